This design comes from an exercise in tuning for small area and a short achievable clock period on the open sky130 flow, not from production work. Function was checked by simulation only, so behaviour that the tests miss may differ from the original. Runs are listed by start time; runs that overlapped did not see each other's results, and the first one shown may already differ from the original design. The series may have gaps, and a smaller design here may also do less where the tests do not look.

`flow/run.sh`:
```
#!/bin/bash
# synth_recipe.tcl (not shown) runs the flow's synth.tcl, then flattens the netlist and writes it again
# the make line also repeats each setting of config.mk as NAME=value (left out here)
make -C /OpenROAD-flow-scripts/flow DESIGN_CONFIG=/design/flow/config.mk WORK_HOME=/design/flow/orfs CLKGATE_MAP_FILE= SYNTH_SCRIPT=/design/flow/synth_recipe.tcl finish
```
`flow/config.mk`:
```
export PLATFORM = sky130hd
export DESIGN_NAME = core_top
export DESIGN_NICKNAME = core_top
export VERILOG_FILES = /design/flow/design.v
export SDC_FILE = /design/flow/constraint.sdc
export NUM_CORES = 4
export LEC_CHECK = 0
export CAP_MARGIN = 40
export CORE_MARGIN = 2
export CORE_UTILIZATION = 40
export SLEW_MARGIN = 40
```
`flow/design.v`:
```
package rv_pkg;
    localparam int xlen       = 32;     
    localparam int reg_addr_w = 5;      
    localparam int num_regs   = 32;     
    localparam int pc_step    = 4;      
    localparam logic [6:0] f7_base = 7'b0000000;
    localparam logic [6:0] f7_alt  = 7'b0100000;     
    localparam logic [2:0] f3_add = 3'b000;     
    localparam logic [2:0] f3_sll = 3'b001;
    localparam logic [2:0] f3_sr  = 3'b101;     
    typedef logic [xlen-1:0]       xlen_t;
    typedef logic [reg_addr_w-1:0] reg_idx_t;
    typedef enum logic [6:0] {
        op_reg   = 7'b0110011,     
        op_imm   = 7'b0010011,     
        op_lui   = 7'b0110111,
        op_auipc = 7'b0010111
    } opcode_e;
    typedef enum logic [3:0] {
        alu_and    = 4'b0000,
        alu_or     = 4'b0001,
        alu_add    = 4'b0010,
        alu_sll    = 4'b0011,
        alu_slt    = 4'b0100,
        alu_sltu   = 4'b0101,
        alu_sub    = 4'b0110,
        alu_xor    = 4'b0111,
        alu_srl    = 4'b1000,
        alu_sra    = 4'b1010,
        alu_pass_b = 4'b1111      
    } alu_op_e;
    typedef struct packed {
        logic     valid;        
        reg_idx_t rd;
        reg_idx_t rs1;
        reg_idx_t rs2;
        alu_op_e  alu_op;
        logic     src1_pc;      
        logic     src2_imm;     
        xlen_t    rs1_data;
        xlen_t    rs2_data;
        xlen_t    imm;          
        xlen_t    pc;
    } id_ex_t;
    typedef struct packed {
        logic     en;
        reg_idx_t rd;
        xlen_t    data;
    } wb_t;
endpackage
`timescale 1ns/1ns
module alu (
    input  rv_pkg::alu_op_e op,
    input  rv_pkg::xlen_t   a,
    input  rv_pkg::xlen_t   b,
    output rv_pkg::xlen_t   result
);
    logic [4:0] shamt;     
    assign shamt = b[4:0];
    always_comb begin
        case (op)
            rv_pkg::alu_add: begin
                result = a + b;
            end
            rv_pkg::alu_sub: begin
                result = a - b;
            end
            rv_pkg::alu_and: begin
                result = a & b;
            end
            rv_pkg::alu_or: begin
                result = a | b;
            end
            rv_pkg::alu_xor: begin
                result = a ^ b;
            end
            rv_pkg::alu_sll: begin
                result = a << shamt;
            end
            rv_pkg::alu_srl: begin
                result = a >> shamt;     
            end
            rv_pkg::alu_sra: begin
                result = $signed(a) >>> shamt;        
            end
            rv_pkg::alu_slt: begin
                result = {31'b0, $signed(a) < $signed(b)};
            end
            rv_pkg::alu_sltu: begin
                result = {31'b0, a < b};
            end
            rv_pkg::alu_pass_b: begin
                result = b;     
            end
            default: begin
                result = '0;
            end
        endcase
    end
endmodule
`timescale 1ns/1ns
module fetch_decode (
    input  logic     clk,
    input  logic     rst,
    input  rv_pkg::xlen_t    prg_data,     
    input  rv_pkg::xlen_t    rs1_data,     
    input  rv_pkg::xlen_t    rs2_data,
    output rv_pkg::xlen_t    pc,
    output rv_pkg::reg_idx_t rs1,          
    output rv_pkg::reg_idx_t rs2,
    output rv_pkg::id_ex_t   id_ex         
);
    rv_pkg::xlen_t      inst;        
    rv_pkg::xlen_t      inst_pc;     
    logic [6:0] opcode;
    logic [2:0] funct3;
    logic [6:0] funct7;
    rv_pkg::reg_idx_t   rd;
    rv_pkg::xlen_t      imm_i;
    rv_pkg::xlen_t      imm_u;
    logic       legal;       
    rv_pkg::id_ex_t     id_ex_d;
    function automatic rv_pkg::alu_op_e f3_to_op(input logic [2:0] f3, input logic alt);
        rv_pkg::alu_op_e op;
        case (f3)
            3'b000:  op = alt ? rv_pkg::alu_sub : rv_pkg::alu_add;
            3'b001:  op = rv_pkg::alu_sll;
            3'b010:  op = rv_pkg::alu_slt;
            3'b011:  op = rv_pkg::alu_sltu;
            3'b100:  op = rv_pkg::alu_xor;
            3'b101:  op = alt ? rv_pkg::alu_sra : rv_pkg::alu_srl;
            3'b110:  op = rv_pkg::alu_or;
            default: op = rv_pkg::alu_and;
        endcase
        f3_to_op = op;
    endfunction
    always_ff @(posedge clk or negedge rst) begin
        if (!rst) begin
            pc      <= '0;
            inst    <= '0;     
            inst_pc <= '0;
        end else begin
            pc      <= pc + rv_pkg::xlen_t'(rv_pkg::pc_step);     
            inst    <= prg_data;
            inst_pc <= pc;
        end
    end
    assign opcode = inst[6:0];
    assign rd     = inst[11:7];
    assign funct3 = inst[14:12];
    assign funct7 = inst[31:25];
    assign rs1    = inst[19:15];
    assign rs2    = inst[24:20];
    assign imm_i = {{20{inst[31]}}, inst[31:20]};     
    assign imm_u = {inst[31:12], 12'b0};
    always_comb begin
        legal            = 1'b0;
        id_ex_d          = '0;
        id_ex_d.rd       = rd;
        id_ex_d.rs1      = rs1;
        id_ex_d.rs2      = rs2;
        id_ex_d.rs1_data = rs1_data;
        id_ex_d.rs2_data = rs2_data;
        id_ex_d.pc       = inst_pc;
        case (opcode)
            rv_pkg::op_reg: begin
                id_ex_d.alu_op = f3_to_op(funct3, funct7[5]);
                legal = (funct7 == rv_pkg::f7_base) ||
                        (funct7 == rv_pkg::f7_alt && (funct3 == rv_pkg::f3_add || funct3 == rv_pkg::f3_sr));
            end
            rv_pkg::op_imm: begin
                id_ex_d.src2_imm = 1'b1;
                id_ex_d.imm      = imm_i;
                id_ex_d.alu_op = f3_to_op(funct3, (funct3 == rv_pkg::f3_sr) && funct7[5]);
                case (funct3)
                    rv_pkg::f3_sll:  legal = (funct7 == rv_pkg::f7_base);
                    rv_pkg::f3_sr:   legal = (funct7 == rv_pkg::f7_base) || (funct7 == rv_pkg::f7_alt);
                    default: legal = 1'b1;
                endcase
            end
            rv_pkg::op_lui: begin
                id_ex_d.src2_imm = 1'b1;
                id_ex_d.imm      = imm_u;
                id_ex_d.alu_op   = rv_pkg::alu_pass_b;
                legal            = 1'b1;
            end
            rv_pkg::op_auipc: begin
                id_ex_d.src1_pc  = 1'b1;     
                id_ex_d.src2_imm = 1'b1;
                id_ex_d.imm      = imm_u;
                id_ex_d.alu_op   = rv_pkg::alu_add;
                legal            = 1'b1;
            end
            default: legal = 1'b0;     
        endcase
        id_ex_d.valid = legal && (rd != '0);     
    end
    always_ff @(posedge clk or negedge rst) begin
        if (!rst) begin
            id_ex <= '0;
        end else begin
            id_ex <= id_ex_d;
        end
    end
endmodule
`timescale 1ns/1ns
module reg_file (
    input  logic     clk,
    input  logic     rst,
    input  rv_pkg::reg_idx_t rs1,
    input  rv_pkg::reg_idx_t rs2,
    input  rv_pkg::wb_t      wb,           
    output rv_pkg::xlen_t    rs1_data,
    output rv_pkg::xlen_t    rs2_data
);
    rv_pkg::xlen_t regs [rv_pkg::num_regs];
    function automatic rv_pkg::xlen_t read_port(input rv_pkg::reg_idx_t idx, input rv_pkg::wb_t wr, input rv_pkg::xlen_t stored);
        if (idx == '0) read_port = '0;
        else if (wr.en && wr.rd == idx) read_port = wr.data;
        else read_port = stored;
    endfunction
    always_ff @(posedge clk or negedge rst) begin
        if (!rst) begin
            for (int i = 0; i < rv_pkg::num_regs; i++) begin
                regs[i] <= '0;
            end
        end else if (wb.en) begin
            regs[wb.rd] <= wb.data;     
        end
    end
    assign rs1_data = read_port(rs1, wb, regs[rs1]);
    assign rs2_data = read_port(rs2, wb, regs[rs2]);
endmodule
`timescale 1ns/1ns
module execute (
    input  logic   clk,
    input  logic   rst,
    input  rv_pkg::id_ex_t id_ex,     
    output rv_pkg::wb_t    wb         
);
    rv_pkg::wb_t   mem_q;        
    rv_pkg::wb_t   wb_q;         
    rv_pkg::xlen_t src1_val;     
    rv_pkg::xlen_t src2_val;     
    rv_pkg::xlen_t op_a;
    rv_pkg::xlen_t op_b;
    rv_pkg::xlen_t alu_res;
    function automatic rv_pkg::xlen_t fwd(input rv_pkg::reg_idx_t src, input rv_pkg::xlen_t reg_val,
                                  input rv_pkg::wb_t mem_s, input rv_pkg::wb_t wb_s);
        if (mem_s.en && mem_s.rd == src) fwd = mem_s.data;
        else if (wb_s.en && wb_s.rd == src) fwd = wb_s.data;
        else fwd = reg_val;
    endfunction
    assign src1_val = fwd(id_ex.rs1, id_ex.rs1_data, mem_q, wb_q);
    assign src2_val = fwd(id_ex.rs2, id_ex.rs2_data, mem_q, wb_q);
    assign op_a = id_ex.src1_pc  ? id_ex.pc  : src1_val;     
    assign op_b = id_ex.src2_imm ? id_ex.imm : src2_val;
    alu u_alu (
        .op     (id_ex.alu_op),
        .a      (op_a),
        .b      (op_b),
        .result (alu_res)
    );
    always_ff @(posedge clk or negedge rst) begin
        if (!rst) begin
            mem_q <= '0;
            wb_q  <= '0;
        end else begin
            mem_q.en   <= id_ex.valid;
            mem_q.rd   <= id_ex.rd;
            mem_q.data <= alu_res;
            wb_q       <= mem_q;
        end
    end
    assign wb = wb_q;     
endmodule
`timescale 1ns/1ns
module core_top (
    input  logic  clk,
    input  logic  rst,
    input  rv_pkg::xlen_t prg_data,     
    output rv_pkg::xlen_t pc,
    output rv_pkg::wb_t   wb            
);
    rv_pkg::reg_idx_t rs1;
    rv_pkg::reg_idx_t rs2;
    rv_pkg::xlen_t    rs1_data;
    rv_pkg::xlen_t    rs2_data;
    rv_pkg::id_ex_t   id_ex;
    fetch_decode u_fetch_decode (
        .clk      (clk),
        .rst      (rst),
        .prg_data (prg_data),
        .rs1_data (rs1_data),
        .rs2_data (rs2_data),
        .pc       (pc),
        .rs1      (rs1),
        .rs2      (rs2),
        .id_ex    (id_ex)
    );
    reg_file u_reg_file (
        .clk      (clk),
        .rst      (rst),
        .rs1      (rs1),
        .rs2      (rs2),
        .wb       (wb),
        .rs1_data (rs1_data),
        .rs2_data (rs2_data)
    );
    execute u_execute (
        .clk   (clk),
        .rst   (rst),
        .id_ex (id_ex),
        .wb    (wb)
    );
endmodule
```
`flow/constraint.sdc`:
```
create_clock -name core_clock -period 8.0 [get_ports {clk}]
set_input_delay 1.6000 -clock core_clock [delete_from_list [all_inputs] [get_ports {clk}]]
set_output_delay 1.6000 -clock core_clock [all_outputs]
set_load 0.01 [all_outputs]
```
==> impl_results.md, run 1 <==
- Ys Warns: 5
- Number of global-route vias before repair: 58333
- Die Ht: 418 um
- Final std cells w/o fill: 8349
- Core Util, Final: 46.0%
- Post CTS Setup Buffer Count: 0
- Drt pass-1 iters: 13
- CTS tree: built
- Endpoints failing setup: 0
- Post-Route WL: 329000 um
- Clock latency (worst-skew pair): 830 ps
- Clk slew on worst S/H paths: approximately 70 ps
- Unrepaired setup endpoints after global routing: false
- Most frequent cells in the layout: 1300 x dfrtp_1, 1019 x mux2_2, 530 x a22oi_1
- Total track usage: 36.6%
- FP Rows: 151
- First-pass GRT wire length: about 460000 um
- DRC viols: 0
- CTS sink cnt: 1308
- Post-synth ARST share: 100%
- Slew @ Worst Pin: 1060 ps
- # port buffers: 101
- Die Span X: 418 um
- Tcrit/Tclk final: 85.7%
- DR iter-0 viols: 11432
- CP Data Required Time: 8680 ps
- Synthesized flop and latch total: 1308
- Slew Limit Headroom: between 20% and 30%
- Post-cts sizing count: 0
- Via count: 61412
- CP arrival: 7530 ps
- IO Count: ~100
- CTS root buf: clkbuf_16
- Mapped Area: 68600 um2
- Core Area: around 170000 um2
- GR Overflow Total: 0
- Hold-fix buffers at CTS: 0
- Cell family with most CP delay: simple AND/OR/NAND/NOR gates
- Largest net degree at the start of global routing: 147
- Dominant synthesized flop cell: dfrtp_1
- Cts bufs inserted: 143
- Layout cell share with drive strength beyond 1: a little over a quarter
- Antenna-violating nets left: 0
- Final setup TNS: 0 ps
- Routed length per placed instance: between 30 and 40 um
- Die Footprint: 175000 um2
- Critical Path Fanout Max: 28
- Commonest non-fill, non-tap cell in the layout: dfrtp_1
- Mean Syn Cell Area: 11.2 um2
- Max Freq: 146 MHz
- Post-Syn Instances: between 6000 and 7000
- Buf+Inv Stages, Crit Path: 2
- Clk buf depth: 3
- Status: finished clean
- Post-synth top area share: a little under half
- Final Hold Fails: 0
- Nets: between 6000 and 7000
- Crit-path slowest cell: dfrtp_1
- Clk_skew: 43.1 ps
- Number of synthesized flops with an enable pin: 0
- Initial antenna violation count: 15
- Max Cap Viol: 0
- Initial Utilization: 40.4%
- H-tree Lvls: 4
- Fin. max-slew vios: 0
- WS Path Type: reg -> reg
- DP HPWL: 196000 um
- Crit. End Element: flip-flop
- Slowest stage delay, CP: 830 ps
- Synth area leaders: dfrtp_1 48%, mux2_2 17%, a22oi_1 5.8%
- Vias/cell: 7.36
- Synth-to-Final Area Change: 14.0%
- Startpoint Class: flip-flop
- Crit-path cells: xor2_1 > or4_4 > nor2_8 > buf_4 > mux2i_1 > a221o_1 > inv_1 > ha_1 > and2_1 > o311ai_0 > nand4_1 > nand3_1 > o311ai_0 > a221oi_1 > nor2_1 > nor3_1 > a21oi_1 > nor2_1 > or4_1
- Min-Delay Path Class: reg -> reg
- Yosys top cell by area: dfrtp_1
- Sequential share of the synthesized area: 47.7%
- Minimum clock period: approximately 6900 ps
- Yosys cell types: 86
- Hold WS: 330 ps
- Final GP Congestion: 1.03
- Cell Count Post-Placement: 8071
-- synth_stat cells (25+ instances only) --
master	count
dfrtp_1	1308
mux2_2	1019
a22oi_1	530
clkbuf_1	471
nor2_1	323
a221oi_1	252
a21oi_1	201
mux2i_1	180
a22o_1	163
nand4_1	150
o21ai_0	149
nand2_1	144
nand3_1	138
inv_1	112
ha_1	103
nor3_1	100
buf_1	89
a222oi_1	64
xnor2_1	49
a211oi_1	48
nor4_1	41
a21o_1	34
o221ai_1	30
buf_2	28
a221o_1	27
o211ai_1	27
o22ai_1	25
-- final cells by class --
cell class | count | area [um2]
well taps | 2218 | 2780
diodes | 14 | 35.0
clock buffers | 214 | 4290
repair buffers | 323 | 3180
flip-flops and latches | 1308 | 32700
clock inverters | 45 | 652
fillers | 15351 | 91700
multi-input cells | 4111 | 34100
inverters | 116 | 435
-- sequential cells by signal, summed over array words and instances (netlist names) --
name and count:
u_execute.mem_q 38, u_execute.wb_q 38, u_fetch_decode.id_ex 148, u_fetch_decode.inst 32
u_fetch_decode.inst_pc 30, u_fetch_decode.pc 30, u_reg_file.regs 992
-- worst reg2reg max path: stages, from the launching register on --
cell and delay [ps]:
dfrtp_1 830, xor2_1 200, or4_4 620, nor2_8 180, buf_4 500, mux2i_1 280, a221o_1 330, inv_1 140
ha_1 460, and2_1 260, o311ai_0 340, nand4_1 220, nand3_1 270, o311ai_0 780, a221oi_1 320, nor2_1 180
nor3_1 60, a21oi_1 150, nor2_1 50, or4_1 550
-- per-layer routing --
layer  routed length, um  part of all wire (%)  global-route usage (%)
met1              120000                    37                    45.8
met2              135000                    41                    51.6
met3               46300                    14                    14.8
met4               26800                   8.1                    24.7
met5                 126                 0.038                   0.222
-- through the flow --
step | area (um2) | worst slack [ps]
final | 78200 | 1150
after global routing | 78100 | 930
after CTS | 77900 | 1340
after detailed placement | 73000 | 1340
after global placement | 72500 | 1470
after floorplan | 68600 | 2780
-- cell families after synthesis --
family                   Yosys count  share of synthesized area (%)
multiplexers                    1201                           19.4
other                              1                        0.00547
buffers and inverters            712                           4.04
flip-flops                      1308                           47.7
XOR/XNOR                          73                          0.932
adder cells (fa/ha/maj)          105                           1.94
AO/OA/AOI/OAI                   1688                           18.5
AND/OR/NAND/NOR                 1042                           7.48
-- final timing paths --
| path | slack [ps] | from | endpoint | depth (start not counted) |
|---|---|---|---|---|
| worst max-delay path | 1150 | u_execute.wb_q[32]$_DFF_PN0_ | u_execute.mem_q[28]$_DFF_PN0_ | 19 |
| worst min-delay path | 330 | u_fetch_decode.inst_pc[6]$_DFF_PN0_ | u_fetch_decode.id_ex[6]$_DFF_PN0_ | 0 |
| min in group asynchronous | 790 | rst | u_reg_file.regs[20][15]$_DFFE_PN0P_ | 1 |
| max in group asynchronous | 5400 | rst | u_execute.mem_q[26]$_DFF_PN0_ | 4 |
| worst min register to register | 330 | u_fetch_decode.inst_pc[6]$_DFF_PN0_ | u_fetch_decode.id_ex[6]$_DFF_PN0_ | 0 |
| worst max register to register | 1150 | u_execute.wb_q[32]$_DFF_PN0_ | u_execute.mem_q[28]$_DFF_PN0_ | 19 |
Power of run 1 is not shown: the default activity estimate is doubtful for this run.
==> run 2: changes to the inputs <==
==> flow/design.v (replaced) <==
package rv_pkg;
    localparam int xlen       = 32;     
    localparam int reg_addr_w = 5;      
    typedef logic [xlen-1:0]       xlen_t;
    typedef logic [reg_addr_w-1:0] reg_idx_t;
    typedef struct packed {
        logic     en;
        reg_idx_t rd;
        xlen_t    data;
    } wb_t;
endpackage
`timescale 1ns/1ns
module alu (
    input  logic [31:0] a,
    input  logic [31:0] sa,         
    input  logic [31:0] b,
    input  logic        sub,        
    input  logic        s_add,      
    input  logic        s_lt,       
    input  logic        sgn,        
    input  logic        s_x,        
    input  logic        s_n,        
    input  logic        s_sll,
    input  logic        s_sr,       
    input  logic        arith,      
    output logic [31:0] result
);
    logic [31:0] bx;
    logic [32:0] sum;
    logic        lt;
    logic [32:0] sr_x;
    logic [31:0] sr_r;
    logic [31:0] sl_r;
    assign bx  = b ^ {32{sub}};
    assign sum = {1'b0, a} + {1'b0, bx} + {32'b0, sub};
    assign lt  = (a[31] ^ b[31]) ? (sgn ? a[31] : b[31]) : ~sum[32];
    assign sr_x = $signed({arith & sa[31], sa}) >>> b[4:0];
    assign sr_r = sr_x[31:0];
    always_comb begin
        for (int i = 0; i < 32; i++) sl_r[i] = sr_r[31-i];
    end
    assign result = ({32{s_add}} & sum[31:0])
                  | ({32{s_lt}}  & {31'b0, lt})
                  | ({32{s_x}}   & (a ^ b))
                  | ({32{s_n}}   & (a & b))
                  | ({32{s_sll}} & sl_r)
                  | ({32{s_sr}}  & sr_r);
endmodule
`timescale 1ns/1ns
module fetch_decode (
    input  logic          clk,
    input  logic          rst,
    input  logic [31:0]   prg_data,
    input  rv_pkg::wb_t   mem_s,      
    output logic [31:0]   pc,
    output logic          ex_v,       
    output logic [4:0]    ex_rd,
    output logic [31:0]   ex_a,       
    output logic [31:0]   ex_b,
    output logic          ex_fa,      
    output logic          ex_fb,
    output logic          ex_sub,
    output logic          ex_s_add,
    output logic          ex_s_lt,
    output logic          ex_sgn,
    output logic          ex_s_x,      
    output logic          ex_s_n,      
    output logic          ex_s_sll,
    output logic          ex_s_sr,
    output logic          ex_arith
);
    logic [29:0] pc_q;          
    logic [31:0] inst;          
    logic        inst_v;        
    logic [6:0]  opcode;
    logic [2:0]  f3;
    logic [6:0]  f7;
    logic [4:0]  rd;
    logic [4:0]  rs1;
    logic [4:0]  rs2;
    logic        is_op;
    logic        is_imm;
    logic        is_lui;
    logic        is_auipc;
    logic        alu_inst;      
    logic        legal;
    logic        sub;
    logic [31:0] imm_i;
    logic [31:0] imm_u;
    logic [19:0] upper_m1;      
    logic [31:0] rf1;
    logic [31:0] rf2;
    logic [31:0] v1;
    logic [31:0] v2;
    logic [31:0] v1_rev;
    logic        sll;
    assign pc = {pc_q, 2'b00};
    always_ff @(posedge clk or negedge rst) begin
        if (!rst) begin
            pc_q   <= '0;
            inst_v <= 1'b0;
        end else begin
            pc_q   <= pc_q + 30'd1;
            inst_v <= 1'b1;
        end
    end
    always_ff @(posedge clk) begin
        inst <= prg_data;
    end
    assign opcode = inst[6:0];
    assign rd     = inst[11:7];
    assign f3     = inst[14:12];
    assign rs1    = inst[19:15];
    assign rs2    = inst[24:20];
    assign f7     = inst[31:25];
    assign is_op    = opcode == 7'b0110011;
    assign is_imm   = opcode == 7'b0010011;
    assign is_lui   = opcode == 7'b0110111;
    assign is_auipc = opcode == 7'b0010111;
    assign alu_inst = is_op | is_imm;
    always_comb begin
        legal = is_lui | is_auipc;
        if (is_op) begin
            legal = (f7 == 7'b0000000) || (f7 == 7'b0100000 && (f3 == 3'b000 || f3 == 3'b101));
        end else if (is_imm) begin
            if (f3 == 3'b001)      legal = (f7 == 7'b0000000);
            else if (f3 == 3'b101) legal = (f7 == 7'b0000000) || (f7 == 7'b0100000);
            else                   legal = 1'b1;
        end
    end
    assign sub = alu_inst & ((f3 == 3'b010) | (f3 == 3'b011) | (is_op & (f3 == 3'b000) & f7[5]));
    assign sll = alu_inst & (f3 == 3'b001);
    always_comb begin
        for (int i = 0; i < 32; i++) v1_rev[i] = v1[31-i];
    end
    assign imm_i    = {{20{inst[31]}}, inst[31:20]};
    assign imm_u    = {inst[31:12], 12'b0};
    assign upper_m1 = inst[31:12] - 20'd1;
    reg_file u_reg_file (
        .clk (clk),
        .rst (rst),
        .we  (mem_s.en),
        .wa  (mem_s.rd),
        .wd  (mem_s.data),
        .ra1 (rs1),
        .ra2 (rs2),
        .rd1 (rf1),
        .rd2 (rf2)
    );
    assign v1 = (mem_s.en && mem_s.rd == rs1) ? mem_s.data : rf1;
    assign v2 = (mem_s.en && mem_s.rd == rs2) ? mem_s.data : rf2;
    always_ff @(posedge clk or negedge rst) begin
        if (!rst) begin
            ex_v <= 1'b0;
        end else begin
            ex_v <= inst_v & legal & (rd != 5'd0);
        end
    end
    always_ff @(posedge clk) begin
        ex_rd  <= rd;
        ex_fa  <= alu_inst & ex_v & (ex_rd == rs1);
        ex_fb  <= is_op & ex_v & (ex_rd == rs2);
        ex_a   <= is_lui ? 32'd0 : is_auipc ? pc : sll ? v1_rev : v1;
        ex_b   <= is_op ? v2 : is_imm ? imm_i : is_lui ? imm_u : {upper_m1, 12'hffc};
        ex_sub   <= sub;
        ex_s_add <= ~alu_inst | (f3 == 3'b000);
        ex_s_lt  <= alu_inst & (f3[2:1] == 2'b01);
        ex_sgn   <= ~f3[0];
        ex_s_x   <= alu_inst & ((f3 == 3'b100) | (f3 == 3'b110));
        ex_s_n   <= alu_inst & ((f3 == 3'b110) | (f3 == 3'b111));
        ex_s_sll <= sll;
        ex_s_sr  <= alu_inst & (f3 == 3'b101);
        ex_arith <= f7[5];
    end
endmodule
`timescale 1ns/1ns
module reg_file (
    input  logic        clk,
    input  logic        rst,
    input  logic        we,
    input  logic [4:0]  wa,
    input  logic [31:0] wd,
    input  logic [4:0]  ra1,
    input  logic [4:0]  ra2,
    output logic [31:0] rd1,
    output logic [31:0] rd2
);
    logic [31:0] regs [1:31];
    logic [31:1] written;
    for (genvar i = 1; i < 32; i++) begin : g_reg
        always_ff @(posedge clk or negedge rst) begin
            if (!rst) begin
                written[i] <= 1'b0;
            end else if (we && wa == i) begin
                written[i] <= 1'b1;
            end
        end
        always_ff @(posedge clk) begin
            if (we && wa == i) regs[i] <= wd;
        end
    end
    logic [31:0] sel1;
    logic [31:0] sel2;
    logic [31:0] regs0 [0:31];
    always_comb begin
        for (int i = 0; i < 32; i++) begin
            sel1[i] = (ra1 == i) && (i != 0) && written[i];
            sel2[i] = (ra2 == i) && (i != 0) && written[i];
        end
        regs0[0] = '0;
        for (int i = 1; i < 32; i++) regs0[i] = regs[i];
    end
    for (genvar k = 0; k < 32; k++) begin : g_bit
        logic [31:0] col;
        for (genvar i = 0; i < 32; i++) begin : g_col
            assign col[i] = regs0[i][k];
        end
        rf_read_bit u_rd1 (.sel(sel1), .d(col), .y(rd1[k]));
        rf_read_bit u_rd2 (.sel(sel2), .d(col), .y(rd2[k]));
    end
endmodule
module rf_read_bit (
    input  logic [31:0] sel,
    input  logic [31:0] d,
    output logic        y
);
    logic [10:0] t;     
    logic [2:0]  u;
    rf_aoi222 u_t0  (.a({sel[1],  d[1]}),  .b({sel[2],  d[2]}),  .c({sel[3],  d[3]}),  .y(t[0]));
    rf_aoi222 u_t1  (.a({sel[4],  d[4]}),  .b({sel[5],  d[5]}),  .c({sel[6],  d[6]}),  .y(t[1]));
    rf_aoi222 u_t2  (.a({sel[7],  d[7]}),  .b({sel[8],  d[8]}),  .c({sel[9],  d[9]}),  .y(t[2]));
    rf_aoi222 u_t3  (.a({sel[10], d[10]}), .b({sel[11], d[11]}), .c({sel[12], d[12]}), .y(t[3]));
    rf_aoi222 u_t4  (.a({sel[13], d[13]}), .b({sel[14], d[14]}), .c({sel[15], d[15]}), .y(t[4]));
    rf_aoi222 u_t5  (.a({sel[16], d[16]}), .b({sel[17], d[17]}), .c({sel[18], d[18]}), .y(t[5]));
    rf_aoi222 u_t6  (.a({sel[19], d[19]}), .b({sel[20], d[20]}), .c({sel[21], d[21]}), .y(t[6]));
    rf_aoi222 u_t7  (.a({sel[22], d[22]}), .b({sel[23], d[23]}), .c({sel[24], d[24]}), .y(t[7]));
    rf_aoi222 u_t8  (.a({sel[25], d[25]}), .b({sel[26], d[26]}), .c({sel[27], d[27]}), .y(t[8]));
    rf_aoi222 u_t9  (.a({sel[28], d[28]}), .b({sel[29], d[29]}), .c({sel[30], d[30]}), .y(t[9]));
    rf_aoi22  u_t10 (.a({sel[31], d[31]}), .b({1'b0, 1'b0}), .y(t[10]));
    rf_nand4 u_u0 (.a(t[3:0]), .y(u[0]));
    rf_nand4 u_u1 (.a(t[7:4]), .y(u[1]));
    rf_nand4 u_u2 (.a({1'b1, t[10:8]}), .y(u[2]));
    assign y = |u;
endmodule
module rf_aoi222 (
    input  logic [1:0] a,
    input  logic [1:0] b,
    input  logic [1:0] c,
    output logic       y
);
    assign y = ~((a[1] & a[0]) | (b[1] & b[0]) | (c[1] & c[0]));
endmodule
module rf_aoi22 (
    input  logic [1:0] a,
    input  logic [1:0] b,
    output logic       y
);
    assign y = ~((a[1] & a[0]) | (b[1] & b[0]));
endmodule
module rf_nand4 (
    input  logic [3:0] a,
    output logic       y
);
    assign y = ~&a;
endmodule
`timescale 1ns/1ns
module execute (
    input  logic          clk,
    input  logic          rst,
    input  logic          ex_v,
    input  logic [4:0]    ex_rd,
    input  logic [31:0]   ex_a,
    input  logic [31:0]   ex_b,
    input  logic          ex_fa,
    input  logic          ex_fb,
    input  logic          ex_sub,
    input  logic          ex_s_add,
    input  logic          ex_s_lt,
    input  logic          ex_sgn,
    input  logic          ex_s_x,
    input  logic          ex_s_n,
    input  logic          ex_s_sll,
    input  logic          ex_s_sr,
    input  logic          ex_arith,
    output rv_pkg::wb_t   mem_s,
    output rv_pkg::wb_t   wb_s
);
    logic [31:0] a;
    logic [31:0] b;
    logic [31:0] sa;
    logic [31:0] fwd_rev;
    logic [31:0] res;
    always_comb begin
        for (int i = 0; i < 32; i++) fwd_rev[i] = mem_s.data[31-i];
    end
    assign a  = ex_fa ? mem_s.data : ex_a;
    assign sa = ex_fa ? (ex_s_sll ? fwd_rev : mem_s.data) : ex_a;
    assign b  = ex_fb ? mem_s.data : ex_b;
    alu u_alu (
        .a      (a),
        .sa     (sa),
        .b      (b),
        .sub    (ex_sub),
        .s_add  (ex_s_add),
        .s_lt   (ex_s_lt),
        .sgn    (ex_sgn),
        .s_x    (ex_s_x),
        .s_n    (ex_s_n),
        .s_sll  (ex_s_sll),
        .s_sr   (ex_s_sr),
        .arith  (ex_arith),
        .result (res)
    );
    always_ff @(posedge clk or negedge rst) begin
        if (!rst) begin
            mem_s.en <= 1'b0;
            wb_s.en  <= 1'b0;
        end else begin
            mem_s.en <= ex_v;
            wb_s.en  <= mem_s.en;
        end
    end
    always_ff @(posedge clk) begin
        mem_s.rd   <= ex_rd;
        mem_s.data <= res;
        wb_s.rd    <= mem_s.rd;
        wb_s.data  <= mem_s.data;
    end
endmodule
`timescale 1ns/1ns
module core_top (
    input  logic  clk,
    input  logic  rst,
    input  rv_pkg::xlen_t prg_data,     
    output rv_pkg::xlen_t pc,
    output rv_pkg::wb_t   wb            
);
    rv_pkg::wb_t mem_s;
    rv_pkg::wb_t wb_s;
    logic        ex_v;
    logic [4:0]  ex_rd;
    logic [31:0] ex_a;
    logic [31:0] ex_b;
    logic        ex_fa;
    logic        ex_fb;
    logic        ex_sub;
    logic        ex_s_add;
    logic        ex_s_lt;
    logic        ex_sgn;
    logic        ex_s_x;
    logic        ex_s_n;
    logic        ex_s_sll;
    logic        ex_s_sr;
    logic        ex_arith;
    fetch_decode u_fetch_decode (.*);
    execute      u_execute (.*);
    assign wb = wb_s;
endmodule
==> flow/config.mk (replaced) <==
export PLATFORM = sky130hd
export DESIGN_NAME = core_top
export DESIGN_NICKNAME = core_top
export VERILOG_FILES = /design/flow/design.v
export SDC_FILE = /design/flow/constraint.sdc
export NUM_CORES = 4
export LEC_CHECK = 0
export CAP_MARGIN = 20
export CORE_MARGIN = 2
export CORE_UTILIZATION = 50
export SETUP_SLACK_MARGIN = 5
export SLEW_MARGIN = 20
export SYNTH_HIERARCHICAL = 1
==> run 2 against run 1 <==
- sequential cell count down 65
- via count down 23%
- first-iteration DRC count up 5.6%
- critical endpoint is now u_fetch_decode.ex_a[30]$_SDFF_PN0_
==> impl_results.md, run 2 <==
- Status: finished clean
- Drt pass-1 iters: 13 (unchanged)
- Clock latency (worst-skew pair): 780 ps (-50 ps)
- Clk buf depth: 3 (unchanged)
- CP arrival: 4320 ps (-3210 ps)
- Crit. End Element: flip-flop
- Largest net degree at the start of global routing: 66 (-55%)
- Fin. max-slew vios: 0 (unchanged)
- Most frequent cells in the layout: 992 x edfxtp_1, 664 x a222oi_1, 238 x buf_4
- Crit-path cells: buf_8 > and3b_2 > and3_4 > buf_4 > buf_12 > buf_12 > a222oi_1 > nand4_1 > or3_4 > o211ai_1 > a21oi_1
- Slew @ Worst Pin: 1140 ps (+77.6 ps)
- Synth-to-Final Area Change: 25.9%
- Slew Limit Headroom: 24.1% (-5.0 points)
- Core Util, Final: 63.6% (+18 points)
- H-tree Lvls: 4 (unchanged)
- IO Count: 104 (unchanged)
- Die Footprint: 115000 um2 (-34%)
- Routed length per placed instance: 42.8 um (+8.5%)
- Mapped Area: 56100 um2 (-18%)
- Post-Syn Instances: 3897 (-36%)
- Post-Route WL: 263000 um (-20%)
- DP HPWL: 138000 um (-29%)
- Core Area: 111000 um2 (-35%)
- FP Rows: 122 (-19%)
- Die Span X: 339 um (-19%)
- Final GP Congestion: 1.03 (-0.21%)
- Place WS: 3490 ps (+2150 ps)
- Initial antenna violation count: 37 (+22)
- Max Cap Viol: 0 (unchanged)
- Cell family with most CP delay: simple AND/OR/NAND/NOR gates
- Crit-path slowest cell: nand4_1
- CTS tree: built
- Min-Delay Path Class: reg -> reg
- Mean Syn Cell Area: 14.4 um2 (+29%)
- Worst Slack Setup Final: 4330 ps (+3180 ps)
- Buf+Inv Stages, Crit Path: 4 (+2)
- CP Data Required Time: 8650 ps (-30 ps)
- Clk_skew: 25.9 ps (-17.2 ps)
- Biggest register: u_fetch_decode.u_reg_file.regs
- Final setup TNS: 0 ps (unchanged)
- DR iter-0 viols: 12075 (+5.6%)
- First-pass GRT wire length: 343000 um (-25%)
- Slowest stage delay, CP: 740 ps (-90 ps)
- Layout cell share with drive strength beyond 1: 27.3% (+0.26 points)
- Wire length on met1: 85000 um (-29%)
- Nets: 4614 (-25%)
- WL met2: 106000 um (-22%)
- Commonest non-fill, non-tap cell in the layout: edfxtp_1
- WS Path Type: reg -> reg
- Tcrit/Tclk final: 45.9% (-40 points)
- # port buffers: 101 (unchanged)
- Vias/cell: 7.70 (+4.6%)
- Max reg flops: 992 (unchanged)
- Unrepaired setup endpoints after global routing: true
- Critical Path Fanout Max: 5 (-82%)
- Most frequent CP cell: buf_12
- Met3 routed WL: 46000 um (-0.62%)
- Top Metal Used: met5
- GR Overflow Total: 0 (unchanged)
- Hold-fix buffers at CTS: 0 (unchanged)
- Clk slew on worst S/H paths: 60 ps (about the same)
- Initial Utilization: 50.5% (+10 points)
- Final Hold Fails: 0 (unchanged)
- Ys Warns: 14 (+9)
- Hold WS: 356 ps (+26.6 ps)
- Antenna-violating nets left: 0 (unchanged)
- Total track usage: 43.1% (+6.4 points)
- CTS root buf: clkbuf_16
- DRC viols: 0 (unchanged)
- Endpoints failing setup: 0 (unchanged)
- Via count: 47239 (-23%)
- Largest registers: u_fetch_decode.u_reg_file.regs x992, u_execute.mem_s x38, u_execute.wb_s x38
- Startpoint Class: flip-flop
- Die Ht: 339 um (-19%)
- Max Freq: 272 MHz (+87%)
- Cts bufs inserted: 136 (-4.9%)
- Number of global-route vias before repair: 42506 (-27%)
- Minimum clock period: 3670 ps (-3180 ps)
- CTS sink cnt: 1243 (-5.0%)
- R2r setup slk: 4330 ps (+3180 ps)
[run 2: repair_timing]
| item | in CTS | in global routing |
|---|---|---|
| cloned | 47 | 13 |
| gates resized for setup | 635 | 188 |
| setup buffers | 153 | 119 |
| setup endpoints to repair | 203 | 180 |
| pin swaps | 245 | 237 |
[run 2: per-stage QoR]
stage / instance area, um2 / std cells
2_1_floorplan: 56500 / 3962
3_3_place_gp: 59600 / 5526
3_5_place_dp: 59600 / 5526
4_1_cts: 68400 / 5978
5_1_grt: 70500 / 6115
6_report: 70600 / 6138
[run 2: path summary, 6_finish.rpt]
check,end,start,cells after the start
max in group asynchronous,u_fetch_decode.u_reg_file.written[29]$_DFFE_PN0P_,rst,2
setup / recovery,u_fetch_decode.ex_a[30]$_SDFF_PN0_,u_fetch_decode.inst[16]$_DFF_P_,11
setup reg to reg,u_fetch_decode.ex_a[30]$_SDFF_PN0_,u_fetch_decode.inst[16]$_DFF_P_,11
min in group asynchronous,u_fetch_decode.pc_q[16]$_DFF_PN0_,rst,2
hold / removal,u_fetch_decode.ex_rd[2]$_DFF_P_,u_fetch_decode.inst[9]$_DFF_P_,0
hold reg to reg,u_fetch_decode.ex_rd[2]$_DFF_P_,u_fetch_decode.inst[9]$_DFF_P_,0
[run 2: final cells by class]
cell class | instances | area [um2]
clock buffers | 179 | 3780
diodes | 27 | 67.6
inverters | 23 | 95.1
flip-flops and latches | 1243 | 35300
clock inverters | 73 | 604
fillers | 8214 | 40400
multi-input cells | 2558 | 22200
repair inverters | 1 | 5.00
well taps | 1488 | 1860
repair buffers | 546 | 6690
[run 2: routing by layer]
layer	GRT usage [%]	vias up
met2	59.9	4817
met5	0	-
met4	31.5	18
met1	53.2	22968
li1	-	18294
met3	18.6	1142
Power of run 2 is not shown: the default activity estimate is doubtful for this run.
==> run 3: changes to the inputs <==
==> flow/design.v (replaced) <==
package rv_pkg;
    localparam int xlen       = 32;     
    localparam int reg_addr_w = 5;      
    typedef logic [xlen-1:0]       xlen_t;
    typedef logic [reg_addr_w-1:0] reg_idx_t;
    typedef struct packed {
        logic     en;
        reg_idx_t rd;
        xlen_t    data;
    } wb_t;
endpackage
`timescale 1ns/1ns
module alu (
    input  logic [31:0] a,
    input  logic [31:0] bx,
    input  logic [4:0]  shamt,      
    input  logic        sub,
    input  logic        s_add,      
    input  logic        s_lt,       
    input  logic        sgn,        
    input  logic        s_x,        
    input  logic        s_n,        
    input  logic        s_sll,
    input  logic        s_sr,       
    input  logic        arith,      
    output logic [31:0] result
);
    logic [31:0] np;         
    logic [31:0] ng;         
    logic [31:0] sum;
    logic        ncout;
    logic        b31;        
    logic [32:0] sr_x;
    logic [31:0] sr_r;
    logic [31:0] sl_r;
    logic [31:0] rest;
    ks_add32 u_add (
        .a     (a),
        .b     (bx),
        .cin   (sub),
        .np    (np),
        .ng    (ng),
        .sum   (sum),
        .ncout (ncout)
    );
    logic        lt_diff;    
    logic        lt_sign;    
    logic        lt_c;       
    assign b31     = ~bx[31];
    assign lt_diff = a[31] ^ b31;
    assign lt_sign = sgn ? a[31] : b31;
    assign lt_c    = s_lt & ~lt_diff;
    assign sr_x = $signed({arith & a[31], a}) >>> shamt;
    assign sr_r = sr_x[31:0];
    assign sl_r = a << shamt;
    assign rest = ({32{s_lt & lt_diff}} & {31'b0, lt_sign})
                | ({32{s_x}}   & ~np)
                | ({32{s_n}}   & ~ng)
                | ({32{s_sll}} & sl_r)
                | ({32{s_sr}}  & sr_r);
    alu_res_bit0 u_res0 (.s(s_add), .sum(sum[0]), .c(lt_c), .nc(ncout), .rest(rest[0]), .y(result[0]));
    for (genvar k = 1; k < 32; k++) begin : g_res
        alu_res_bit u_res (.s(s_add), .sum(sum[k]), .rest(rest[k]), .y(result[k]));
    end
endmodule
module alu_res_bit0 (
    input  logic s,
    input  logic sum,
    input  logic c,
    input  logic nc,
    input  logic rest,
    output logic y
);
    assign y = (s & sum) | (c & nc) | rest;
endmodule
module alu_res_bit (
    input  logic s,
    input  logic sum,
    input  logic rest,
    output logic y
);
    assign y = (s & sum) | rest;
endmodule
module ks_add32 (
    input  logic [31:0] a,
    input  logic [31:0] b,
    input  logic        cin,
    output logic [31:0] np,       
    output logic [31:0] ng,       
    output logic [31:0] sum,
    output logic        ncout     
);
    logic g0_0;
    logic g0_1, p0_1;
    logic g0_2, p0_2;
    logic g0_3, p0_3;
    logic g0_4, p0_4;
    logic g0_5, p0_5;
    logic g0_6, p0_6;
    logic g0_7, p0_7;
    logic g0_8, p0_8;
    logic g0_9, p0_9;
    logic g0_10, p0_10;
    logic g0_11, p0_11;
    logic g0_12, p0_12;
    logic g0_13, p0_13;
    logic g0_14, p0_14;
    logic g0_15, p0_15;
    logic g0_16, p0_16;
    logic g0_17, p0_17;
    logic g0_18, p0_18;
    logic g0_19, p0_19;
    logic g0_20, p0_20;
    logic g0_21, p0_21;
    logic g0_22, p0_22;
    logic g0_23, p0_23;
    logic g0_24, p0_24;
    logic g0_25, p0_25;
    logic g0_26, p0_26;
    logic g0_27, p0_27;
    logic g0_28, p0_28;
    logic g0_29, p0_29;
    logic g0_30, p0_30;
    logic g0_31, p0_31;
    logic g0_32, p0_32;
    logic g1_0;
    logic g1_1;
    logic g1_2, p1_2;
    logic g1_3, p1_3;
    logic g1_4, p1_4;
    logic g1_5, p1_5;
    logic g1_6, p1_6;
    logic g1_7, p1_7;
    logic g1_8, p1_8;
    logic g1_9, p1_9;
    logic g1_10, p1_10;
    logic g1_11, p1_11;
    logic g1_12, p1_12;
    logic g1_13, p1_13;
    logic g1_14, p1_14;
    logic g1_15, p1_15;
    logic g1_16, p1_16;
    logic g1_17, p1_17;
    logic g1_18, p1_18;
    logic g1_19, p1_19;
    logic g1_20, p1_20;
    logic g1_21, p1_21;
    logic g1_22, p1_22;
    logic g1_23, p1_23;
    logic g1_24, p1_24;
    logic g1_25, p1_25;
    logic g1_26, p1_26;
    logic g1_27, p1_27;
    logic g1_28, p1_28;
    logic g1_29, p1_29;
    logic g1_30, p1_30;
    logic g1_31, p1_31;
    logic g1_32, p1_32;
    logic g2_0;
    logic g2_1;
    logic g2_2;
    logic g2_3;
    logic g2_4, p2_4;
    logic g2_5, p2_5;
    logic g2_6, p2_6;
    logic g2_7, p2_7;
    logic g2_8, p2_8;
    logic g2_9, p2_9;
    logic g2_10, p2_10;
    logic g2_11, p2_11;
    logic g2_12, p2_12;
    logic g2_13, p2_13;
    logic g2_14, p2_14;
    logic g2_15, p2_15;
    logic g2_16, p2_16;
    logic g2_17, p2_17;
    logic g2_18, p2_18;
    logic g2_19, p2_19;
    logic g2_20, p2_20;
    logic g2_21, p2_21;
    logic g2_22, p2_22;
    logic g2_23, p2_23;
    logic g2_24, p2_24;
    logic g2_25, p2_25;
    logic g2_26, p2_26;
    logic g2_27, p2_27;
    logic g2_28, p2_28;
    logic g2_29, p2_29;
    logic g2_30, p2_30;
    logic g2_31, p2_31;
    logic g2_32, p2_32;
    logic g3_0;
    logic g3_1;
    logic g3_2;
    logic g3_3;
    logic g3_4;
    logic g3_5;
    logic g3_6;
    logic g3_7;
    logic g3_8, p3_8;
    logic g3_9, p3_9;
    logic g3_10, p3_10;
    logic g3_11, p3_11;
    logic g3_12, p3_12;
    logic g3_13, p3_13;
    logic g3_14, p3_14;
    logic g3_15, p3_15;
    logic g3_16, p3_16;
    logic g3_17, p3_17;
    logic g3_18, p3_18;
    logic g3_19, p3_19;
    logic g3_20, p3_20;
    logic g3_21, p3_21;
    logic g3_22, p3_22;
    logic g3_23, p3_23;
    logic g3_24, p3_24;
    logic g3_25, p3_25;
    logic g3_26, p3_26;
    logic g3_27, p3_27;
    logic g3_28, p3_28;
    logic g3_29, p3_29;
    logic g3_30, p3_30;
    logic g3_31, p3_31;
    logic g3_32, p3_32;
    logic g4_0;
    logic g4_1;
    logic g4_2;
    logic g4_3;
    logic g4_4;
    logic g4_5;
    logic g4_6;
    logic g4_7;
    logic g4_8;
    logic g4_9;
    logic g4_10;
    logic g4_11;
    logic g4_12;
    logic g4_13;
    logic g4_14;
    logic g4_15;
    logic g4_16, p4_16;
    logic g4_17, p4_17;
    logic g4_18, p4_18;
    logic g4_19, p4_19;
    logic g4_20, p4_20;
    logic g4_21, p4_21;
    logic g4_22, p4_22;
    logic g4_23, p4_23;
    logic g4_24, p4_24;
    logic g4_25, p4_25;
    logic g4_26, p4_26;
    logic g4_27, p4_27;
    logic g4_28, p4_28;
    logic g4_29, p4_29;
    logic g4_30, p4_30;
    logic g4_31, p4_31;
    logic g4_32, p4_32;
    logic g5_0;
    logic g5_1;
    logic g5_2;
    logic g5_3;
    logic g5_4;
    logic g5_5;
    logic g5_6;
    logic g5_7;
    logic g5_8;
    logic g5_9;
    logic g5_10;
    logic g5_11;
    logic g5_12;
    logic g5_13;
    logic g5_14;
    logic g5_15;
    logic g5_16;
    logic g5_17;
    logic g5_18;
    logic g5_19;
    logic g5_20;
    logic g5_21;
    logic g5_22;
    logic g5_23;
    logic g5_24;
    logic g5_25;
    logic g5_26;
    logic g5_27;
    logic g5_28;
    logic g5_29;
    logic g5_30;
    logic g5_31;
    logic g5_32, p5_32;
    logic g6_32;
    ks_inv u_c (.a(cin), .y(g0_0));
    ks_nand u_g0 (.a(a[0]), .b(b[0]), .y(g0_1));
    ks_xnor u_p0 (.a(a[0]), .b(b[0]), .y(p0_1));
    assign np[0] = p0_1;
    assign ng[0] = g0_1;
    ks_nand u_g1 (.a(a[1]), .b(b[1]), .y(g0_2));
    ks_xnor u_p1 (.a(a[1]), .b(b[1]), .y(p0_2));
    assign np[1] = p0_2;
    assign ng[1] = g0_2;
    ks_nand u_g2 (.a(a[2]), .b(b[2]), .y(g0_3));
    ks_xnor u_p2 (.a(a[2]), .b(b[2]), .y(p0_3));
    assign np[2] = p0_3;
    assign ng[2] = g0_3;
    ks_nand u_g3 (.a(a[3]), .b(b[3]), .y(g0_4));
    ks_xnor u_p3 (.a(a[3]), .b(b[3]), .y(p0_4));
    assign np[3] = p0_4;
    assign ng[3] = g0_4;
    ks_nand u_g4 (.a(a[4]), .b(b[4]), .y(g0_5));
    ks_xnor u_p4 (.a(a[4]), .b(b[4]), .y(p0_5));
    assign np[4] = p0_5;
    assign ng[4] = g0_5;
    ks_nand u_g5 (.a(a[5]), .b(b[5]), .y(g0_6));
    ks_xnor u_p5 (.a(a[5]), .b(b[5]), .y(p0_6));
    assign np[5] = p0_6;
    assign ng[5] = g0_6;
    ks_nand u_g6 (.a(a[6]), .b(b[6]), .y(g0_7));
    ks_xnor u_p6 (.a(a[6]), .b(b[6]), .y(p0_7));
    assign np[6] = p0_7;
    assign ng[6] = g0_7;
    ks_nand u_g7 (.a(a[7]), .b(b[7]), .y(g0_8));
    ks_xnor u_p7 (.a(a[7]), .b(b[7]), .y(p0_8));
    assign np[7] = p0_8;
    assign ng[7] = g0_8;
    ks_nand u_g8 (.a(a[8]), .b(b[8]), .y(g0_9));
    ks_xnor u_p8 (.a(a[8]), .b(b[8]), .y(p0_9));
    assign np[8] = p0_9;
    assign ng[8] = g0_9;
    ks_nand u_g9 (.a(a[9]), .b(b[9]), .y(g0_10));
    ks_xnor u_p9 (.a(a[9]), .b(b[9]), .y(p0_10));
    assign np[9] = p0_10;
    assign ng[9] = g0_10;
    ks_nand u_g10 (.a(a[10]), .b(b[10]), .y(g0_11));
    ks_xnor u_p10 (.a(a[10]), .b(b[10]), .y(p0_11));
    assign np[10] = p0_11;
    assign ng[10] = g0_11;
    ks_nand u_g11 (.a(a[11]), .b(b[11]), .y(g0_12));
    ks_xnor u_p11 (.a(a[11]), .b(b[11]), .y(p0_12));
    assign np[11] = p0_12;
    assign ng[11] = g0_12;
    ks_nand u_g12 (.a(a[12]), .b(b[12]), .y(g0_13));
    ks_xnor u_p12 (.a(a[12]), .b(b[12]), .y(p0_13));
    assign np[12] = p0_13;
    assign ng[12] = g0_13;
    ks_nand u_g13 (.a(a[13]), .b(b[13]), .y(g0_14));
    ks_xnor u_p13 (.a(a[13]), .b(b[13]), .y(p0_14));
    assign np[13] = p0_14;
    assign ng[13] = g0_14;
    ks_nand u_g14 (.a(a[14]), .b(b[14]), .y(g0_15));
    ks_xnor u_p14 (.a(a[14]), .b(b[14]), .y(p0_15));
    assign np[14] = p0_15;
    assign ng[14] = g0_15;
    ks_nand u_g15 (.a(a[15]), .b(b[15]), .y(g0_16));
    ks_xnor u_p15 (.a(a[15]), .b(b[15]), .y(p0_16));
    assign np[15] = p0_16;
    assign ng[15] = g0_16;
    ks_nand u_g16 (.a(a[16]), .b(b[16]), .y(g0_17));
    ks_xnor u_p16 (.a(a[16]), .b(b[16]), .y(p0_17));
    assign np[16] = p0_17;
    assign ng[16] = g0_17;
    ks_nand u_g17 (.a(a[17]), .b(b[17]), .y(g0_18));
    ks_xnor u_p17 (.a(a[17]), .b(b[17]), .y(p0_18));
    assign np[17] = p0_18;
    assign ng[17] = g0_18;
    ks_nand u_g18 (.a(a[18]), .b(b[18]), .y(g0_19));
    ks_xnor u_p18 (.a(a[18]), .b(b[18]), .y(p0_19));
    assign np[18] = p0_19;
    assign ng[18] = g0_19;
    ks_nand u_g19 (.a(a[19]), .b(b[19]), .y(g0_20));
    ks_xnor u_p19 (.a(a[19]), .b(b[19]), .y(p0_20));
    assign np[19] = p0_20;
    assign ng[19] = g0_20;
    ks_nand u_g20 (.a(a[20]), .b(b[20]), .y(g0_21));
    ks_xnor u_p20 (.a(a[20]), .b(b[20]), .y(p0_21));
    assign np[20] = p0_21;
    assign ng[20] = g0_21;
    ks_nand u_g21 (.a(a[21]), .b(b[21]), .y(g0_22));
    ks_xnor u_p21 (.a(a[21]), .b(b[21]), .y(p0_22));
    assign np[21] = p0_22;
    assign ng[21] = g0_22;
    ks_nand u_g22 (.a(a[22]), .b(b[22]), .y(g0_23));
    ks_xnor u_p22 (.a(a[22]), .b(b[22]), .y(p0_23));
    assign np[22] = p0_23;
    assign ng[22] = g0_23;
    ks_nand u_g23 (.a(a[23]), .b(b[23]), .y(g0_24));
    ks_xnor u_p23 (.a(a[23]), .b(b[23]), .y(p0_24));
    assign np[23] = p0_24;
    assign ng[23] = g0_24;
    ks_nand u_g24 (.a(a[24]), .b(b[24]), .y(g0_25));
    ks_xnor u_p24 (.a(a[24]), .b(b[24]), .y(p0_25));
    assign np[24] = p0_25;
    assign ng[24] = g0_25;
    ks_nand u_g25 (.a(a[25]), .b(b[25]), .y(g0_26));
    ks_xnor u_p25 (.a(a[25]), .b(b[25]), .y(p0_26));
    assign np[25] = p0_26;
    assign ng[25] = g0_26;
    ks_nand u_g26 (.a(a[26]), .b(b[26]), .y(g0_27));
    ks_xnor u_p26 (.a(a[26]), .b(b[26]), .y(p0_27));
    assign np[26] = p0_27;
    assign ng[26] = g0_27;
    ks_nand u_g27 (.a(a[27]), .b(b[27]), .y(g0_28));
    ks_xnor u_p27 (.a(a[27]), .b(b[27]), .y(p0_28));
    assign np[27] = p0_28;
    assign ng[27] = g0_28;
    ks_nand u_g28 (.a(a[28]), .b(b[28]), .y(g0_29));
    ks_xnor u_p28 (.a(a[28]), .b(b[28]), .y(p0_29));
    assign np[28] = p0_29;
    assign ng[28] = g0_29;
    ks_nand u_g29 (.a(a[29]), .b(b[29]), .y(g0_30));
    ks_xnor u_p29 (.a(a[29]), .b(b[29]), .y(p0_30));
    assign np[29] = p0_30;
    assign ng[29] = g0_30;
    ks_nand u_g30 (.a(a[30]), .b(b[30]), .y(g0_31));
    ks_xnor u_p30 (.a(a[30]), .b(b[30]), .y(p0_31));
    assign np[30] = p0_31;
    assign ng[30] = g0_31;
    ks_nand u_g31 (.a(a[31]), .b(b[31]), .y(g0_32));
    ks_xnor u_p31 (.a(a[31]), .b(b[31]), .y(p0_32));
    assign np[31] = p0_32;
    assign ng[31] = g0_32;
    ks_inv u_i1_0 (.a(g0_0), .y(g1_0));
    ks_oai_g u_n1_1 (.gh(g0_1), .ph(p0_1), .gl(g0_0), .g(g1_1));
    ks_oai u_n1_2 (.gh(g0_2), .ph(p0_2), .gl(g0_1), .pl(p0_1), .g(g1_2), .p(p1_2));
    ks_oai u_n1_3 (.gh(g0_3), .ph(p0_3), .gl(g0_2), .pl(p0_2), .g(g1_3), .p(p1_3));
    ks_oai u_n1_4 (.gh(g0_4), .ph(p0_4), .gl(g0_3), .pl(p0_3), .g(g1_4), .p(p1_4));
    ks_oai u_n1_5 (.gh(g0_5), .ph(p0_5), .gl(g0_4), .pl(p0_4), .g(g1_5), .p(p1_5));
    ks_oai u_n1_6 (.gh(g0_6), .ph(p0_6), .gl(g0_5), .pl(p0_5), .g(g1_6), .p(p1_6));
    ks_oai u_n1_7 (.gh(g0_7), .ph(p0_7), .gl(g0_6), .pl(p0_6), .g(g1_7), .p(p1_7));
    ks_oai u_n1_8 (.gh(g0_8), .ph(p0_8), .gl(g0_7), .pl(p0_7), .g(g1_8), .p(p1_8));
    ks_oai u_n1_9 (.gh(g0_9), .ph(p0_9), .gl(g0_8), .pl(p0_8), .g(g1_9), .p(p1_9));
    ks_oai u_n1_10 (.gh(g0_10), .ph(p0_10), .gl(g0_9), .pl(p0_9), .g(g1_10), .p(p1_10));
    ks_oai u_n1_11 (.gh(g0_11), .ph(p0_11), .gl(g0_10), .pl(p0_10), .g(g1_11), .p(p1_11));
    ks_oai u_n1_12 (.gh(g0_12), .ph(p0_12), .gl(g0_11), .pl(p0_11), .g(g1_12), .p(p1_12));
    ks_oai u_n1_13 (.gh(g0_13), .ph(p0_13), .gl(g0_12), .pl(p0_12), .g(g1_13), .p(p1_13));
    ks_oai u_n1_14 (.gh(g0_14), .ph(p0_14), .gl(g0_13), .pl(p0_13), .g(g1_14), .p(p1_14));
    ks_oai u_n1_15 (.gh(g0_15), .ph(p0_15), .gl(g0_14), .pl(p0_14), .g(g1_15), .p(p1_15));
    ks_oai u_n1_16 (.gh(g0_16), .ph(p0_16), .gl(g0_15), .pl(p0_15), .g(g1_16), .p(p1_16));
    ks_oai u_n1_17 (.gh(g0_17), .ph(p0_17), .gl(g0_16), .pl(p0_16), .g(g1_17), .p(p1_17));
    ks_oai u_n1_18 (.gh(g0_18), .ph(p0_18), .gl(g0_17), .pl(p0_17), .g(g1_18), .p(p1_18));
    ks_oai u_n1_19 (.gh(g0_19), .ph(p0_19), .gl(g0_18), .pl(p0_18), .g(g1_19), .p(p1_19));
    ks_oai u_n1_20 (.gh(g0_20), .ph(p0_20), .gl(g0_19), .pl(p0_19), .g(g1_20), .p(p1_20));
    ks_oai u_n1_21 (.gh(g0_21), .ph(p0_21), .gl(g0_20), .pl(p0_20), .g(g1_21), .p(p1_21));
    ks_oai u_n1_22 (.gh(g0_22), .ph(p0_22), .gl(g0_21), .pl(p0_21), .g(g1_22), .p(p1_22));
    ks_oai u_n1_23 (.gh(g0_23), .ph(p0_23), .gl(g0_22), .pl(p0_22), .g(g1_23), .p(p1_23));
    ks_oai u_n1_24 (.gh(g0_24), .ph(p0_24), .gl(g0_23), .pl(p0_23), .g(g1_24), .p(p1_24));
    ks_oai u_n1_25 (.gh(g0_25), .ph(p0_25), .gl(g0_24), .pl(p0_24), .g(g1_25), .p(p1_25));
    ks_oai u_n1_26 (.gh(g0_26), .ph(p0_26), .gl(g0_25), .pl(p0_25), .g(g1_26), .p(p1_26));
    ks_oai u_n1_27 (.gh(g0_27), .ph(p0_27), .gl(g0_26), .pl(p0_26), .g(g1_27), .p(p1_27));
    ks_oai u_n1_28 (.gh(g0_28), .ph(p0_28), .gl(g0_27), .pl(p0_27), .g(g1_28), .p(p1_28));
    ks_oai u_n1_29 (.gh(g0_29), .ph(p0_29), .gl(g0_28), .pl(p0_28), .g(g1_29), .p(p1_29));
    ks_oai u_n1_30 (.gh(g0_30), .ph(p0_30), .gl(g0_29), .pl(p0_29), .g(g1_30), .p(p1_30));
    ks_oai u_n1_31 (.gh(g0_31), .ph(p0_31), .gl(g0_30), .pl(p0_30), .g(g1_31), .p(p1_31));
    ks_oai u_n1_32 (.gh(g0_32), .ph(p0_32), .gl(g0_31), .pl(p0_31), .g(g1_32), .p(p1_32));
    ks_inv u_i2_0 (.a(g1_0), .y(g2_0));
    ks_inv u_i2_1 (.a(g1_1), .y(g2_1));
    ks_aoi_g u_n2_2 (.gh(g1_2), .ph(p1_2), .gl(g1_0), .g(g2_2));
    ks_aoi_g u_n2_3 (.gh(g1_3), .ph(p1_3), .gl(g1_1), .g(g2_3));
    ks_aoi u_n2_4 (.gh(g1_4), .ph(p1_4), .gl(g1_2), .pl(p1_2), .g(g2_4), .p(p2_4));
    ks_aoi u_n2_5 (.gh(g1_5), .ph(p1_5), .gl(g1_3), .pl(p1_3), .g(g2_5), .p(p2_5));
    ks_aoi u_n2_6 (.gh(g1_6), .ph(p1_6), .gl(g1_4), .pl(p1_4), .g(g2_6), .p(p2_6));
    ks_aoi u_n2_7 (.gh(g1_7), .ph(p1_7), .gl(g1_5), .pl(p1_5), .g(g2_7), .p(p2_7));
    ks_aoi u_n2_8 (.gh(g1_8), .ph(p1_8), .gl(g1_6), .pl(p1_6), .g(g2_8), .p(p2_8));
    ks_aoi u_n2_9 (.gh(g1_9), .ph(p1_9), .gl(g1_7), .pl(p1_7), .g(g2_9), .p(p2_9));
    ks_aoi u_n2_10 (.gh(g1_10), .ph(p1_10), .gl(g1_8), .pl(p1_8), .g(g2_10), .p(p2_10));
    ks_aoi u_n2_11 (.gh(g1_11), .ph(p1_11), .gl(g1_9), .pl(p1_9), .g(g2_11), .p(p2_11));
    ks_aoi u_n2_12 (.gh(g1_12), .ph(p1_12), .gl(g1_10), .pl(p1_10), .g(g2_12), .p(p2_12));
    ks_aoi u_n2_13 (.gh(g1_13), .ph(p1_13), .gl(g1_11), .pl(p1_11), .g(g2_13), .p(p2_13));
    ks_aoi u_n2_14 (.gh(g1_14), .ph(p1_14), .gl(g1_12), .pl(p1_12), .g(g2_14), .p(p2_14));
    ks_aoi u_n2_15 (.gh(g1_15), .ph(p1_15), .gl(g1_13), .pl(p1_13), .g(g2_15), .p(p2_15));
    ks_aoi u_n2_16 (.gh(g1_16), .ph(p1_16), .gl(g1_14), .pl(p1_14), .g(g2_16), .p(p2_16));
    ks_aoi u_n2_17 (.gh(g1_17), .ph(p1_17), .gl(g1_15), .pl(p1_15), .g(g2_17), .p(p2_17));
    ks_aoi u_n2_18 (.gh(g1_18), .ph(p1_18), .gl(g1_16), .pl(p1_16), .g(g2_18), .p(p2_18));
    ks_aoi u_n2_19 (.gh(g1_19), .ph(p1_19), .gl(g1_17), .pl(p1_17), .g(g2_19), .p(p2_19));
    ks_aoi u_n2_20 (.gh(g1_20), .ph(p1_20), .gl(g1_18), .pl(p1_18), .g(g2_20), .p(p2_20));
    ks_aoi u_n2_21 (.gh(g1_21), .ph(p1_21), .gl(g1_19), .pl(p1_19), .g(g2_21), .p(p2_21));
    ks_aoi u_n2_22 (.gh(g1_22), .ph(p1_22), .gl(g1_20), .pl(p1_20), .g(g2_22), .p(p2_22));
    ks_aoi u_n2_23 (.gh(g1_23), .ph(p1_23), .gl(g1_21), .pl(p1_21), .g(g2_23), .p(p2_23));
    ks_aoi u_n2_24 (.gh(g1_24), .ph(p1_24), .gl(g1_22), .pl(p1_22), .g(g2_24), .p(p2_24));
    ks_aoi u_n2_25 (.gh(g1_25), .ph(p1_25), .gl(g1_23), .pl(p1_23), .g(g2_25), .p(p2_25));
    ks_aoi u_n2_26 (.gh(g1_26), .ph(p1_26), .gl(g1_24), .pl(p1_24), .g(g2_26), .p(p2_26));
    ks_aoi u_n2_27 (.gh(g1_27), .ph(p1_27), .gl(g1_25), .pl(p1_25), .g(g2_27), .p(p2_27));
    ks_aoi u_n2_28 (.gh(g1_28), .ph(p1_28), .gl(g1_26), .pl(p1_26), .g(g2_28), .p(p2_28));
    ks_aoi u_n2_29 (.gh(g1_29), .ph(p1_29), .gl(g1_27), .pl(p1_27), .g(g2_29), .p(p2_29));
    ks_aoi u_n2_30 (.gh(g1_30), .ph(p1_30), .gl(g1_28), .pl(p1_28), .g(g2_30), .p(p2_30));
    ks_aoi u_n2_31 (.gh(g1_31), .ph(p1_31), .gl(g1_29), .pl(p1_29), .g(g2_31), .p(p2_31));
    ks_aoi u_n2_32 (.gh(g1_32), .ph(p1_32), .gl(g1_30), .pl(p1_30), .g(g2_32), .p(p2_32));
    ks_inv u_i3_0 (.a(g2_0), .y(g3_0));
    ks_inv u_i3_1 (.a(g2_1), .y(g3_1));
    ks_inv u_i3_2 (.a(g2_2), .y(g3_2));
    ks_inv u_i3_3 (.a(g2_3), .y(g3_3));
    ks_oai_g u_n3_4 (.gh(g2_4), .ph(p2_4), .gl(g2_0), .g(g3_4));
    ks_oai_g u_n3_5 (.gh(g2_5), .ph(p2_5), .gl(g2_1), .g(g3_5));
    ks_oai_g u_n3_6 (.gh(g2_6), .ph(p2_6), .gl(g2_2), .g(g3_6));
    ks_oai_g u_n3_7 (.gh(g2_7), .ph(p2_7), .gl(g2_3), .g(g3_7));
    ks_oai u_n3_8 (.gh(g2_8), .ph(p2_8), .gl(g2_4), .pl(p2_4), .g(g3_8), .p(p3_8));
    ks_oai u_n3_9 (.gh(g2_9), .ph(p2_9), .gl(g2_5), .pl(p2_5), .g(g3_9), .p(p3_9));
    ks_oai u_n3_10 (.gh(g2_10), .ph(p2_10), .gl(g2_6), .pl(p2_6), .g(g3_10), .p(p3_10));
    ks_oai u_n3_11 (.gh(g2_11), .ph(p2_11), .gl(g2_7), .pl(p2_7), .g(g3_11), .p(p3_11));
    ks_oai u_n3_12 (.gh(g2_12), .ph(p2_12), .gl(g2_8), .pl(p2_8), .g(g3_12), .p(p3_12));
    ks_oai u_n3_13 (.gh(g2_13), .ph(p2_13), .gl(g2_9), .pl(p2_9), .g(g3_13), .p(p3_13));
    ks_oai u_n3_14 (.gh(g2_14), .ph(p2_14), .gl(g2_10), .pl(p2_10), .g(g3_14), .p(p3_14));
    ks_oai u_n3_15 (.gh(g2_15), .ph(p2_15), .gl(g2_11), .pl(p2_11), .g(g3_15), .p(p3_15));
    ks_oai u_n3_16 (.gh(g2_16), .ph(p2_16), .gl(g2_12), .pl(p2_12), .g(g3_16), .p(p3_16));
    ks_oai u_n3_17 (.gh(g2_17), .ph(p2_17), .gl(g2_13), .pl(p2_13), .g(g3_17), .p(p3_17));
    ks_oai u_n3_18 (.gh(g2_18), .ph(p2_18), .gl(g2_14), .pl(p2_14), .g(g3_18), .p(p3_18));
    ks_oai u_n3_19 (.gh(g2_19), .ph(p2_19), .gl(g2_15), .pl(p2_15), .g(g3_19), .p(p3_19));
    ks_oai u_n3_20 (.gh(g2_20), .ph(p2_20), .gl(g2_16), .pl(p2_16), .g(g3_20), .p(p3_20));
    ks_oai u_n3_21 (.gh(g2_21), .ph(p2_21), .gl(g2_17), .pl(p2_17), .g(g3_21), .p(p3_21));
    ks_oai u_n3_22 (.gh(g2_22), .ph(p2_22), .gl(g2_18), .pl(p2_18), .g(g3_22), .p(p3_22));
    ks_oai u_n3_23 (.gh(g2_23), .ph(p2_23), .gl(g2_19), .pl(p2_19), .g(g3_23), .p(p3_23));
    ks_oai u_n3_24 (.gh(g2_24), .ph(p2_24), .gl(g2_20), .pl(p2_20), .g(g3_24), .p(p3_24));
    ks_oai u_n3_25 (.gh(g2_25), .ph(p2_25), .gl(g2_21), .pl(p2_21), .g(g3_25), .p(p3_25));
    ks_oai u_n3_26 (.gh(g2_26), .ph(p2_26), .gl(g2_22), .pl(p2_22), .g(g3_26), .p(p3_26));
    ks_oai u_n3_27 (.gh(g2_27), .ph(p2_27), .gl(g2_23), .pl(p2_23), .g(g3_27), .p(p3_27));
    ks_oai u_n3_28 (.gh(g2_28), .ph(p2_28), .gl(g2_24), .pl(p2_24), .g(g3_28), .p(p3_28));
    ks_oai u_n3_29 (.gh(g2_29), .ph(p2_29), .gl(g2_25), .pl(p2_25), .g(g3_29), .p(p3_29));
    ks_oai u_n3_30 (.gh(g2_30), .ph(p2_30), .gl(g2_26), .pl(p2_26), .g(g3_30), .p(p3_30));
    ks_oai u_n3_31 (.gh(g2_31), .ph(p2_31), .gl(g2_27), .pl(p2_27), .g(g3_31), .p(p3_31));
    ks_oai u_n3_32 (.gh(g2_32), .ph(p2_32), .gl(g2_28), .pl(p2_28), .g(g3_32), .p(p3_32));
    ks_inv u_i4_0 (.a(g3_0), .y(g4_0));
    ks_inv u_i4_1 (.a(g3_1), .y(g4_1));
    ks_inv u_i4_2 (.a(g3_2), .y(g4_2));
    ks_inv u_i4_3 (.a(g3_3), .y(g4_3));
    ks_inv u_i4_4 (.a(g3_4), .y(g4_4));
    ks_inv u_i4_5 (.a(g3_5), .y(g4_5));
    ks_inv u_i4_6 (.a(g3_6), .y(g4_6));
    ks_inv u_i4_7 (.a(g3_7), .y(g4_7));
    ks_aoi_g u_n4_8 (.gh(g3_8), .ph(p3_8), .gl(g3_0), .g(g4_8));
    ks_aoi_g u_n4_9 (.gh(g3_9), .ph(p3_9), .gl(g3_1), .g(g4_9));
    ks_aoi_g u_n4_10 (.gh(g3_10), .ph(p3_10), .gl(g3_2), .g(g4_10));
    ks_aoi_g u_n4_11 (.gh(g3_11), .ph(p3_11), .gl(g3_3), .g(g4_11));
    ks_aoi_g u_n4_12 (.gh(g3_12), .ph(p3_12), .gl(g3_4), .g(g4_12));
    ks_aoi_g u_n4_13 (.gh(g3_13), .ph(p3_13), .gl(g3_5), .g(g4_13));
    ks_aoi_g u_n4_14 (.gh(g3_14), .ph(p3_14), .gl(g3_6), .g(g4_14));
    ks_aoi_g u_n4_15 (.gh(g3_15), .ph(p3_15), .gl(g3_7), .g(g4_15));
    ks_aoi u_n4_16 (.gh(g3_16), .ph(p3_16), .gl(g3_8), .pl(p3_8), .g(g4_16), .p(p4_16));
    ks_aoi u_n4_17 (.gh(g3_17), .ph(p3_17), .gl(g3_9), .pl(p3_9), .g(g4_17), .p(p4_17));
    ks_aoi u_n4_18 (.gh(g3_18), .ph(p3_18), .gl(g3_10), .pl(p3_10), .g(g4_18), .p(p4_18));
    ks_aoi u_n4_19 (.gh(g3_19), .ph(p3_19), .gl(g3_11), .pl(p3_11), .g(g4_19), .p(p4_19));
    ks_aoi u_n4_20 (.gh(g3_20), .ph(p3_20), .gl(g3_12), .pl(p3_12), .g(g4_20), .p(p4_20));
    ks_aoi u_n4_21 (.gh(g3_21), .ph(p3_21), .gl(g3_13), .pl(p3_13), .g(g4_21), .p(p4_21));
    ks_aoi u_n4_22 (.gh(g3_22), .ph(p3_22), .gl(g3_14), .pl(p3_14), .g(g4_22), .p(p4_22));
    ks_aoi u_n4_23 (.gh(g3_23), .ph(p3_23), .gl(g3_15), .pl(p3_15), .g(g4_23), .p(p4_23));
    ks_aoi u_n4_24 (.gh(g3_24), .ph(p3_24), .gl(g3_16), .pl(p3_16), .g(g4_24), .p(p4_24));
    ks_aoi u_n4_25 (.gh(g3_25), .ph(p3_25), .gl(g3_17), .pl(p3_17), .g(g4_25), .p(p4_25));
    ks_aoi u_n4_26 (.gh(g3_26), .ph(p3_26), .gl(g3_18), .pl(p3_18), .g(g4_26), .p(p4_26));
    ks_aoi u_n4_27 (.gh(g3_27), .ph(p3_27), .gl(g3_19), .pl(p3_19), .g(g4_27), .p(p4_27));
    ks_aoi u_n4_28 (.gh(g3_28), .ph(p3_28), .gl(g3_20), .pl(p3_20), .g(g4_28), .p(p4_28));
    ks_aoi u_n4_29 (.gh(g3_29), .ph(p3_29), .gl(g3_21), .pl(p3_21), .g(g4_29), .p(p4_29));
    ks_aoi u_n4_30 (.gh(g3_30), .ph(p3_30), .gl(g3_22), .pl(p3_22), .g(g4_30), .p(p4_30));
    ks_aoi u_n4_31 (.gh(g3_31), .ph(p3_31), .gl(g3_23), .pl(p3_23), .g(g4_31), .p(p4_31));
    ks_aoi u_n4_32 (.gh(g3_32), .ph(p3_32), .gl(g3_24), .pl(p3_24), .g(g4_32), .p(p4_32));
    ks_inv u_i5_0 (.a(g4_0), .y(g5_0));
    ks_inv u_i5_1 (.a(g4_1), .y(g5_1));
    ks_inv u_i5_2 (.a(g4_2), .y(g5_2));
    ks_inv u_i5_3 (.a(g4_3), .y(g5_3));
    ks_inv u_i5_4 (.a(g4_4), .y(g5_4));
    ks_inv u_i5_5 (.a(g4_5), .y(g5_5));
    ks_inv u_i5_6 (.a(g4_6), .y(g5_6));
    ks_inv u_i5_7 (.a(g4_7), .y(g5_7));
    ks_inv u_i5_8 (.a(g4_8), .y(g5_8));
    ks_inv u_i5_9 (.a(g4_9), .y(g5_9));
    ks_inv u_i5_10 (.a(g4_10), .y(g5_10));
    ks_inv u_i5_11 (.a(g4_11), .y(g5_11));
    ks_inv u_i5_12 (.a(g4_12), .y(g5_12));
    ks_inv u_i5_13 (.a(g4_13), .y(g5_13));
    ks_inv u_i5_14 (.a(g4_14), .y(g5_14));
    ks_inv u_i5_15 (.a(g4_15), .y(g5_15));
    ks_oai_g u_n5_16 (.gh(g4_16), .ph(p4_16), .gl(g4_0), .g(g5_16));
    ks_oai_g u_n5_17 (.gh(g4_17), .ph(p4_17), .gl(g4_1), .g(g5_17));
    ks_oai_g u_n5_18 (.gh(g4_18), .ph(p4_18), .gl(g4_2), .g(g5_18));
    ks_oai_g u_n5_19 (.gh(g4_19), .ph(p4_19), .gl(g4_3), .g(g5_19));
    ks_oai_g u_n5_20 (.gh(g4_20), .ph(p4_20), .gl(g4_4), .g(g5_20));
    ks_oai_g u_n5_21 (.gh(g4_21), .ph(p4_21), .gl(g4_5), .g(g5_21));
    ks_oai_g u_n5_22 (.gh(g4_22), .ph(p4_22), .gl(g4_6), .g(g5_22));
    ks_oai_g u_n5_23 (.gh(g4_23), .ph(p4_23), .gl(g4_7), .g(g5_23));
    ks_oai_g u_n5_24 (.gh(g4_24), .ph(p4_24), .gl(g4_8), .g(g5_24));
    ks_oai_g u_n5_25 (.gh(g4_25), .ph(p4_25), .gl(g4_9), .g(g5_25));
    ks_oai_g u_n5_26 (.gh(g4_26), .ph(p4_26), .gl(g4_10), .g(g5_26));
    ks_oai_g u_n5_27 (.gh(g4_27), .ph(p4_27), .gl(g4_11), .g(g5_27));
    ks_oai_g u_n5_28 (.gh(g4_28), .ph(p4_28), .gl(g4_12), .g(g5_28));
    ks_oai_g u_n5_29 (.gh(g4_29), .ph(p4_29), .gl(g4_13), .g(g5_29));
    ks_oai_g u_n5_30 (.gh(g4_30), .ph(p4_30), .gl(g4_14), .g(g5_30));
    ks_oai_g u_n5_31 (.gh(g4_31), .ph(p4_31), .gl(g4_15), .g(g5_31));
    ks_oai u_n5_32 (.gh(g4_32), .ph(p4_32), .gl(g4_16), .pl(p4_16), .g(g5_32), .p(p5_32));
    ks_aoi_g u_n6_32 (.gh(g5_32), .ph(p5_32), .gl(g5_0), .g(g6_32));
    ks_xnor u_s0 (.a(p0_1), .b(g5_0), .y(sum[0]));
    ks_xnor u_s1 (.a(p0_2), .b(g5_1), .y(sum[1]));
    ks_xnor u_s2 (.a(p0_3), .b(g5_2), .y(sum[2]));
    ks_xnor u_s3 (.a(p0_4), .b(g5_3), .y(sum[3]));
    ks_xnor u_s4 (.a(p0_5), .b(g5_4), .y(sum[4]));
    ks_xnor u_s5 (.a(p0_6), .b(g5_5), .y(sum[5]));
    ks_xnor u_s6 (.a(p0_7), .b(g5_6), .y(sum[6]));
    ks_xnor u_s7 (.a(p0_8), .b(g5_7), .y(sum[7]));
    ks_xnor u_s8 (.a(p0_9), .b(g5_8), .y(sum[8]));
    ks_xnor u_s9 (.a(p0_10), .b(g5_9), .y(sum[9]));
    ks_xnor u_s10 (.a(p0_11), .b(g5_10), .y(sum[10]));
    ks_xnor u_s11 (.a(p0_12), .b(g5_11), .y(sum[11]));
    ks_xnor u_s12 (.a(p0_13), .b(g5_12), .y(sum[12]));
    ks_xnor u_s13 (.a(p0_14), .b(g5_13), .y(sum[13]));
    ks_xnor u_s14 (.a(p0_15), .b(g5_14), .y(sum[14]));
    ks_xnor u_s15 (.a(p0_16), .b(g5_15), .y(sum[15]));
    ks_xnor u_s16 (.a(p0_17), .b(g5_16), .y(sum[16]));
    ks_xnor u_s17 (.a(p0_18), .b(g5_17), .y(sum[17]));
    ks_xnor u_s18 (.a(p0_19), .b(g5_18), .y(sum[18]));
    ks_xnor u_s19 (.a(p0_20), .b(g5_19), .y(sum[19]));
    ks_xnor u_s20 (.a(p0_21), .b(g5_20), .y(sum[20]));
    ks_xnor u_s21 (.a(p0_22), .b(g5_21), .y(sum[21]));
    ks_xnor u_s22 (.a(p0_23), .b(g5_22), .y(sum[22]));
    ks_xnor u_s23 (.a(p0_24), .b(g5_23), .y(sum[23]));
    ks_xnor u_s24 (.a(p0_25), .b(g5_24), .y(sum[24]));
    ks_xnor u_s25 (.a(p0_26), .b(g5_25), .y(sum[25]));
    ks_xnor u_s26 (.a(p0_27), .b(g5_26), .y(sum[26]));
    ks_xnor u_s27 (.a(p0_28), .b(g5_27), .y(sum[27]));
    ks_xnor u_s28 (.a(p0_29), .b(g5_28), .y(sum[28]));
    ks_xnor u_s29 (.a(p0_30), .b(g5_29), .y(sum[29]));
    ks_xnor u_s30 (.a(p0_31), .b(g5_30), .y(sum[30]));
    ks_xnor u_s31 (.a(p0_32), .b(g5_31), .y(sum[31]));
    assign ncout = g6_32;
endmodule
module ks_nand (
    input  logic a,
    input  logic b,
    output logic y
);
    assign y = ~(a & b);
endmodule
module ks_aoi (
    input  logic gh,
    input  logic ph,
    input  logic gl,
    input  logic pl,
    output logic g,
    output logic p
);
    assign g = ~(gh | (ph & gl));
    assign p = ~(ph & pl);
endmodule
module ks_aoi_g (
    input  logic gh,
    input  logic ph,
    input  logic gl,
    output logic g
);
    assign g = ~(gh | (ph & gl));
endmodule
module ks_oai (
    input  logic gh,
    input  logic ph,
    input  logic gl,
    input  logic pl,
    output logic g,
    output logic p
);
    assign g = ~(gh & (ph | gl));
    assign p = ~(ph | pl);
endmodule
module ks_oai_g (
    input  logic gh,
    input  logic ph,
    input  logic gl,
    output logic g
);
    assign g = ~(gh & (ph | gl));
endmodule
module ks_inv (
    input  logic a,
    output logic y
);
    assign y = ~a;
endmodule
module ks_xnor (
    input  logic a,
    input  logic b,
    output logic y
);
    assign y = ~(a ^ b);
endmodule
`timescale 1ns/1ns
module fetch_decode (
    input  logic          clk,
    input  logic          rst,
    input  logic [31:0]   prg_data,
    input  rv_pkg::wb_t   mem_s,      
    output logic [31:0]   pc,
    output logic          ex_v,       
    output logic [4:0]    ex_rd,
    output logic [31:0]   ex_a,
    output logic [31:0]   ex_b,
    output logic          ex_fa,      
    output logic          ex_fb,
    output logic          ex_sub,
    output logic          ex_s_add,
    output logic          ex_s_lt,
    output logic          ex_sgn,
    output logic          ex_s_x,     
    output logic          ex_s_n,     
    output logic          ex_s_sll,
    output logic          ex_s_sr,
    output logic          ex_arith
);
    logic [29:0] pc_q;          
    logic [29:0] inst_pc;       
    logic [31:0] inst;          
    logic        inst_v;        
    logic [6:0]  opcode;
    logic [2:0]  f3;
    logic [6:0]  f7;
    logic [4:0]  rd;
    logic [4:0]  rs1;
    logic [4:0]  rs2;
    logic        is_op;
    logic        is_imm;
    logic        is_lui;
    logic        is_auipc;
    logic        alu_inst;      
    logic        legal;
    logic        sub;
    logic        sll;
    logic        fa;
    logic        fb;
    logic        imm_i_q;       
    logic [31:0] imm;
    logic [31:0] v1;
    logic [31:0] v2;
    logic [6:0]  f_opcode;
    logic [4:0]  f_rs1;
    logic [4:0]  f_rs2;
    logic        f_alu;         
    logic        f_op;          
    logic        f_auipc;
    logic        f_mhit1;       
    logic        f_mhit2;
    logic [31:1] wr_next;
    logic [32:0] sel1_d;
    logic [32:0] sel2_d;
    logic [32:0] sel1;          
    logic [32:0] sel2;
    assign pc = {pc_q, 2'b00};
    always_ff @(posedge clk or negedge rst) begin
        if (!rst) begin
            pc_q   <= '0;
            inst_v <= 1'b0;
        end else begin
            pc_q   <= pc_q + 30'd1;
            inst_v <= 1'b1;
        end
    end
    always_ff @(posedge clk) begin
        inst    <= prg_data;
        inst_pc <= pc_q;
        imm_i_q <= f_opcode == 7'b0010011;
    end
    assign f_opcode = prg_data[6:0];
    assign f_rs1    = prg_data[19:15];
    assign f_rs2    = prg_data[24:20];
    assign f_op     = f_opcode == 7'b0110011;
    assign f_alu    = f_op | (f_opcode == 7'b0010011);
    assign f_auipc  = f_opcode == 7'b0010111;
    assign f_mhit1  = ex_v && ex_rd == f_rs1;
    assign f_mhit2  = ex_v && ex_rd == f_rs2;
    always_comb begin
        sel1_d[0]  = f_alu & f_mhit1;
        sel1_d[32] = f_auipc;
        sel2_d[0]  = f_op & f_mhit2;
        sel2_d[32] = ~f_op;
        for (int i = 1; i < 32; i++) begin
            sel1_d[i] = f_alu & ~f_mhit1 & (f_rs1 == i) & wr_next[i];
            sel2_d[i] = f_op  & ~f_mhit2 & (f_rs2 == i) & wr_next[i];
        end
    end
    always_ff @(posedge clk) begin
        sel1 <= sel1_d;
        sel2 <= sel2_d;
    end
    assign opcode = inst[6:0];
    assign rd     = inst[11:7];
    assign f3     = inst[14:12];
    assign rs1    = inst[19:15];
    assign rs2    = inst[24:20];
    assign f7     = inst[31:25];
    assign is_op    = opcode == 7'b0110011;
    assign is_imm   = opcode == 7'b0010011;
    assign is_lui   = opcode == 7'b0110111;
    assign is_auipc = opcode == 7'b0010111;
    assign alu_inst = is_op | is_imm;
    always_comb begin
        legal = is_lui | is_auipc;
        if (is_op) begin
            legal = (f7 == 7'b0000000) || (f7 == 7'b0100000 && (f3 == 3'b000 || f3 == 3'b101));
        end else if (is_imm) begin
            if (f3 == 3'b001)      legal = (f7 == 7'b0000000);
            else if (f3 == 3'b101) legal = (f7 == 7'b0000000) || (f7 == 7'b0100000);
            else                   legal = 1'b1;
        end
    end
    assign sub = alu_inst & ((f3 == 3'b010) | (f3 == 3'b011) | (is_op & (f3 == 3'b000) & f7[5]));
    assign sll = alu_inst & (f3 == 3'b001);
    assign imm = imm_i_q ? {{20{inst[31]}}, inst[31:20]} : {inst[31:12], 12'b0};
    assign fa = alu_inst & ex_v & (ex_rd == rs1);
    assign fb = is_op & ex_v & (ex_rd == rs2);
    reg_file u_reg_file (
        .clk     (clk),
        .rst     (rst),
        .we      (mem_s.en),
        .wa      (mem_s.rd),
        .wd      (mem_s.data),
        .wr_next (wr_next),
        .sel1    (sel1),
        .xa1_d   (mem_s.data),
        .xb1_d   ({inst_pc, 2'b00}),
        .sel2    (sel2),
        .xa2_d   (mem_s.data),
        .xb2_d   (imm),
        .rd1     (v1),
        .rd2     (v2)
    );
    always_ff @(posedge clk or negedge rst) begin
        if (!rst) begin
            ex_v <= 1'b0;
        end else begin
            ex_v <= inst_v & legal & (rd != 5'd0);
        end
    end
    always_ff @(posedge clk) begin
        ex_rd     <= rd;
        ex_fa     <= fa;
        ex_fb     <= fb;
        ex_a      <= v1;
        ex_b      <= v2;
        ex_sub    <= sub;
        ex_s_add  <= ~alu_inst | (f3 == 3'b000);
        ex_s_lt   <= alu_inst & (f3[2:1] == 2'b01);
        ex_sgn    <= ~f3[0];
        ex_s_x    <= alu_inst & ((f3 == 3'b100) | (f3 == 3'b110));
        ex_s_n    <= alu_inst & ((f3 == 3'b110) | (f3 == 3'b111));
        ex_s_sll  <= sll;
        ex_s_sr   <= alu_inst & (f3 == 3'b101);
        ex_arith  <= f7[5];
    end
endmodule
`timescale 1ns/1ns
module reg_file (
    input  logic        clk,
    input  logic        rst,
    input  logic        we,
    input  logic [4:0]  wa,
    input  logic [31:0] wd,
    output logic [31:1] wr_next,   
    input  logic [32:0] sel1,      
    input  logic [31:0] xa1_d,
    input  logic [31:0] xb1_d,
    input  logic [32:0] sel2,
    input  logic [31:0] xa2_d,
    input  logic [31:0] xb2_d,
    output logic [31:0] rd1,
    output logic [31:0] rd2
);
    logic [31:0] regs [1:31];
    logic [31:1] written;
    for (genvar i = 1; i < 32; i++) begin : g_reg
        always_ff @(posedge clk or negedge rst) begin
            if (!rst) begin
                written[i] <= 1'b0;
            end else if (we && wa == i) begin
                written[i] <= 1'b1;
            end
        end
        always_ff @(posedge clk) begin
            if (we && wa == i) regs[i] <= wd;
        end
        assign wr_next[i] = written[i] | (we && wa == i);
    end
    for (genvar k = 0; k < 32; k++) begin : g_bit
        logic [32:0] col1;
        logic [32:0] col2;
        for (genvar i = 1; i < 32; i++) begin : g_col
            assign col1[i] = regs[i][k];
            assign col2[i] = regs[i][k];
        end
        assign col1[0]  = xa1_d[k];
        assign col1[32] = xb1_d[k];
        assign col2[0]  = xa2_d[k];
        assign col2[32] = xb2_d[k];
        rf_read_bit u_rd1 (.sel(sel1), .d(col1), .y(rd1[k]));
        rf_read_bit u_rd2 (.sel(sel2), .d(col2), .y(rd2[k]));
    end
endmodule
module rf_read_bit (
    input  logic [32:0] sel,
    input  logic [32:0] d,
    output logic        y
);
    logic [10:0] t;     
    logic [2:0]  u;
    for (genvar i = 0; i < 11; i++) begin : g_t
        rf_aoi222 u_t (.a({sel[3*i],   d[3*i]}),
                       .b({sel[3*i+1], d[3*i+1]}),
                       .c({sel[3*i+2], d[3*i+2]}),
                       .y(t[i]));
    end
    rf_nand4 u_u0 (.a(t[3:0]), .y(u[0]));
    rf_nand4 u_u1 (.a(t[7:4]), .y(u[1]));
    rf_nand3 u_u2 (.a(t[10:8]), .y(u[2]));
    assign y = |u;
endmodule
module rf_aoi222 (
    input  logic [1:0] a,
    input  logic [1:0] b,
    input  logic [1:0] c,
    output logic       y
);
    assign y = ~((a[1] & a[0]) | (b[1] & b[0]) | (c[1] & c[0]));
endmodule
module rf_nand4 (
    input  logic [3:0] a,
    output logic       y
);
    assign y = ~&a;
endmodule
module rf_nand3 (
    input  logic [2:0] a,
    output logic       y
);
    assign y = ~&a;
endmodule
`timescale 1ns/1ns
module execute (
    input  logic          clk,
    input  logic          rst,
    input  logic          ex_v,
    input  logic [4:0]    ex_rd,
    input  logic [31:0]   ex_a,
    input  logic [31:0]   ex_b,
    input  logic          ex_fa,
    input  logic          ex_fb,
    input  logic          ex_sub,
    input  logic          ex_s_add,
    input  logic          ex_s_lt,
    input  logic          ex_sgn,
    input  logic          ex_s_x,
    input  logic          ex_s_n,
    input  logic          ex_s_sll,
    input  logic          ex_s_sr,
    input  logic          ex_arith,
    output rv_pkg::wb_t   mem_s,
    output rv_pkg::wb_t   wb_s
);
    logic [31:0] a;
    logic [31:0] bx;         
    logic [31:0] res;
    logic [4:0]  shamt;
    assign a  = ex_fa ? mem_s.data : ex_a;
    logic [31:0] fwd_x;      
    logic [31:0] ex_bx;      
    for (genvar k = 0; k < 32; k++) begin : g_fx
        ex_xor u_fx (.a(mem_s.data[k]), .b(ex_sub), .y(fwd_x[k]));
        ex_xor u_bx (.a(ex_b[k]), .b(ex_sub), .y(ex_bx[k]));
    end
    assign bx = ex_fb ? fwd_x : ex_bx;
    assign shamt = ex_fb ? mem_s.data[4:0] : ex_b[4:0];
    alu u_alu (
        .a      (a),
        .bx     (bx),
        .shamt  (shamt),
        .sub    (ex_sub),
        .s_add  (ex_s_add),
        .s_lt   (ex_s_lt),
        .sgn    (ex_sgn),
        .s_x    (ex_s_x),
        .s_n    (ex_s_n),
        .s_sll  (ex_s_sll),
        .s_sr   (ex_s_sr),
        .arith  (ex_arith),
        .result (res)
    );
    always_ff @(posedge clk or negedge rst) begin
        if (!rst) begin
            mem_s.en <= 1'b0;
            wb_s.en  <= 1'b0;
        end else begin
            mem_s.en <= ex_v;
            wb_s.en  <= mem_s.en;
        end
    end
    always_ff @(posedge clk) begin
        mem_s.rd   <= ex_rd;
        mem_s.data <= res;
        wb_s.rd    <= mem_s.rd;
        wb_s.data  <= mem_s.data;
    end
endmodule
module ex_xor (
    input  logic a,
    input  logic b,
    output logic y
);
    assign y = a ^ b;
endmodule
`timescale 1ns/1ns
module core_top (
    input  logic  clk,
    input  logic  rst,
    input  rv_pkg::xlen_t prg_data,     
    output rv_pkg::xlen_t pc,
    output rv_pkg::wb_t   wb            
);
    rv_pkg::wb_t mem_s;
    rv_pkg::wb_t wb_s;
    logic        ex_v;
    logic [4:0]  ex_rd;
    logic [31:0] ex_a;
    logic [31:0] ex_b;
    logic        ex_fa;
    logic        ex_fb;
    logic        ex_sub;
    logic        ex_s_add;
    logic        ex_s_lt;
    logic        ex_sgn;
    logic        ex_s_x;
    logic        ex_s_n;
    logic        ex_s_sll;
    logic        ex_s_sr;
    logic        ex_arith;
    fetch_decode u_fetch_decode (.*);
    execute      u_execute (.*);
    assign wb = wb_s;
endmodule
--- a/flow/config.mk
+++ b/flow/config.mk
@@ -7,7 +7,9 @@
 export LEC_CHECK = 0
 export CAP_MARGIN = 20
 export CORE_MARGIN = 2
-export CORE_UTILIZATION = 50
+export CORE_UTILIZATION = 45
+export CTS_CLUSTER_DIAMETER = 60
+export CTS_CLUSTER_SIZE = 30
 export SETUP_SLACK_MARGIN = 5
 export SLEW_MARGIN = 20
 export SYNTH_HIERARCHICAL = 1
==> run 3 against run 2 <==
- sequential cell count is 97 higher
- first-iteration DRC count is 4.2% lower
- non-clock buffer count shrank 235
- area after synthesis is 2.0% higher
- sequential share of layout area up 6.7 points
- critical path depth is the same
- synthesized cell count shrank 0.28%
- clock skew increased by 38 ps
- via count shrank 6.2%
- die area increased by 13%
- highest routed layer unchanged
==> impl_results.md, run 3 <==
- Status: finished clean
- Post-synth top area share: 52.1%
- Commonest non-fill, non-tap cell in the layout: edfxtp_1
- CTS root buf: clkbuf_16
- CP endpoint: u_execute.mem_s[5]$_DFF_P_
- Die Footprint: 130000 um2 (+13%)
- Synthesized flop and latch total: 1340
- Most numerous cell in the Yosys netlist: edfxtp_1
- Largest family of logic cells by synthesized area: compound AO/OA/AOI/OAI gates
- FP Rows: 130 (+6.6%)
- Die Ht: 361 um (+6.4%)
- Adder-cell share of the synthesized area: less than 1%
- CTS tree: built
- Drt pass-1 iters: 14 (+1)
- Mean Syn Cell Area: 14.7 um2 (+2.3%)
- Most frequent cells in the layout: 992 x edfxtp_1, 704 x a222oi_1, 246 x dfxtp_1
- Initial Utilization: 45.4% (-5.1 points)
- Tcrit/Tclk final: 38.6% (-7.3 points)
- Unrepaired setup endpoints after global routing: true
- Number of synthesized flops with an enable pin: 992
- Cts bufs inserted: 103 (-24%)
- Total track usage: 34.4% (-8.7 points)
- Post-synth ARST share: under 10%
- Hold-fix buffers at CTS: 0 (unchanged)
- Final Hold Fails: 0 (unchanged)
- Synth area leaders: edfxtp_1 52%, a222oi_1 12%, dfxtp_1 9.9%
- Mapped Area: 57200 um2 (+2.0%)
- Layout cell share with drive strength beyond 1: 20.0% (-7.3 points)
- Compound-Gate Fraction of Synth Area: 17.6%
- Slew @ Worst Pin: 1040 ps (-96.0 ps)
- Routed length per placed instance: 39.6 um (-7.4%)
- Clk_skew: 64.3 ps (+38.4 ps)
- R2r setup slk: 4920 ps (+590 ps)
- Startpoint Class: flip-flop
- Simple-gate share of the synthesized area: 7.44%
- First-pass GRT wire length: 316000 um (-7.8%)
- Crit. End Element: flip-flop
- Final GP Congestion: 1.03 (+0.60%)
- FF-to-FF End: u_execute.mem_s[5]$_DFF_P_
- Synth-to-Final Area Change: 14.6%
- DR iter-0 viols: 11571 (-4.2%)
- Clk buf depth: 3 (unchanged)
- Antenna-violating nets left: 0 (unchanged)
- Sequential share of the synthesized area: approximately 65%
- Max reg flops: 992 (unchanged)
- Slew Limit Headroom: 30.5% (+6.4 points)
- Die Span X: 361 um (+6.4%)
- DRC viols: 0 (unchanged)
- Via count: 44298 (-6.2%)
- Min-Delay Path Class: reg -> reg
- Largest registers: u_fetch_decode.u_reg_file.regs x992, u_execute.mem_s x38, u_execute.wb_s x38
- Initial antenna violation count: 26 (-30%)
- Worst Setup SP: u_fetch_decode.ex_sub$_DFF_P_
- Cell depth of the worst flop-to-flop path: 11 (unchanged)
- CP Data Required Time: 8650 ps (about the same)
- Post-Syn Instances: 3886 (-0.28%)
- Dominant synthesized flop cell: edfxtp_1
- # port buffers: 101 (unchanged)
- Post-Route WL: 233000 um (-11%)
- Reg2reg start: u_fetch_decode.ex_sub$_DFF_P_
- Max Cap Viol: 0 (unchanged)
- Nets: 4171 (-9.6%)
- Minimum clock period: 3080 ps (-587 ps)
- H-tree Lvls: 3 (-1)
- Number of global-route vias before repair: 41123 (-3.3%)
- Final setup TNS: 0 ps (unchanged)
- Max Freq: 324 MHz (+19%)
- Biggest register: u_fetch_decode.u_reg_file.regs
- Endpoints failing setup: 0 (unchanged)
- Placed Area: 60600 um2 (+1.7%)
- Post-route cell area: 65500 um2 (-7.2%)
- Yosys top cell by area: edfxtp_1
- CP arrival: 3730 ps (-590 ps)
- WS Path Type: reg -> reg
- DP HPWL: 135000 um (-2.4%)
- Clk slew on worst S/H paths: 90 ps (+30 ps)
- Critical Path Fanout Max: 14 (+9)
- Post-synthesis mux area share: 5.03%
- IO Count: 104 (unchanged)
- Core Area: 126000 um2 (+13%)
- Vias/cell: 7.52 (-2.2%)
- Fin. max-slew vios: 0 (unchanged)
- Ys Warns: 10 (-4)
- Xor and xnor area share after synthesis: under 10%
- Synth top cells by count: 992 x edfxtp_1, 704 x a222oi_1, 283 x dfxtp_1
- GR Overflow Total: 0 (unchanged)
- CTS sink cnt: 1340 (+7.8%)
- Clock latency (worst-skew pair): 770 ps (about the same)
- Largest net degree at the start of global routing: 66 (unchanged)
- Yosys cell types: 76
[run 3: layer usage]
layer / track usage, % / vias to the layer above / share of wire (%)
met3: 10.6 / 746 / 15
met5: 0.148 / - / 0.032
met1: 44.8 / 21969 / 35
li1: - / 17504 / -
met2: 49.5 / 4067 / 42
met4: 22.4 / 12 / 7.8
[run 3: layout make-up]
type | instances | area (um2)
fill | 10566 | 60400
sequential | 1340 | 37200
multi-input combinational | 2316 | 19600
timing repair buffer | 311 | 2740
clock buffer | 111 | 2690
tap | 1650 | 2060
clock inverter | 85 | 1060
inverter | 64 | 248
antenna | 10 | 25.0
[run 3: critical path: stages, from the launching register on]
cell,delay (ps)
dfxtp_4,400
buf_4,290
xor2_1,110
mux2_4,300
xnor2_2,410
nor2_1,190
a21oi_2,220
o21ai_1,140
inv_1,130
inv_1,80
xnor2_2,530
a21o_1,220
[run 3: per-module statistics from Yosys (local to each module, per instance), excerpt]
module	cell area, um2	times used	cells
rf_aoi222	10.0	704	1
reg_file	31300	1	1146
rf_read_bit	6.26	64	1
alu_res_bit	7.51	31	1
ks_aoi	12.5	46	2
rf_nand3	5.00	64	1
[run 3: what timing repair did]
action / 4_1_cts / 5_1_grt
setup buffers: 38 / 15
endpoints found under the setup margin: 133 / 101
resized for setup: 248 / 62
cloned: 4 / 3
hold endpoints to repair: 0 / 0
pin swaps: 1 / 2
[run 3: how the worst min path moves through the flow]
stage,from,to,slack [ps],depth (start not counted)
after floorplan,u_fetch_decode.inst[11]$_DFF_P_,u_fetch_decode.ex_rd[4]$_DFF_P_,320,0
after global placement,u_fetch_decode.inst[7]$_DFF_P_,u_fetch_decode.ex_rd[0]$_DFF_P_,330,0
after detailed placement,u_fetch_decode.inst[7]$_DFF_P_,u_fetch_decode.ex_rd[0]$_DFF_P_,330,0
after CTS,u_fetch_decode.inst[7]$_DFF_P_,u_fetch_decode.ex_rd[0]$_DFF_P_,350,0
after global routing,u_fetch_decode.inst[7]$_DFF_P_,u_fetch_decode.ex_rd[0]$_DFF_P_,360,0
final,u_fetch_decode.inst[7]$_DFF_P_,u_fetch_decode.ex_rd[0]$_DFF_P_,350,0
[run 3: cell families (layout without fill, tap and decap cells)]
kind of cell    after synthesis  after routing
flops                      1340           1340
compound gates             1124           1125
simple gates                825            825
buf+inv                     236            571
mux                         180            182
xor+xnor                    178            178
other cells                   2             15
fa+ha+maj                     1              1
[run 3: metrics by stage]
stage	util [%]	std cells	setup WS, ps	hold slack [ps]
after floorplan	-	3889	5010	323
after global routing	52.0	5877	4970	362
after global placement	48.2	5620	4000	330
final	52.1	5887	4920	350
after CTS	51.7	5858	5000	352
after detailed placement	48.2	5620	3920	332
Power of run 3 is not shown: the default activity estimate is doubtful for this run.

[static timing again, ports no longer ideal]
No port has a modelled driver above. Below, the same layouts with a new extraction and two added sets of constraints.
Step 1 assumes that a clkbuf_16 drives the clock port and a buf_2 every other input.
Step 2 also shifts input and output timing later by t, the mid clock arrival at the registers, as if the neighbouring blocks saw the same clock.
Slacks: ideal ports / drivers / drivers and shift; pairs: ideal ports / drivers.
| run | t (ns) | slack for setup (ns) | clock arrival spread, ns |
|---|---|---|---|
| run 1 | 0.887 | 1.147 / 1.147 / 1.147 | 0.045 / 0.046 |
| run 2 | 0.847 | 4.329 / 4.329 / 4.329 | 0.028 / 0.029 |
| run 3 | 0.808 | 4.916 / 4.916 / 4.267 | 0.072 / 0.072 |
After both steps setup and hold are still met in every run listed. For run 3, which loses most, drivers alone change the setup slack by 0.000 ns; drivers and shift together by -0.649 ns.
